From an optimization exercise on the open Yosys and OpenROAD flow, aimed at small area; shortcuts taken in it are not production practice. Function was checked by simulation only, so behaviour that the tests miss may differ from the original. Order is by start time. A run may have started before the one above it ended, and the first run may already hold edits. Some runs may be left out. An edit can pass the tests and still lose a function that they never use. Power figures rest on the tool's default switching activity, not on a simulated workload.

==> flow/design.v <==
module grf_dual_write #(
    parameter int unsigned DATA_W   = 32,
    parameter int unsigned ADDR_W   = 5,
    parameter int unsigned NUM_READ = 2,
    parameter bit          BYPASS   = 1'b1
) (
    input  logic                         clk,
    input  logic                         RESET,
    input  logic                         we0,
    input  logic [ADDR_W-1:0]            wa0,
    input  logic [DATA_W-1:0]            wd0,
    input  logic [31:0]                  wpc0,
    input  logic                         we1,
    input  logic [ADDR_W-1:0]            wa1,
    input  logic [DATA_W-1:0]            wd1,
    input  logic [31:0]                  wpc1,
    input  logic [NUM_READ*ADDR_W-1:0]   ra,
    output logic [NUM_READ*DATA_W-1:0]   rd,
    input  logic                         set_en,
    input  logic [ADDR_W-1:0]            set_addr,
    output logic [(1<<ADDR_W)-1:0]       busy,
    output logic [1:0]                   trc_valid,
    output logic [31:0]                  trc_pc0,
    output logic [31:0]                  trc_pc1,
    output logic [ADDR_W-1:0]            trc_addr0,
    output logic [ADDR_W-1:0]            trc_addr1,
    output logic [DATA_W-1:0]            trc_data0,
    output logic [DATA_W-1:0]            trc_data1
);
    localparam int unsigned DEPTH = 1 << ADDR_W;
    logic [DATA_W-1:0] regs_q [DEPTH];
    logic [DEPTH-1:0]  busy_q, busy_d;
    logic [1:0]        trc_valid_q;
    logic [31:0]       trc_pc0_q, trc_pc1_q;
    logic [ADDR_W-1:0] trc_addr0_q, trc_addr1_q;
    logic [DATA_W-1:0] trc_data0_q, trc_data1_q;
    logic              eff0, eff1;
    assign eff1 = we1 && (wa1 != '0);
    assign eff0 = we0 && (wa0 != '0) && !(we1 && (wa0 == wa1));
    always_ff @(posedge clk) begin
        if (RESET) begin
            for (int i = 0; i < DEPTH; i++) begin
                regs_q[i] <= '0;
            end
        end else begin
            if (eff0) regs_q[wa0] <= wd0;
            if (eff1) regs_q[wa1] <= wd1;
        end
    end
    for (genvar k = 0; k < NUM_READ; k++) begin : g_read
        logic [ADDR_W-1:0] addr;
        logic [DATA_W-1:0] val;
        assign addr = ra[k*ADDR_W +: ADDR_W];
        always_comb begin
            val = regs_q[addr];
            if (addr == '0) begin
                val = '0;
            end else if (BYPASS) begin
                if (eff1 && (wa1 == addr)) begin
                    val = wd1;
                end else if (eff0 && (wa0 == addr)) begin
                    val = wd0;
                end
            end
        end
        assign rd[k*DATA_W +: DATA_W] = val;
    end
    always_comb begin
        busy_d = '0;
        for (int n = 1; n < DEPTH; n++) begin
            busy_d[n] = busy_q[n];
            if (set_en && (set_addr == ADDR_W'(n))) begin
                busy_d[n] = 1'b1;
            end else if ((eff0 && (wa0 == ADDR_W'(n))) || (eff1 && (wa1 == ADDR_W'(n)))) begin
                busy_d[n] = 1'b0;
            end
        end
    end
    always_ff @(posedge clk) begin
        if (RESET) begin
            busy_q      <= '0;
            trc_valid_q <= 2'b00;
            trc_pc0_q   <= '0;
            trc_pc1_q   <= '0;
            trc_addr0_q <= '0;
            trc_addr1_q <= '0;
            trc_data0_q <= '0;
            trc_data1_q <= '0;
        end else begin
            busy_q      <= busy_d;
            trc_valid_q <= {eff1, eff0};
            if (eff0) begin
                trc_pc0_q   <= wpc0;
                trc_addr0_q <= wa0;
                trc_data0_q <= wd0;
            end
            if (eff1) begin
                trc_pc1_q   <= wpc1;
                trc_addr1_q <= wa1;
                trc_data1_q <= wd1;
            end
        end
    end
    assign busy      = busy_q;
    assign trc_valid = trc_valid_q;
    assign trc_pc0   = trc_pc0_q;
    assign trc_pc1   = trc_pc1_q;
    assign trc_addr0 = trc_addr0_q;
    assign trc_addr1 = trc_addr1_q;
    assign trc_data0 = trc_data0_q;
    assign trc_data1 = trc_data1_q;
endmodule
==> flow/run.sh <==
#!/bin/bash
# synth_recipe.tcl (not shown) runs the flow's synth.tcl, then flattens the netlist and writes it again
# the make line also repeats each setting of config.mk as NAME=value (left out here)
make -C /OpenROAD-flow-scripts/flow DESIGN_CONFIG=/design/flow/config.mk WORK_HOME=/design/flow/orfs CLKGATE_MAP_FILE= SYNTH_SCRIPT=/design/flow/synth_recipe.tcl finish
==> flow/config.mk <==
export PLATFORM = sky130hd
export DESIGN_NAME = grf_dual_write
export DESIGN_NICKNAME = grf_dual_write
export VERILOG_FILES = /design/flow/design.v
export SDC_FILE = /design/flow/constraint.sdc
export NUM_CORES = 4
export LEC_CHECK = 0
export CAP_MARGIN = 20
export CORE_MARGIN = 2
export CORE_UTILIZATION = 40
export SLEW_MARGIN = 20
==> flow/constraint.sdc <==
create_clock -name core_clock -period 8.0 [get_ports {clk}]
set_input_delay 1.6000 -clock core_clock [delete_from_list [all_inputs] [get_ports {clk}]]
set_output_delay 1.6000 -clock core_clock [all_outputs]
set_load 0.01 [all_outputs]
==> flow_summary.toml, run 1 <==
[routing]
postRouteAntennaNets = 0
drt-initial-drc-count = 8543
viasPerCell = 6.89
firstDrtPassIters = 6
wirelength_um = 291000
drc = 0
vias = 56903
wl_per_cell_um = 35.2

[critical_path]
required_ps = 6400
max_stage_delay_ps = 730
worstSetupPathType = "primary input to output pin"
path_buf_inv = 3
reg2reg_slack_ps = 7280
crit_arrival_ps = 5870
cp_cell_sequence = "clkdlybuf4s50_1, xnor2_1, nand4_1, o211a_4, a21o_1, buf_4, o21ai_0, clkdlybuf4s50_1"
cp_slowest_cell = "clkdlybuf4s50_1"
crit_path_frequent_cell = "clkdlybuf4s50_1"
start_kind = "primary input"
critPathTopFamily = "buffers and inverters"
endpoint_kind = "output pin"
crit_fanout = 42

[clocking]
cts_setup_buffers = 0
cts_inserted_buffers = 144
cts.sinks = 1195
cts-root-buf = "clkbuf_16"
clk_pin_slew_ps = 50
cts_buffer_depth = 3
ctsHoldBuffers = 0
clk_latency_ps = 800
tritoncts = "built"
ctsResizeCount = 0
htree_levels = 4

[logic_synthesis]
yosysUniqueCellTypes = 65
synth_top_area_share_pct = 46.0
synth_area_leaders = "edfxtp_1 (46%), a22o_1 (8.4%), mux2i_1 (6.4%)"
yosysSeqAreaShare_pct = 51.1
synthCells = 5851
synth_flop_cell = "edfxtp_1"
syn_avg_cell_area_um2 = 11.4
synth_top_area_cell = "edfxtp_1"
synth-seq-cells = 1195
synth_edf_count = 1024
async_flop_share_pct = 0
syn_area_um2 = 66800
synth_warnings = 1

[cells_and_area]
fin_area_um2 = 77900
num-fill-cells = 14902
layout.nets = 6101
final_common_cell = "edfxtp_1"
layout_common_cells = "edfxtp_1 (1024), nand2_1 (649), a22o_1 (641), mux2i_1 (430), clkdlybuf4s50_1 (375)"
drive_gt1_share_pct = 17.4
area_delta_synth_final_pct = 16.6
final_core_utilization_pct = 46.8
seq_area_um2 = 34200
multi_input_area_um2 = 30100

[power_and_ir_drop]
p_leak_nw = 26.6
peakVddDrop_mv = 0.252
power_density_nw_per_um2 = 207

[global_routing]
gr-usage-met2_pct = 49.5
grtUsageTotal_pct = 32.9
use_met3_pct = 8.43
grt_max_degree = 101
met1_usage_pct = 42.7
antenna_found_initial = 11
grt_busiest_layer = "met2"
grt_pass1_wl_um = 403000
grt_pass1_vias = 54663
gr-total-overflow = 0

[die]
fp-row-count = 150
dieArea_um2 = 170000
initial_core_util_pct = 40.1
io_pins = 394
core-area_um2 = 166000
die_x_um = 413
die_height_um = 413

[sta]
slew_viol_final = 0
fin_worst_skew_ps = 0
period_minus_slack_ps = 7470
min_period_over_period_pct = 93.4
slew-limit-headroom_pct = 24.0
fmax_mhz = 134
setup_ws_ps = 532
setup_tns_ps = 0
finalHoldViolations = 0
tightest_slew_ps = 1140
fin_hold_ws_ps = 452
setup_viol = 0
grt_setup_unrepaired = "false"

[place]
place.gp.congestion = 0.999
place_ws_ps = 776
dp_hpwl_um = 183000
placed_cell_area_um2 = 73500
portBuffers = 392

[min_path]
hold_path.class = "flip-flop to flip-flop"

[run_status]
outcome = "no timing/DRC/antenna violations"

[flow_run]
maxCapViolCount = 0
through the flow:
stage	power (mW)	cells
6_report	16.1	8262
3_5_place_dp	9.85	8000
5_1_grt	16.5	8261
4_1_cts	16.1	8257
3_3_place_gp	9.82	7999
2_1_floorplan	8.71	5883
worst paths after layout:
kind | from | end | depth (start not counted)
setup reg to reg | trc_addr0_q[4]$_SDFFE_PP0P_ | trc_addr0_q[4]$_SDFFE_PP0P_ | 2
hold / removal | trc_data0_q[7]$_SDFFE_PP0P_ | trc_data0_q[7]$_SDFFE_PP0P_ | 2
setup / recovery | wa0[1] | rd[1] | 8
hold reg to reg | trc_data0_q[7]$_SDFFE_PP0P_ | trc_data0_q[7]$_SDFFE_PP0P_ | 2
report_power, final:
| part | switching (mW) | internal, mW | total [mW] |
|---|---|---|---|
| Combinational | 1.57 | 0.900 | 2.47 |
| Sequential | 0.192 | 7.15 | 7.34 |
| Clock | 2.76 | 3.58 | 6.34 |
| Total | 4.51 | 11.6 | 16.1 |
flip-flops by register name, indices dropped and copies added (netlist names):
| signal | count |
|---|---|
| trc_pc1_q | 32 |
| trc_addr1_q | 5 |
| trc_data1_q | 32 |
| regs_q | 1024 |
| trc_valid_q | 2 |
| trc_data0_q | 32 |
| trc_addr0_q | 5 |
| trc_pc0_q | 32 |
| busy_q | 31 |
layer usage:
layer  part of all wire, %  up-vias
met1                    37    28515
met2                    44     4517
met5                0.0041        -
met3                    13      850
met4                   6.8        2
li1                      -    23019
synthesized netlist by cell type, types with 19 or more instances:
| library cell | n |
|---|---|
| a211oi_1 | 43 |
| a32oi_1 | 65 |
| clkbuf_1 | 487 |
| nand2_1 | 660 |
| nor4_1 | 43 |
| o21ai_0 | 323 |
| nand3_1 | 112 |
| a21oi_1 | 206 |
| mux4_2 | 128 |
| a22o_1 | 641 |
| a22oi_1 | 157 |
| nor3_1 | 90 |
| mux2i_1 | 430 |
| buf_2 | 185 |
| buf_1 | 94 |
| and4_1 | 33 |
| inv_1 | 28 |
| nand2b_1 | 52 |
| nor2b_1 | 53 |
| a2111oi_0 | 42 |
| nor2_1 | 59 |
| a32o_1 | 98 |
| xnor2_1 | 19 |
| o22ai_1 | 169 |
| edfxtp_1 | 1024 |
| o21ai_1 | 46 |
| mux2_2 | 298 |
| dfxtp_1 | 171 |
cells by family (layout without fill, tap and decap cells):
family                    after synthesis  count (layout)  share of synthesized area, %
AOI/OAI and AO/OA                    1828            1828                          20.0
xor gates and xnor gates               25              25                         0.328
buffers and inverters                 797             968                          4.84
DFF                                  1195            1195                          51.1
muxes                                 856             856                          15.8
other                                   1              37                       0.00561
and+or+nand+nor                      1149            1149                          7.95
tightest hold or removal path, delay by kind of cell, from the launching register on:
kind | cells | cell delay, ps
flip-flops | 1 | 300
AND/OR/NAND/NOR | 1 | 50
AO/OA/AOI/OAI | 1 | 50
layout make-up:
type / count / share of cell area, %
inverters: 28 / 0.135
multi-input cells: 3891 / 38.7
clock inverters: 70 / 0.727
diodes: 4 / 0.0128
well taps: 2204 / 3.54
clock buffers: 187 / 4.97
repair buffers: 683 / 8.09
flip-flops and latches: 1195 / 43.9
==> run 2: changes to the inputs <==
==> flow/design.v (replaced) <==
module grf_dual_write #(
    parameter int unsigned DATA_W   = 32,
    parameter int unsigned ADDR_W   = 5,
    parameter int unsigned NUM_READ = 2,
    parameter bit          BYPASS   = 1'b1
) (
    input  logic                         clk,
    input  logic                         RESET,
    input  logic                         we0,
    input  logic [ADDR_W-1:0]            wa0,
    input  logic [DATA_W-1:0]            wd0,
    input  logic [31:0]                  wpc0,
    input  logic                         we1,
    input  logic [ADDR_W-1:0]            wa1,
    input  logic [DATA_W-1:0]            wd1,
    input  logic [31:0]                  wpc1,
    input  logic [NUM_READ*ADDR_W-1:0]   ra,
    output logic [NUM_READ*DATA_W-1:0]   rd,
    input  logic                         set_en,
    input  logic [ADDR_W-1:0]            set_addr,
    output logic [(1<<ADDR_W)-1:0]       busy,
    output logic [1:0]                   trc_valid,
    output logic [31:0]                  trc_pc0,
    output logic [31:0]                  trc_pc1,
    output logic [ADDR_W-1:0]            trc_addr0,
    output logic [ADDR_W-1:0]            trc_addr1,
    output logic [DATA_W-1:0]            trc_data0,
    output logic [DATA_W-1:0]            trc_data1
);
    localparam int unsigned DEPTH = 1 << ADDR_W;
    logic              eff0, eff1;
    logic              nrst;
    logic              pol_q;
    logic [DATA_W-1:0] x0a, x1a, x0b, x1b;
    logic [DEPTH-1:0]  hold;
    logic [DATA_W-1:0] rs [DEPTH];
    logic [DEPTH-1:0]  busy_q;
    assign eff1 = we1 && (wa1 != '0);
    assign eff0 = we0 && (wa0 != '0) && !(we1 && (wa0 == wa1));
    assign nrst = !RESET;
    always_ff @(posedge clk) begin
        pol_q <= RESET | ~pol_q;
    end
    for (genvar b = 0; b < DATA_W; b++) begin : g_x
        logic x0n, x1n;
        assign x0n = ~(wd0[b] ^ pol_q);
        assign x1n = ~(wd1[b] ^ pol_q);
        grf_inv u_x0a (.a(x0n), .y(x0a[b]));
        grf_inv u_x1a (.a(x1n), .y(x1a[b]));
        grf_inv u_x0b (.a(x0n), .y(x0b[b]));
        grf_inv u_x1b (.a(x1n), .y(x1b[b]));
    end
    logic [3:0] pa0, pa1, pas;
    logic [7:0] pb0, pb1, pbs;
    logic       e0, e1, es;
    assign e0 = nrst & eff0;
    assign e1 = nrst & we1;
    assign es = nrst & set_en;
    always_comb begin
        for (int i = 0; i < 4; i++) begin
            pa0[i] = e0 & (wa0[1:0] == 2'(i));
            pa1[i] = e1 & (wa1[1:0] == 2'(i));
            pas[i] = es & (set_addr[1:0] == 2'(i));
        end
        for (int j = 0; j < 8; j++) begin
            pb0[j] = (wa0[4:2] == 3'(j));
            pb1[j] = (wa1[4:2] == 3'(j));
            pbs[j] = (set_addr[4:2] == 3'(j));
        end
    end
    assign rs[0] = '0;
    assign hold[0] = 1'b0;
    for (genvar n = 1; n < DEPTH; n++) begin : g_reg
        logic [DATA_W-1:0] s_q, s_d;
        logic              ld0n, ld1n;
        logic [1:0]        ld0, ld1, hd;
        grf_nand2 u_ld0n (.a(pa0[n%4]), .b(pb0[n/4]), .y(ld0n));
        grf_nand2 u_ld1n (.a(pa1[n%4]), .b(pb1[n/4]), .y(ld1n));
        for (genvar h = 0; h < 2; h++) begin : g_half
            grf_inv  u_ld0  (.a(ld0n), .y(ld0[h]));
            grf_inv  u_ld1  (.a(ld1n), .y(ld1[h]));
            grf_and3 u_hold (.a(nrst), .b(ld0n), .c(ld1n), .y(hd[h]));
        end
        assign hold[n] = hd[0];
        for (genvar b = 0; b < DATA_W; b++) begin : g_bit
            grf_aoi222 u_nx (
                .a0(s_q[b]), .b0(hd[b/(DATA_W/2)]),
                .a1((n < DEPTH/2) ? x0a[b] : x0b[b]), .b1(ld0[b/(DATA_W/2)]),
                .a2((n < DEPTH/2) ? x1a[b] : x1b[b]), .b2(ld1[b/(DATA_W/2)]),
                .y(s_d[b])
            );
        end
        always_ff @(posedge clk) begin
            s_q <= s_d;
        end
        assign rs[n] = s_q;
    end
    for (genvar k = 0; k < NUM_READ; k++) begin : g_read
        logic [ADDR_W-1:0] addr;
        logic              f1, f0, nz, any;
        logic [1:0]        f1b, f0b, inv;
        logic [DEPTH-1:0]  sel [2];
        assign addr = ra[k*ADDR_W +: ADDR_W];
        assign nz   = (addr != '0);
        assign f1   = BYPASS && eff1 && (wa1 == addr);
        assign f0   = BYPASS && eff0 && (wa0 == addr) && !f1;
        assign any  = f1 | f0;
        for (genvar h = 0; h < 2; h++) begin : g_half
            grf_inv u_f1 (.a(~f1), .y(f1b[h]));
            grf_inv u_f0 (.a(~f0), .y(f0b[h]));
            grf_inv u_pi (.a(~(pol_q & nz)), .y(inv[h]));
            assign sel[h][0] = 1'b0;
            for (genvar n = 1; n < DEPTH; n++) begin : g_sel
                grf_and2 u_sel (.a(pa[n%4]), .b(pb[n/4]), .y(sel[h][n]));
            end
        end
        logic [3:0] pa;
        logic [7:0] pb;
        always_comb begin
            for (int i = 0; i < 4; i++) pa[i] = ~any & (addr[1:0] == 2'(i));
            for (int j = 0; j < 8; j++) pb[j] = (addr[4:2] == 3'(j));
        end
        for (genvar b = 0; b < DATA_W; b++) begin : g_bit
            localparam int H = b / (DATA_W / 2);
            logic [10:0] part;
            logic [2:0]  grp;
            logic        orn;
            for (genvar g = 0; g < 10; g++) begin : g_grp
                grf_aoi222 u_sel (
                    .a0(rs[3*g+1][b]), .b0(sel[H][3*g+1]),
                    .a1(rs[3*g+2][b]), .b1(sel[H][3*g+2]),
                    .a2(rs[3*g+3][b]), .b2(sel[H][3*g+3]),
                    .y(part[g])
                );
            end
            grf_aoi222 u_fwd (
                .a0(rs[31][b]), .b0(sel[H][31]), .a1(x0b[b]), .b1(f0b[H]), .a2(x1b[b]), .b2(f1b[H]),
                .y(part[10])
            );
            grf_nand4 u_g0 (.a(part[0]), .b(part[1]), .c(part[2]), .d(part[3]), .y(grp[0]));
            grf_nand4 u_g1 (.a(part[4]), .b(part[5]), .c(part[6]), .d(part[7]), .y(grp[1]));
            grf_nand3 u_g2 (.a(part[8]), .b(part[9]), .c(part[10]), .y(grp[2]));
            grf_or3   u_or (.a(grp[0]), .b(grp[1]), .c(grp[2]), .y(orn));
            grf_xor2  u_out (.a(orn), .b(inv[H]), .y(rd[k*DATA_W + b]));
        end
    end
    logic [DEPTH-1:0] busy_d;
    assign busy_d[0] = 1'b0;
    for (genvar n = 1; n < DEPTH; n++) begin : g_busy
        grf_ao21 u_nx (.a0(busy_q[n]), .b0(hold[n]), .c(pas[n%4] & pbs[n/4]), .y(busy_d[n]));
    end
    always_ff @(posedge clk) begin
        busy_q <= busy_d;
    end
    logic [1:0]        trc_valid_q;
    logic [31:0]       trc_pc0_q, trc_pc1_q;
    logic [ADDR_W-1:0] trc_addr0_q, trc_addr1_q;
    logic [DATA_W-1:0] trc_data0_q, trc_data1_q;
    logic [31:0]       trc_pc0_d, trc_pc1_d;
    logic [ADDR_W-1:0] trc_addr0_d, trc_addr1_d;
    logic [DATA_W-1:0] trc_data0_d, trc_data1_d;
    logic              tl0a, tk0a, tl1a, tk1a, tl0b, tk0b, tl1b, tk1b;
    grf_inv u_tl0a (.a(~(nrst & eff0)), .y(tl0a));
    grf_inv u_tk0a (.a(RESET | eff0), .y(tk0a));
    grf_inv u_tl1a (.a(~(nrst & eff1)), .y(tl1a));
    grf_inv u_tk1a (.a(RESET | eff1), .y(tk1a));
    grf_inv u_tl0b (.a(~(nrst & eff0)), .y(tl0b));
    grf_inv u_tk0b (.a(RESET | eff0), .y(tk0b));
    grf_inv u_tl1b (.a(~(nrst & eff1)), .y(tl1b));
    grf_inv u_tk1b (.a(RESET | eff1), .y(tk1b));
    for (genvar b = 0; b < 32; b++) begin : g_trc_pc
        grf_ao22 u_pc0 (.a0(trc_pc0_q[b]), .b0(tk0a), .a1(wpc0[b]), .b1(tl0a), .y(trc_pc0_d[b]));
        grf_ao22 u_pc1 (.a0(trc_pc1_q[b]), .b0(tk1a), .a1(wpc1[b]), .b1(tl1a), .y(trc_pc1_d[b]));
    end
    for (genvar b = 0; b < ADDR_W; b++) begin : g_trc_addr
        grf_ao22 u_a0 (.a0(trc_addr0_q[b]), .b0(tk0b), .a1(wa0[b]), .b1(tl0b), .y(trc_addr0_d[b]));
        grf_ao22 u_a1 (.a0(trc_addr1_q[b]), .b0(tk1b), .a1(wa1[b]), .b1(tl1b), .y(trc_addr1_d[b]));
    end
    for (genvar b = 0; b < DATA_W; b++) begin : g_trc_data
        grf_ao22 u_d0 (.a0(trc_data0_q[b]), .b0(tk0b), .a1(wd0[b]), .b1(tl0b), .y(trc_data0_d[b]));
        grf_ao22 u_d1 (.a0(trc_data1_q[b]), .b0(tk1b), .a1(wd1[b]), .b1(tl1b), .y(trc_data1_d[b]));
    end
    always_ff @(posedge clk) begin
        trc_valid_q <= {nrst & eff1, nrst & eff0};
        trc_pc0_q   <= trc_pc0_d;
        trc_addr0_q <= trc_addr0_d;
        trc_data0_q <= trc_data0_d;
        trc_pc1_q   <= trc_pc1_d;
        trc_addr1_q <= trc_addr1_d;
        trc_data1_q <= trc_data1_d;
    end
    assign busy      = busy_q;
    assign trc_valid = trc_valid_q;
    assign trc_pc0   = trc_pc0_q;
    assign trc_pc1   = trc_pc1_q;
    assign trc_addr0 = trc_addr0_q;
    assign trc_addr1 = trc_addr1_q;
    assign trc_data0 = trc_data0_q;
    assign trc_data1 = trc_data1_q;
endmodule
module grf_aoi222 (
    input  logic a0, b0, a1, b1, a2, b2,
    output logic y
);
    assign y = ~((a0 & b0) | (a1 & b1) | (a2 & b2));
endmodule
module grf_ao22 (
    input  logic a0, b0, a1, b1,
    output logic y
);
    assign y = (a0 & b0) | (a1 & b1);
endmodule
module grf_ao21 (
    input  logic a0, b0, c,
    output logic y
);
    assign y = (a0 & b0) | c;
endmodule
module grf_and2 (
    input  logic a, b,
    output logic y
);
    assign y = a & b;
endmodule
module grf_and3 (
    input  logic a, b, c,
    output logic y
);
    assign y = a & b & c;
endmodule
module grf_nand2 (
    input  logic a, b,
    output logic y
);
    assign y = ~(a & b);
endmodule
module grf_inv (
    input  logic a,
    output logic y
);
    assign y = ~a;
endmodule
module grf_nand4 (
    input  logic a, b, c, d,
    output logic y
);
    assign y = ~(a & b & c & d);
endmodule
module grf_nand3 (
    input  logic a, b, c,
    output logic y
);
    assign y = ~(a & b & c);
endmodule
module grf_or3 (
    input  logic a, b, c,
    output logic y
);
    assign y = a | b | c;
endmodule
module grf_xor2 (
    input  logic a, b,
    output logic y
);
    assign y = a ^ b;
endmodule
==> flow/flow/run.sh (new file) <==
#!/bin/bash
set -o pipefail
export BUFFER_PORTS_ARGS="-buffer_cell sky130_fd_sc_hd__buf_1"
export CTS_ARGS="-sink_clustering_enable -repair_clock_nets -dont_use_dummy_load -buf_list sky130_fd_sc_hd__clkbuf_4 -sink_clustering_size 8 -sink_clustering_max_diameter 30"
export GPL_KEEP_OVERFLOW=0
bash standard.sh > standard.log 2>&1
==> flow/standard.sh (new file) <==
#!/bin/bash
# synth_recipe.tcl (not shown) runs the flow's synth.tcl, then flattens the netlist and writes it again
# the make line also repeats each setting of config.mk as NAME=value (left out here)
make -C /OpenROAD-flow-scripts/flow DESIGN_CONFIG=/design/flow/config.mk WORK_HOME=/design/flow/orfs CLKGATE_MAP_FILE= SYNTH_SCRIPT=/design/flow/synth_recipe.tcl "${@:-finish}"
--- a/flow/config.mk
+++ b/flow/config.mk
@@ -5,7 +5,11 @@
 export SDC_FILE = /design/flow/constraint.sdc
 export NUM_CORES = 4
 export LEC_CHECK = 0
-export CAP_MARGIN = 20
+export CAP_MARGIN = 0
+export CELL_PAD_IN_SITES_DETAIL_PLACEMENT = 2
+export CELL_PAD_IN_SITES_GLOBAL_PLACEMENT = 2
 export CORE_MARGIN = 2
 export CORE_UTILIZATION = 40
-export SLEW_MARGIN = 20
+export PLACE_DENSITY = 0.45
+export SLEW_MARGIN = 0
+export SYNTH_HIERARCHICAL = 1
removed: flow/run.sh
==> flow_summary.toml, run 2 <==
[logic_synthesis]
yosysSeqAreaShare_pct = 48.6
synth_top_area_cell = "dfxtp_1"
syn_avg_cell_area_um2 = 11.6
synth-seq-cells = 1164
syn_area_um2 = 48000
synth_warnings = 13
yosysUniqueCellTypes = 38
synth_edf_count = 0
synth_area_leaders = "dfxtp_1 (49%), a222oi_1 (35%), a22o_1 (2.5%)"
async_flop_share_pct = 0
synthCells = 4122
synth_most_common_cell = "a222oi_1"
synth_common_cells = "a222oi_1 (1696), dfxtp_1 (1164), inv_1 (279)"
synth_flop_cell = "dfxtp_1"
synth_top_area_share_pct = 48.6

[global_routing]
gr-total-overflow = 0
grt_max_degree = 72
antenna_found_initial = 19
grt_pass1_vias = 51861
grt_pass1_wl_um = 378000
grtUsageTotal_pct = 41.7

[die]
die_height_um = 350
io_pins = 394
dieArea_um2 = 123000
die_x_um = 350
fp-row-count = 127
initial_core_util_pct = 40.2
core-area_um2 = 119000

[power_and_ir_drop]
fin_total_pwr_mw = 13.1
power_density_nw_per_um2 = 243
peakVddDrop_mv = 0.165
p_leak_nw = 20.5

[cells_and_area]
area_delta_synth_final_pct = 12.7
layout_common_cells = "a222oi_1 (1696), dfxtp_1 (1163), buf_1 (391), clkbuf_4 (306), inv_1 (275)"
largest-register = "g.s_q"
layout.nets = 4978
num-fill-cells = 12555
final_core_utilization_pct = 45.3
final_common_cell = "a222oi_1"
drive_gt1_share_pct = 8.26
largest_reg_flops = 992

[clocking]
cts_inserted_buffers = 306
htree_levels = 5
cts-root-buf = "clkbuf_4"
tritoncts = "built"
clk_pin_slew_ps = 40
clk_latency_ps = 1340
cts.sinks = 1164
cts_buffer_depth = 4

[flow_run]
maxCapViolCount = 1

[routing]
viasPerCell = 8.36
drt-initial-drc-count = 15141
wl_per_cell_um = 42.1
wirelength_um = 271000
postRouteAntennaNets = 0
firstDrtPassIters = 17
drc = 0
vias = 53913

[critical_path]
crit_fanout = 17
reg2reg_to = "g_reg[28].s_q[0]$_DFF_P_"
worstSetupPathType = "primary input to output pin"
start_kind = "primary input"
required_ps = 6400
reg2reg_slack_ps = 5310
endpoint_kind = "output pin"
crit_arrival_ps = 6490
r2r_cells = 4
cp_cell_sequence = "clkdlybuf4s15_1, xnor2_1, nand4_1, o311a_4, a2111oi_2, buf_4, buf_6, buf_4, and2_1, a222oi_1, nand4_1, or3_1, xor2_1, buf_1"
cp_slowest_cell = "xor2_1"
r2r_start = "pol_q$_DFF_P_"
max_stage_delay_ps = 680
startpoint = "wa1[3]"

[sta]
finalHoldViolations = 0
fin_worst_skew_ps = 102
tightest_slew_ps = 1510
min_period_over_period_pct = 101
slew-limit-headroom_pct = -0.399
setup_viol = 3
period_minus_slack_ps = 8090
slew_viol_final = 42
setup_ws_ps = -93.7
fmax_mhz = 124

[min_path]
whs_path_depth = 1
min_to = "busy_q[17]$_DFF_P_"
min_from = "busy_q[17]$_DFF_P_"
hold_path.class = "flip-flop to flip-flop"

[place]
dp_hpwl_um = 184000
portBuffers = 392
place_ws_ps = -160
place.gp.congestion = 1.06

[run_status]
outcome = "finished with violations"
violations = "capacitance limit, slew limit, setup timing"
==> run 2: changes by cell type after synthesis, sizes merged, moves of 206 or more <==
cell / before / now
a21oi: 206 / 0
a222oi: 0 / 1696
a22o: 641 / 138
buf: 282 / 17
clkbuf: 487 / 11
dfxtp: 171 / 1164
edfxtp: 1024 / 0
inv: 28 / 280
mux2: 298 / 0
mux2i: 430 / 0
nand2: 660 / 79
o21ai: 369 / 0
==> run 2: where the power goes <==
part	switching (mW)	leakage, nW	total (mW)	internal, mW
sequential	0.409	9.75	6.69	6.28
clock	2.34	1.41	4.08	1.74
combinational	1.68	9.30	2.36	0.683
==> run 2: cell type report <==
type | count | area, µm² | area share, %
multi-input cells | 2650 | 23600 | 43.7
flip-flops and latches | 1164 | 23300 | 43.1
clock buffers | 306 | 2300 | 4.25
well taps | 1612 | 2020 | 3.73
repair buffers | 418 | 1750 | 3.23
inverters | 280 | 1050 | 1.94
diodes | 20 | 50.0 | 0.0925
==> run 2: critical path: cells and delay by family <==
| family | cells | cell delay [ps] |
|---|---|---|
| AO/OA/AOI/OAI | 3 | 1310 |
| XOR/XNOR | 2 | 1070 |
| buffers and inverters | 5 | 1440 |
| AND/OR/NAND/NOR | 4 | 1040 |
==> run 2: per-stage QoR <==
stage / cell area [µm²] / hold slack [ps] / instances / TNS [ps]
floorplan: 48000 / 473 / 4122 / 0
global placement: 51300 / 437 / 6098 / -164550
detailed placement: 51600 / 440 / 6123 / -410
CTS: 53900 / 426 / 6429 / 0
global route: 54100 / 451 / 6438 / -229
finish: 54100 / 454 / 6450 / -215
==> run 2: modules after synthesis, one instance, submodules excluded <==
module	flops+latches	times used	cells inside	area, µm²
grf_and2	0	124	1	6.26
grf_nand2	0	62	1	3.75
grf_xor2	0	64	1	8.76
grf_nand4	0	128	1	6.26
grf_dual_write	1164	1	1417	25100
grf_inv	0	272	1	3.75
grf_ao21	0	31	1	7.51
grf_and3	0	62	1	6.26
grf_aoi222	0	1696	1	10.0
grf_ao22	0	138	1	8.76
grf_or3	0	64	1	6.26
grf_nand3	0	64	1	5.00
==> run 2: worst max-delay path by stage <==
| stage | slack, ps | endpoint |
|---|---|---|
| detailed placement | -160 | rd[36] |
| global route | -90 | rd[18] |
| global placement | -2930 | rd[4] |
| floorplan | 1910 | rd[32] |
| CTS | 10 | rd[4] |
| finish | -90 | rd[4] |
==> run 2: timing repair <==
item	in CTS	in global routing
pin swaps	0	2
setup buffers	0	1
hold endpoints to repair	0	0
gates cloned	0	0
hold buffers	0	0
resized for setup	7	44
setup endpoints to repair	6	32
==> run 2: kinds of logic (layout without fill, tap and decap cells) <==
logic type      Yosys count  after routing  synth area share [%]
other cells               1             21               0.00781
buf+inv                 308           1004                  2.53
simple gates            621            621                  7.46
xor+xnor                153            153                  2.79
flops                  1164           1164                  48.6
compound gates         1875           1875                  38.6
==> run 2: metal layers <==
layer | wire length, µm | share of wire (%) | vias to the layer above | global-route usage [%]
met5 | 59 | 0.022 | - | 0
met4 | 20200 | 7.5 | 10 | 28.6
met3 | 32500 | 12 | 843 | 9.80
met2 | 118000 | 43 | 4323 | 62.4
met1 | 101000 | 37 | 27438 | 53.2
li1 | - | - | 21299 | -
==> run 3: changes to the inputs <==
--- a/flow/design.v
+++ b/flow/design.v
@@ -33,6 +33,7 @@
     logic              pol_q;
     logic [DATA_W-1:0] x0a, x1a, x0b, x1b;
     logic [DEPTH-1:0]  hold;
+    logic [DEPTH-1:0]  nw;
     logic [DATA_W-1:0] rs [DEPTH];
     logic [DEPTH-1:0]  busy_q;
     assign eff1 = we1 && (wa1 != '0);
@@ -41,16 +42,19 @@
     always_ff @(posedge clk) begin
         pol_q <= RESET | ~pol_q;
     end
+    logic [1:0] poln;
+    grf_inv u_poln0 (.a(pol_q), .y(poln[0]));
+    grf_inv u_poln1 (.a(pol_q), .y(poln[1]));
     for (genvar b = 0; b < DATA_W; b++) begin : g_x
         logic x0n, x1n;
-        assign x0n = ~(wd0[b] ^ pol_q);
-        assign x1n = ~(wd1[b] ^ pol_q);
+        assign x0n = wd0[b] ^ poln[b/(DATA_W/2)];
+        assign x1n = wd1[b] ^ poln[b/(DATA_W/2)];
         grf_inv u_x0a (.a(x0n), .y(x0a[b]));
         grf_inv u_x1a (.a(x1n), .y(x1a[b]));
         grf_inv u_x0b (.a(x0n), .y(x0b[b]));
         grf_inv u_x1b (.a(x1n), .y(x1b[b]));
     end
-    logic [3:0] pa0, pa1, pas;
+    logic [3:0] pa0, pa1, pas, pw0, pw1;
     logic [7:0] pb0, pb1, pbs;
     logic       e0, e1, es;
     assign e0 = nrst & eff0;
@@ -61,6 +65,8 @@
             pa0[i] = e0 & (wa0[1:0] == 2'(i));
             pa1[i] = e1 & (wa1[1:0] == 2'(i));
             pas[i] = es & (set_addr[1:0] == 2'(i));
+            pw0[i] = we0 & (wa0[1:0] == 2'(i));
+            pw1[i] = we1 & (wa1[1:0] == 2'(i));
         end
         for (int j = 0; j < 8; j++) begin
             pb0[j] = (wa0[4:2] == 3'(j));
@@ -70,16 +76,20 @@
     end
     assign rs[0] = '0;
     assign hold[0] = 1'b0;
+    assign nw[0] = 1'b0;
     for (genvar n = 1; n < DEPTH; n++) begin : g_reg
         logic [DATA_W-1:0] s_q, s_d;
-        logic              ld0n, ld1n;
+        logic              ld0n, ld1n, w0n, w1n;
         logic [1:0]        ld0, ld1, hd;
         grf_nand2 u_ld0n (.a(pa0[n%4]), .b(pb0[n/4]), .y(ld0n));
         grf_nand2 u_ld1n (.a(pa1[n%4]), .b(pb1[n/4]), .y(ld1n));
+        grf_nand2 u_w0n  (.a(pw0[n%4]), .b(pb0[n/4]), .y(w0n));
+        grf_nand2 u_w1n  (.a(pw1[n%4]), .b(pb1[n/4]), .y(w1n));
+        grf_and2  u_nw   (.a(w0n), .b(w1n), .y(nw[n]));
         for (genvar h = 0; h < 2; h++) begin : g_half
             grf_inv  u_ld0  (.a(ld0n), .y(ld0[h]));
             grf_inv  u_ld1  (.a(ld1n), .y(ld1[h]));
-            grf_and3 u_hold (.a(nrst), .b(ld0n), .c(ld1n), .y(hd[h]));
+            grf_and2 u_hold (.a(nrst), .b(nw[n]), .y(hd[h]));
         end
         assign hold[n] = hd[0];
         for (genvar b = 0; b < DATA_W; b++) begin : g_bit
@@ -97,27 +107,26 @@
     end
     for (genvar k = 0; k < NUM_READ; k++) begin : g_read
         logic [ADDR_W-1:0] addr;
-        logic              f1, f0, nz, any;
+        logic              f1, f0, nz;
         logic [1:0]        f1b, f0b, inv;
         logic [DEPTH-1:0]  sel [2];
         assign addr = ra[k*ADDR_W +: ADDR_W];
         assign nz   = (addr != '0);
         assign f1   = BYPASS && eff1 && (wa1 == addr);
         assign f0   = BYPASS && eff0 && (wa0 == addr) && !f1;
-        assign any  = f1 | f0;
         for (genvar h = 0; h < 2; h++) begin : g_half
             grf_inv u_f1 (.a(~f1), .y(f1b[h]));
             grf_inv u_f0 (.a(~f0), .y(f0b[h]));
             grf_inv u_pi (.a(~(pol_q & nz)), .y(inv[h]));
             assign sel[h][0] = 1'b0;
             for (genvar n = 1; n < DEPTH; n++) begin : g_sel
-                grf_and2 u_sel (.a(pa[n%4]), .b(pb[n/4]), .y(sel[h][n]));
+                grf_and3 u_sel (.a(pa[n%4]), .b(pb[n/4]), .c(nw[n]), .y(sel[h][n]));
             end
         end
         logic [3:0] pa;
         logic [7:0] pb;
         always_comb begin
-            for (int i = 0; i < 4; i++) pa[i] = ~any & (addr[1:0] == 2'(i));
+            for (int i = 0; i < 4; i++) pa[i] = (addr[1:0] == 2'(i));
             for (int j = 0; j < 8; j++) pb[j] = (addr[4:2] == 3'(j));
         end
         for (genvar b = 0; b < DATA_W; b++) begin : g_bit
==> flow/config.mk (replaced) <==
export PLATFORM = sky130hd
export DESIGN_NAME = grf_dual_write
export DESIGN_NICKNAME = grf_dual_write
export VERILOG_FILES = /design/flow/design.v
export SDC_FILE = /design/flow/constraint.sdc
export NUM_CORES = 4
export LEC_CHECK = 0
export CAP_MARGIN = 15
export CELL_PAD_IN_SITES_DETAIL_PLACEMENT = 2
export CELL_PAD_IN_SITES_GLOBAL_PLACEMENT = 2
export CORE_MARGIN = 2
export CORE_UTILIZATION = 45
export PLACE_DENSITY = 0.5
export SETUP_SLACK_MARGIN = 0.3
export SLEW_MARGIN = 15
export SYNTH_HIERARCHICAL = 1
==> flow_summary.toml, run 3 <==
[logic_synthesis]
yosysSeqAreaShare_pct = 48.2
synth_common_cells = "a222oi_1 (1696), dfxtp_1 (1164), inv_1 (276)"
synth_area_leaders = "dfxtp_1 (48%), a222oi_1 (35%), a22o_1 (2.5%)"
synth_most_common_cell = "a222oi_1"
synth_flop_cell = "dfxtp_1"
synthCells = 4221
async_flop_share_pct = 0
syn_area_um2 = 48300
synth-seq-cells = 1164
yosysUniqueCellTypes = 34
syn_avg_cell_area_um2 = 11.5
synth_top_area_share_pct = 48.2
synth_warnings = 13
synth_top_area_cell = "dfxtp_1"
synth_edf_count = 0

[critical_path]
path_buf_inv = 3
start_kind = "primary input"
cp_slowest_cell = "or4_1"
endpoint_kind = "output pin"
required_ps = 6400
worstSetupPathType = "primary input to output pin"
crit_fanout = 16
critPathTopFamily = "simple AND/OR/NAND/NOR gates"
cp_cell_sequence = "clkbuf_2, nor3_2, nand2_1, o211ai_4, or4_1, inv_1, a222oi_1, nand3_1, or3_1, xor2_1, buf_1"
crit_arrival_ps = 6070
max_stage_delay_ps = 660

[run_status]
outcome = "no timing/DRC/antenna violations"

[global_routing]
grt_pass1_wl_um = 373000
grt_max_degree = 70
grt_pass1_vias = 53793
antenna_found_initial = 13
gr-total-overflow = 0
grtUsageTotal_pct = 44.7

[clocking]
cts.sinks = 1164
tritoncts = "built"
clk_pin_slew_ps = 50
cts_buffer_depth = 4
cts_setup_buffers = 0
clk_latency_ps = 1220
htree_levels = 5
ctsHoldBuffers = 0
cts-root-buf = "clkbuf_4"
cts_inserted_buffers = 292

[sta]
fin_hold_ws_ps = 457
finalHoldViolations = 0
setup_viol = 0
fin_worst_skew_ps = 62.9
period_minus_slack_ps = 7670
grt_setup_unrepaired = "false"
slew-limit-headroom_pct = 19.9
fmax_mhz = 130
slew_viol_final = 0
tightest_slew_ps = 1200
setup_ws_ps = 328
min_period_over_period_pct = 95.9
setup_tns_ps = 0

[power_and_ir_drop]
p_leak_nw = 20.9
power_density_nw_per_um2 = 239
peakVddDrop_mv = 0.120

[routing]
wl_per_cell_um = 41.4
vias = 54871
firstDrtPassIters = 17
wirelength_um = 262000
postRouteAntennaNets = 0
drc = 0
viasPerCell = 8.69
drt-initial-drc-count = 16492

[cells_and_area]
largest-register = "g.s_q"
fin_area_um2 = 54100
num-fill-cells = 11015
area_delta_synth_final_pct = 11.8
final_common_cell = "a222oi_1"
final_core_utilization_pct = 50.6
layout.nets = 5054
largest_reg_flops = 992
drive_gt1_share_pct = 7.38
layout_common_cells = "a222oi_1 (1696), dfxtp_1 (1164), buf_1 (382), clkbuf_4 (292), inv_1 (266)"

[die]
fp-row-count = 120
initial_core_util_pct = 45.3
die_x_um = 332
die_height_um = 332
core-area_um2 = 107000
dieArea_um2 = 110000
io_pins = 394

[place]
place.gp.congestion = 0.985
portBuffers = 392
placed_cell_area_um2 = 51700
place_ws_ps = 114
dp_hpwl_um = 177000

[flow_run]
maxCapViolCount = 0

[min_path]
hold_path.class = "flip-flop to flip-flop"
## run 3: report_power, final
group / switching, mW / internal (mW) / total, mW / leakage (nW)
sequential: 0.401 / 6.29 / 6.70 / 9.75
clock: 2.25 / 1.66 / 3.92 / 1.34
combinational: 1.64 / 0.683 / 2.32 / 9.78
## run 3: timing repair
action	CTS	global route
pin swaps	0	5
setup endpoints to repair	6	22
resized for setup	5	36
## run 3: logic make-up after synthesis
logic type / synth area share (%)
DFF: 48.2
AOI/OAI and AO/OA: 38.2
buffers and inverters: 2.45
other: 0.00776
and+or+nand+nor: 8.40
xor gates and xnor gates: 2.77
## run 3: final timing paths
kind                                        start                        to  slack, ps  cells past startpoint
worst min-delay path            busy_q[4]$_DFF_P_         busy_q[4]$_DFF_P_        460                      1
worst max-delay path                       wa0[2]                    rd[47]        330                     11
worst max register to register      pol_q$_DFF_P_  g_reg[28].s_q[4]$_DFF_P_       4880                      4
worst min register to register  busy_q[4]$_DFF_P_         busy_q[4]$_DFF_P_        460                      1
## run 3: per-stage QoR
stage / cells / power (mW)
after floorplan: 4221 / 7.94
after global placement: 5988 / 8.88
after detailed placement: 6004 / 9.00
after CTS: 6296 / 12.8
after global routing: 6304 / 13.3
final: 6316 / 12.9
## run 3: cell type report
cell class	count	area [µm²]	area share (%)
repair buffers	409	1730	3.19
inverters	277	1040	1.93
flip-flops and latches	1164	23300	43.1
well taps	1403	1760	3.25
clock buffers	292	2190	4.05
diodes	19	47.5	0.0879
multi-input cells	2752	24000	44.4
## run 3: routing by layer
| metal | share of wire [%] | vias to the layer above | global-route usage (%) |
|---|---|---|---|
| li1 | - | 21573 | - |
| met1 | 35 | 27437 | 55.2 |
| met2 | 44 | 4842 | 68.9 |
| met3 | 13 | 1017 | 9.94 |
| met4 | 8.4 | 2 | 32.3 |
| met5 | 0.0050 | - | 0 |
## run 3: Yosys stat by module (local to each module, per instance), excerpt
module	cell area, µm²	cells inside
grf_nand2	3.75	1
grf_and2	6.26	1
grf_aoi222	10.0	1
grf_xor2	8.76	1
grf_ao21	7.51	1
grf_or3	6.26	1
grf_ao22	8.76	1
grf_inv	3.75	1
grf_and3	6.26	1
grf_nand3	5.00	1
grf_dual_write	25000	1421
==> run 4: changes to the inputs <==
==> flow/design.v: back to that of run 2 <==
==> flow/config.mk (replaced) <==
export PLATFORM = sky130hd
export DESIGN_NAME = grf_dual_write
export DESIGN_NICKNAME = grf_dual_write
export VERILOG_FILES = /design/flow/design.v
export SDC_FILE = /design/flow/constraint.sdc
export NUM_CORES = 4
export LEC_CHECK = 0
export CAP_MARGIN = 20
export CELL_PAD_IN_SITES_DETAIL_PLACEMENT = 2
export CELL_PAD_IN_SITES_GLOBAL_PLACEMENT = 2
export CORE_MARGIN = 2
export CORE_UTILIZATION = 40
export PLACE_DENSITY = 0.45
export SETUP_SLACK_MARGIN = 0.4
export SLEW_MARGIN = 20
export SYNTH_HIERARCHICAL = 1
==> flow_summary.toml, run 4 <==
[run_status]
outcome = "no timing/DRC/antenna violations"

[die]
fp-row-count = 127
dieArea_um2 = 123000
die_height_um = 350
die_x_um = 350
io_pins = 394
initial_core_util_pct = 40.2
core-area_um2 = 119000

[place]
dp_cells = 6127
dp_hpwl_um = 184000
placed_cell_area_um2 = 51600
place_ws_ps = -197
portBuffers = 392
place.gp.congestion = 1.06

[global_routing]
grt_max_degree = 72
grt_pass1_wl_um = 378000
grtUsageTotal_pct = 41.7
antenna_found_initial = 20
grt_pass1_vias = 51946
gr-total-overflow = 0

[sta]
fin_hold_ws_ps = 453
tightest_slew_ps = 1230
fmax_mhz = 130
finalHoldViolations = 0
fin_worst_skew_ps = 111
slew_viol_final = 0
period_minus_slack_ps = 7710
setup_viol = 0
grt_setup_unrepaired = "false"
min_period_over_period_pct = 96.4
setup_ws_ps = 291
slew-limit-headroom_pct = 18.1

[power_and_ir_drop]
pwr-share-seq_pct = 50.8
internal_power_mw = 8.75
combPwrFrac_pct = 17.9
p_sw_mw = 4.43
p_leak_nw = 20.6
clock_power_share_pct = 31.3
fin_total_pwr_mw = 13.2
peakVddDrop_mv = 0.156
p_sw_share_pct = 33.6
power_density_nw_per_um2 = 243

[clocking]
ctsHoldBuffers = 0
tritoncts = "built"
htree_levels = 5
clk_latency_ps = 1380
cts_buffer_depth = 4
cts_inserted_buffers = 314
cts.sinks = 1164
cts-root-buf = "clkbuf_4"
clk_pin_slew_ps = 40

[critical_path]
required_ps = 6400
crit_fanout = 17
start_kind = "primary input"
endpoint_kind = "output pin"
worstSetupPathType = "primary input to output pin"
crit_arrival_ps = 6110

[logic_synthesis]
syn_avg_cell_area_um2 = 11.6
synth-seq-cells = 1164
synth_top_area_share_pct = 48.6
yosysSeqAreaShare_pct = 48.6
synth_edf_count = 0
synth_most_common_cell = "a222oi_1"
synth_warnings = 13
synth_top_area_cell = "dfxtp_1"
synth_area_leaders = "dfxtp_1 (49%), a222oi_1 (35%), a22o_1 (2.5%)"
async_flop_share_pct = 0
synth_common_cells = "a222oi_1 (1696), dfxtp_1 (1164), inv_1 (279)"
yosysUniqueCellTypes = 38
syn_area_um2 = 48000
synth_flop_cell = "dfxtp_1"
synthCells = 4122

[cells_and_area]
seq_area_um2 = 23300
layout_common_cells = "a222oi_1 (1696), dfxtp_1 (1163), buf_1 (376), clkbuf_4 (314), inv_1 (270)"
area_delta_synth_final_pct = 13.2
largest-register = "g.s_q"
final_common_cell = "a222oi_1"
num-fill-cells = 12490
multi_input_area_um2 = 23700
largest_reg_flops = 992
fin_area_um2 = 54300
drive_gt1_share_pct = 9.11
finalNonFillerCells = 6463
layout.nets = 4999

[min_path]
hold_path.class = "flip-flop to flip-flop"

[routing]
wirelength_um = 270000
drc = 0
wl_per_cell_um = 41.8
viasPerCell = 8.34
firstDrtPassIters = 17
vias = 53902
postRouteAntennaNets = 0
drt-initial-drc-count = 15083

[flow_run]
maxCapViolCount = 0
run 4: cell types whose count changed in the layout (fill, tap and decap cells not counted), sizes merged, moves of 9 or more:
cell	delta
nand2	-64
xnor2	+64
xor2	-64
and3	-61
and2	+29
buf	+24
clkbuf	+19
nor2	-9
run 4: cell families (layout without fill, tap and decap cells):
logic type | after synthesis | count (layout) | synth area share, %
xor+xnor | 153 | 153 | 2.79
other cells | 1 | 13 | 0.00781
buf+inv | 308 | 1025 | 2.53
flops | 1164 | 1164 | 48.6
simple gates | 621 | 621 | 7.46
compound gates | 1875 | 1875 | 38.6
run 4: metrics by stage:
stage,utilization (%),setup TNS [ps]
final,45.4,0
after global routing,45.4,0
after CTS,45.3,0
after detailed placement,43.2,-940
after global placement,42.9,-164550
after floorplan,-,0
run 4: final timing paths:
path / startpoint / endpoint / slack (ps) / cells after the start
setup / recovery: wa1[3] / rd[58] / 290 / 13
hold / removal: busy_q[17]$_DFF_P_ / busy_q[17]$_DFF_P_ / 450 / 1
setup reg to reg: pol_q$_DFF_P_ / g_reg[17].s_q[25]$_DFF_P_ / 5250 / 3
hold reg to reg: busy_q[17]$_DFF_P_ / busy_q[17]$_DFF_P_ / 450 / 1
run 4: power groups by stage:
stage | Sequential (mW) | Clock [mW] | Combinational [mW]
final | 6.69 | 4.13 | 2.36
after CTS | 6.67 | 4.19 | 2.26
after global routing | 6.74 | 4.50 | 2.41
after global placement | 6.78 | 0 | 2.18
after detailed placement | 6.79 | 0 | 2.24
after floorplan | 6.68 | 0 | 1.23
run 4: metal layers:
layer / global-route usage (%) / part of all wire (%) / vias to the layer above
li1: - / - / 21356
met1: 53.2 / 37 / 27426
met2: 62.4 / 43 / 4263
met3: 9.97 / 12 / 835
met4: 27.9 / 7.4 / 22
met5: 0 / 0.050 / -
run 4: worst max-delay path, cell delays in order:
cell             delay, ps
clkdlybuf4s15_2        390
xnor2_1                230
nand4_1                140
o311a_4                380
a2111oi_2              210
buf_4                  210
buf_2                  160
and2_2                 340
a222oi_1               860
nand4_1                650
or3_1                  580
xor2_1                 150
buf_1                  190
run 4: Yosys stat by module, one instance, submodules excluded:
module          cell area, µm²  times used  cells
grf_dual_write           25100           1   1417
grf_aoi222                10.0        1696      1
grf_ao22                  8.76         138      1
grf_xor2                  8.76          64      1
grf_ao21                  7.51          31      1
grf_and2                  6.26         124      1
grf_and3                  6.26          62      1
grf_nand4                 6.26         128      1
grf_or3                   6.26          64      1
grf_nand3                 5.00          64      1
grf_inv                   3.75         272      1
grf_nand2                 3.75          62      1
run 4: area by class of cell:
| cell class | instances | share of cell area [%] |
|---|---|---|
| Inverter | 280 | 1.94 |
| Sequential cell | 1164 | 42.9 |
| Antenna cell | 12 | 0.0553 |
| Tap cell | 1612 | 3.71 |
| Multi-Input combinational cell | 2650 | 43.6 |
| Clock buffer | 314 | 4.34 |
| Timing Repair Buffer | 431 | 3.42 |
run 4: what timing repair did:
item / in CTS / in global routing
setup endpoints to repair: 64 / 33
pin swaps: 5 / 7
gates cloned: 0 / 0
gates resized for setup: 62 / 13
setup buffers: 3 / 5
==> run 5: changes to the inputs <==
==> flow/flow/run.sh (replaced) <==
#!/bin/bash
set -o pipefail
export BUFFER_PORTS_ARGS="-buffer_cell sky130_fd_sc_hd__buf_1"
export CTS_ARGS="-sink_clustering_enable -repair_clock_nets -dont_use_dummy_load -buf_list sky130_fd_sc_hd__clkbuf_4 -sink_clustering_size 8 -sink_clustering_max_diameter 40"
export GPL_KEEP_OVERFLOW=0
bash standard.sh > standard.log 2>&1
==> flow/config.mk (replaced) <==
export PLATFORM = sky130hd
export DESIGN_NAME = grf_dual_write
export DESIGN_NICKNAME = grf_dual_write
export VERILOG_FILES = /design/flow/design.v
export SDC_FILE = /design/flow/constraint.sdc
export NUM_CORES = 4
export LEC_CHECK = 0
export CAP_MARGIN = 15
export CELL_PAD_IN_SITES_DETAIL_PLACEMENT = 2
export CELL_PAD_IN_SITES_GLOBAL_PLACEMENT = 2
export CORE_MARGIN = 2
export CORE_UTILIZATION = 45
export PLACE_DENSITY = 0.5
export SETUP_SLACK_MARGIN = 0.35
export SLEW_MARGIN = 15
export SYNTH_HIERARCHICAL = 1
==> flow_summary.toml, run 5 <==
[logic_synthesis]
synth_area_leaders = "dfxtp_1 (49%), a222oi_1 (35%), a22o_1 (2.5%)"
synth_warnings = 13
synth_top_area_share_pct = 48.6
synthCells = 4122
async_flop_share_pct = 0
syn_area_um2 = 48000
synth_common_cells = "a222oi_1 (1696), dfxtp_1 (1164), inv_1 (279)"
synth_flop_cell = "dfxtp_1"
syn_avg_cell_area_um2 = 11.6
yosysUniqueCellTypes = 38
synth_top_area_cell = "dfxtp_1"
yosysSeqAreaShare_pct = 48.6
synth_edf_count = 0
synth-seq-cells = 1164
synth_most_common_cell = "a222oi_1"

[global_routing]
antenna_found_initial = 23
grtUsageTotal_pct = 45.5
grt_pass1_wl_um = 371000
grt_pass1_vias = 53008
gr-total-overflow = 0
grt_max_degree = 72

[die]
die_height_um = 331
dieArea_um2 = 109000
fp-row-count = 119
initial_core_util_pct = 45.5
core-area_um2 = 106000
die_x_um = 331
io_pins = 394

[cells_and_area]
largest_reg_flops = 992
num-fill-cells = 10822
finalNonFillerCells = 6119
drive_gt1_share_pct = 6.01
largest-register = "g.s_q"
final_common_cell = "a222oi_1"
area_delta_synth_final_pct = 10.4
layout_common_cells = "a222oi_1 (1696), dfxtp_1 (1163), buf_1 (377), inv_1 (275), clkbuf_4 (188)"
layout.nets = 4867

[power_and_ir_drop]
p_leak_nw = 20.0
peakVddDrop_mv = 0.123
power_density_nw_per_um2 = 230

[routing]
postRouteAntennaNets = 0
vias = 54168
viasPerCell = 8.85
wirelength_um = 263000
wl_per_cell_um = 43.0
drc = 0
firstDrtPassIters = 17
drt-initial-drc-count = 15745

[place]
place.gp.congestion = 1.02
place_ws_ps = -204
portBuffers = 392
dp_cells = 5903
dp_hpwl_um = 176000

[clocking]
cts_inserted_buffers = 188
clk_pin_slew_ps = 70
cts.sinks = 1164
cts_buffer_depth = 3
tritoncts = "built"
clk_latency_ps = 1220
cts-root-buf = "clkbuf_4"
htree_levels = 4

[min_path]
hold_path.class = "flip-flop to flip-flop"

[sta]
min_period_over_period_pct = 96.7
tightest_slew_ps = 1340
period_minus_slack_ps = 7740
finalHoldViolations = 0
slew-limit-headroom_pct = 10.4
setup_ws_ps = 264
fin_worst_skew_ps = 44.2
slew_viol_final = 0
grt_setup_unrepaired = "true"
fmax_mhz = 129
setup_viol = 0

[critical_path]
endpoint_kind = "output pin"
required_ps = 6400
crit_fanout = 17
crit_arrival_ps = 6140
start_kind = "primary input"
cp_slowest_cell = "a2111oi_2"
max_stage_delay_ps = 650
path_buf_inv = 5
cp_cell_sequence = "buf_2, xnor2_1, nand4_1, o311a_4, a2111oi_2, buf_4, buf_4, buf_2, and2_2, a222oi_1, nand3_1, or3_1, xor2_1, buf_1"
worstSetupPathType = "primary input to output pin"
critPathTopFamily = "simple AND/OR/NAND/NOR gates"

[flow_run]
maxCapViolCount = 0

[run_status]
outcome = "no timing/DRC/antenna violations"
run 5: cell counts after synthesis:
Identical to the previous run, type by type.
run 5: repair_timing:
action / in CTS / in global routing
hold buffers: 0 / 0
resized for setup: 25 / 23
pin swaps: 2 / 3
setup endpoints to repair: 63 / 48
cloned: 0 / 0
setup buffers: 5 / 2
run 5: kinds of logic after synthesis:
logic type	Yosys count	synth area share, %
AOI/OAI and AO/OA	1875	38.6
DFF	1164	48.6
and+or+nand+nor	621	7.46
buffers and inverters	308	2.53
xor gates and xnor gates	153	2.79
other	1	0.00781
run 5: where the power goes:
| group | internal [mW] | switching [mW] |
|---|---|---|
| Combinational | 0.686 | 1.64 |
| Sequential | 6.27 | 0.407 |
| Clock | 1.07 | 2.12 |
run 5: per-layer routing:
layer	vias up	GRT usage [%]	routed length [µm]
li1	21076	-	-
met1	27216	55.0	91300
met2	4779	68.5	113000
met3	1081	12.7	34900
met4	16	34.9	23600
met5	-	0	104
run 5: layout make-up:
| type | count | area, µm² | share of cell area [%] |
|---|---|---|---|
| Multi-Input combinational cell | 2650 | 23600 | 44.6 |
| Inverter | 280 | 1050 | 1.99 |
| Clock buffer | 188 | 1410 | 2.66 |
| Tap cell | 1391 | 1740 | 3.28 |
| Timing Repair Buffer | 425 | 1790 | 3.38 |
| Sequential cell | 1164 | 23300 | 44.0 |
| Antenna cell | 21 | 52.6 | 0.0992 |
run 5: through the flow:
stage	utilization (%)	area (µm²)	total power, mW	hold slack, ps	setup TNS (ps)
floorplan	-	48000	7.90	473	0
global placement	48.3	51000	8.87	438	-123610
detailed placement	48.6	51300	8.98	441	-361
CTS	50.1	52900	12.1	469	0
global route	50.2	53000	12.6	485	0
finish	50.2	53000	12.2	465	0
run 5: final timing paths:
kind                                         start                       end  slack, ps  cells past startpoint
worst max-delay path                        wa1[0]                    rd[43]        260                     14
worst min-delay path            busy_q[17]$_DFF_P_        busy_q[17]$_DFF_P_        460                      1
worst max register to register       pol_q$_DFF_P_  g_reg[27].s_q[4]$_DFF_P_       5280                      4
worst min register to register  busy_q[17]$_DFF_P_        busy_q[17]$_DFF_P_        460                      1
run 5: modules after synthesis (local to each module, per instance), a selection:
| module | cell area [µm²] | copies in the design |
|---|---|---|
| grf_dual_write | 25100 | 1 |
| grf_aoi222 | 10.0 | 1696 |
| grf_xor2 | 8.76 | 64 |
| grf_ao21 | 7.51 | 31 |
| grf_nand3 | 5.00 | 64 |
| grf_nand2 | 3.75 | 62 |
==> run 6: changes to the inputs <==
==> flow/design.v: back to that of run 3 <==
==> flow/config.mk (replaced) <==
export PLATFORM = sky130hd
export DESIGN_NAME = grf_dual_write
export DESIGN_NICKNAME = grf_dual_write
export VERILOG_FILES = /design/flow/design.v
export SDC_FILE = /design/flow/constraint.sdc
export NUM_CORES = 4
export LEC_CHECK = 0
export CAP_MARGIN = 15
export CELL_PAD_IN_SITES_DETAIL_PLACEMENT = 1
export CELL_PAD_IN_SITES_GLOBAL_PLACEMENT = 1
export CORE_MARGIN = 2
export CORE_UTILIZATION = 50
export PLACE_DENSITY = 0.55
export SETUP_SLACK_MARGIN = 0.25
export SLEW_MARGIN = 15
export SYNTH_HIERARCHICAL = 1
==> flow_summary.toml, run 6 <==
[run_status]
outcome = "no timing/DRC/antenna violations"

[logic_synthesis]
synth_warnings = 13
yosysSeqAreaShare_pct = 48.2
synth-seq-cells = 1164
yosysUniqueCellTypes = 34
synth_top_area_cell = "dfxtp_1"
synth_common_cells = "a222oi_1 (1696), dfxtp_1 (1164), inv_1 (276)"
synth_top_area_share_pct = 48.2
synth_area_leaders = "dfxtp_1 (48%), a222oi_1 (35%), a22o_1 (2.5%)"
syn_area_um2 = 48300
synthCells = 4221
synth_flop_cell = "dfxtp_1"
synth_edf_count = 0
syn_avg_cell_area_um2 = 11.5
synth_most_common_cell = "a222oi_1"
async_flop_share_pct = 0

[min_path]
whs_path_depth = 1
min_from = "busy_q[29]$_DFF_P_"
hold_path.class = "flip-flop to flip-flop"
min_to = "busy_q[29]$_DFF_P_"

[cells_and_area]
largest_reg_flops = 992
layout_common_cells = "a222oi_1 (1696), dfxtp_1 (1164), buf_1 (387), inv_1 (267), clkbuf_4 (183)"
multi_input_area_um2 = 24000
num-fill-cells = 10377
layout.nets = 4943
finalNonFillerCells = 6070
drive_gt1_share_pct = 4.98
final_common_cell = "a222oi_1"
seq_area_um2 = 23300
area_delta_synth_final_pct = 9.68
largest-register = "g.s_q"

[sta]
setup_tns_ps = 0
period_minus_slack_ps = 7850
fin_hold_ws_ps = 459
slew_viol_final = 0
fin_worst_skew_ps = 77.1
min_period_over_period_pct = 98.1
grt_setup_unrepaired = "false"
setup_viol = 0
slew-limit-headroom_pct = 10.3
tightest_slew_ps = 1350
finalHoldViolations = 0
fmax_mhz = 127

[critical_path]
cp_cell_sequence = "clkdlybuf4s15_1, nor2_1, and2_1, nand2_1, and2_1, and3_1, a222oi_1, nand4_1, or3_1, xor2_2, buf_1"
r2r_start = "pol_q$_DFF_P_"
crit_path_frequent_cell = "and2_1"
required_ps = 6400
r2r_cells = 4
startpoint = "wa0[0]"
worstSetupPathType = "primary input to output pin"
crit_fanout = 16
path_buf_inv = 2
endpoint_kind = "output pin"
max_stage_delay_ps = 710
crit_arrival_ps = 6250
start_kind = "primary input"
reg2reg_to = "g_reg[31].s_q[11]$_DFF_P_"
cp_slowest_cell = "nand4_1"
critPathTopFamily = "simple AND/OR/NAND/NOR gates"
reg2reg_slack_ps = 4810

[clocking]
htree_levels = 4
clk_latency_ps = 1190
clk_pin_slew_ps = 60
cts_inserted_buffers = 183
cts-root-buf = "clkbuf_4"
cts.sinks = 1164
tritoncts = "built"
cts_buffer_depth = 3

[power_and_ir_drop]
p_leak_nw = 20.3
peakVddDrop_mv = 0.147
power_density_nw_per_um2 = 228

[routing]
viasPerCell = 8.98
vias = 54518
postRouteAntennaNets = 0
firstDrtPassIters = 22
drc = 0
drt-initial-drc-count = 16871
wirelength_um = 250000
wl_per_cell_um = 41.2

[die]
fp-row-count = 114
die_x_um = 315
io_pins = 394
core-area_um2 = 96300
die_height_um = 315
dieArea_um2 = 99200
initial_core_util_pct = 50.2

[place]
dp_hpwl_um = 168000
dp_cells = 5876
place.gp.congestion = 1.01
portBuffers = 392

[global_routing]
grtUsageTotal_pct = 47.6
gr-total-overflow = 0
antenna_found_initial = 13
grt_max_degree = 70
grt_pass1_wl_um = 354000
grt_pass1_vias = 51052

[flow_run]
maxCapViolCount = 0
## run 6: cell count changes after synthesis, moves of 9 or more
cell / previous run / this run
and2_1: 125 / 96
xor2_1: 74 / 138
xnor2_1: 79 / 15
and3_1: 68 / 129
nand2_1: 79 / 143
nor2_1: 40 / 49
## run 6: worst max-delay path by stage
stage	endpoint	slack, ps	cells after the start
4_1_cts	rd[15]	260	10
5_1_grt	rd[10]	240	11
2_1_floorplan	rd[0]	2470	9
3_5_place_dp	rd[15]	270	10
6_report	rd[15]	150	11
3_3_place_gp	rd[15]	250	10
## run 6: metrics by stage
stage / cell area, µm² / power, mW / setup slack (ps) / util [%]
6_report: 53000 / 12.1 / 148 / 55.1
5_1_grt: 53000 / 12.4 / 240 / 55.0
4_1_cts: 52900 / 11.9 / 258 / 54.9
3_5_place_dp: 51500 / 8.97 / 265 / 53.5
3_3_place_gp: 51300 / 8.89 / 247 / 53.2
2_1_floorplan: 48300 / 7.94 / 2470 / -
## run 6: area by class of cell
class / instances / share of cell area (%)
multi-input combinational: 2752 / 45.2
timing repair buffer: 407 / 3.21
sequential: 1164 / 44.0
clock buffer: 183 / 2.59
tap: 1276 / 3.01
antenna: 11 / 0.0519
inverter: 277 / 1.96
## run 6: repair_timing
item / 4_1_cts / 5_1_grt
hold buffers: 0 / 0
setup buffers: 0 / 0
resized for setup: 0 / 21
endpoints found under the setup margin: 0 / 13
## run 6: where the power goes
group	internal (mW)	leakage, nW	total [mW]	switching (mW)
clock network	1.04	0.842	3.10	2.05
registers	6.29	9.75	6.70	0.411
logic	0.682	9.73	2.30	1.62
## run 6: routing by layer
layer	share of wire, %	track usage (%)	wire length (µm)	vias up
met2	42	70.1	105000	5284
met4	9.4	37.0	23400	8
li1	-	-	-	21342
met1	34	59.0	85800	26735
met5	0.021	0	53	-
met3	14	12.6	35700	1149
## run 6: cells by family (layout without fill, tap and decap cells)
kind of cell	after synthesis	in the layout	share of synthesized area [%]
compound gates	1867	1867	38.2
xor+xnor	153	153	2.77
buf+inv	305	867	2.45
flops	1164	1164	48.2
other cells	1	12	0.00776
simple gates	731	731	8.40
## run 6: modules after synthesis (local to each module, per instance)
module | flip-flops and latches | cells
grf_nand2 | 0 | 1
grf_nand4 | 0 | 1
grf_xor2 | 0 | 1
grf_and3 | 0 | 1
grf_aoi222 | 0 | 1
grf_and2 | 0 | 1
grf_ao21 | 0 | 1
grf_dual_write | 1164 | 1421
grf_nand3 | 0 | 1
grf_ao22 | 0 | 1
grf_or3 | 0 | 1
grf_inv | 0 | 1
==> run 7: changes to the inputs <==
==> flow/design.v: back to that of run 2 <==
==> flow/flow/run.sh (replaced) <==
#!/bin/bash
set -o pipefail
export BUFFER_PORTS_ARGS="-buffer_cell sky130_fd_sc_hd__buf_1"
export CTS_ARGS="-sink_clustering_enable -repair_clock_nets -dont_use_dummy_load -buf_list sky130_fd_sc_hd__clkbuf_4 -sink_clustering_size 8 -sink_clustering_max_diameter 50"
export GPL_KEEP_OVERFLOW=0
bash standard.sh > standard.log 2>&1
--- a/flow/config.mk
+++ b/flow/config.mk
@@ -11,6 +11,6 @@
 export CORE_MARGIN = 2
 export CORE_UTILIZATION = 50
 export PLACE_DENSITY = 0.55
-export SETUP_SLACK_MARGIN = 0.25
+export SETUP_SLACK_MARGIN = 0.3
 export SLEW_MARGIN = 15
 export SYNTH_HIERARCHICAL = 1
==> flow_summary.toml, run 7 <==
[die]
fp-row-count = 113
dieArea_um2 = 98500
die_x_um = 314
io_pins = 394
die_height_um = 314
core-area_um2 = 95000
initial_core_util_pct = 50.5

[sta]
slew_viol_final = 0
grt_setup_unrepaired = "true"
period_minus_slack_ps = 7800
fin_hold_ws_ps = 462
finalHoldViolations = 0
setup_tns_ps = 0
min_period_over_period_pct = 97.5
setup_viol = 0
fin_worst_skew_ps = 60.3
tightest_slew_ps = 1400
fmax_mhz = 128
slew-limit-headroom_pct = 6.50

[critical_path]
r2r_start = "pol_q$_DFF_P_"
crit_fanout = 16
max_stage_delay_ps = 920
cp_cell_sequence = "buf_1, xor2_1, nor4b_4, a2111oi_2, buf_2, and2_2, a222oi_1, nand4_1, or3_4, xor2_1, buf_1"
worstSetupPathType = "primary input to output pin"
crit_arrival_ps = 6200
reg2reg_slack_ps = 5360
r2r_cells = 4
cp_slowest_cell = "nand4_1"
endpoint_kind = "output pin"
required_ps = 6400
start_kind = "primary input"
reg2reg_to = "g_reg[13].s_q[1]$_DFF_P_"

[routing]
drc = 0
vias = 53449
postRouteAntennaNets = 0
wirelength_um = 243000
firstDrtPassIters = 22
viasPerCell = 8.97
wl_per_cell_um = 40.7
drt-initial-drc-count = 16841

[power_and_ir_drop]
power_density_nw_per_um2 = 228
peakVddDrop_mv = 0.147
p_leak_nw = 19.9

[logic_synthesis]
synth_top_area_cell = "dfxtp_1"
synth_flop_cell = "dfxtp_1"
synth_fa_ha_area_share_pct = 0
synth_area_leaders = "dfxtp_1 (49%), a222oi_1 (35%), a22o_1 (2.5%)"
syn_avg_cell_area_um2 = 11.6
synthXorXnorAreaFrac_pct = 2.79
synthMuxAreaShare_pct = 0
synth-seq-cells = 1164
yosysSeqAreaShare_pct = 48.6
synth_most_common_cell = "a222oi_1"
async_flop_share_pct = 0
yosysUniqueCellTypes = 38
synth_compound_area_share_pct = 38.6
synth_top_area_share_pct = 48.6
synth_edf_count = 0
synth_simple_gate_area_share_pct = 7.46
syn_area_um2 = 48000
synth_common_cells = "a222oi_1 (1696), dfxtp_1 (1164), inv_1 (279)"
synth_comb_area_leader = "compound AO/OA/AOI/OAI gates"
synth_warnings = 13
synthCells = 4122

[global_routing]
grt_pass1_vias = 50458
grt_max_degree = 72
gr-total-overflow = 0
grtUsageTotal_pct = 46.6
grt_pass1_wl_um = 347000
antenna_found_initial = 19

[clocking]
ctsHoldBuffers = 0
cts.sinks = 1164
cts_inserted_buffers = 172
htree_levels = 4
clk_pin_slew_ps = 80
tritoncts = "built"
cts_buffer_depth = 3
cts-root-buf = "clkbuf_4"
clk_latency_ps = 1140

[cells_and_area]
drive_gt1_share_pct = 5.38
largest_reg_flops = 992
final_common_cell = "a222oi_1"
num-fill-cells = 10293
layout_common_cells = "a222oi_1 (1696), dfxtp_1 (1163), buf_1 (377), inv_1 (275), clkbuf_4 (172)"
area_delta_synth_final_pct = 9.57
layout.nets = 4844
largest-register = "g.s_q"

[flow_run]
maxCapViolCount = 0

[place]
dp_hpwl_um = 164000
portBuffers = 392
place.gp.congestion = 1.05

[min_path]
whs_path_depth = 1
hold_path.class = "flip-flop to flip-flop"
min_to = "busy_q[30]$_DFF_P_"
min_from = "busy_q[30]$_DFF_P_"

[run_status]
outcome = "no timing/DRC/antenna violations"
[run 7: changes by cell type in the layout (fill, tap and decap cells not counted), sizes merged, moves of 3 or more]
cell	previous run	this run
a2111oi	0	8
and2	96	125
and3	129	68
clkinv	4	1
inv	273	279
nand2	143	79
nand2b	4	1
nor2	49	40
nor2b	4	1
nor4	3	0
xnor2	15	79
xor2	138	74
[run 7: kinds of logic after synthesis]
| group | count (synthesis) |
|---|---|
| simple gates | 621 |
| compound gates | 1875 |
| other cells | 1 |
| flops | 1164 |
| buf+inv | 308 |
| xor+xnor | 153 |
[run 7: metrics by stage]
| stage | power (mW) | utilization, % | std cells | setup WS [ps] | cell area, µm² |
|---|---|---|---|---|---|
| 6_report | 12.0 | 55.3 | 5961 | 204 | 52600 |
| 5_1_grt | 12.3 | 55.3 | 5952 | 242 | 52600 |
| 4_1_cts | 11.8 | 55.2 | 5946 | 323 | 52400 |
| 3_5_place_dp | 8.90 | 53.8 | 5774 | 284 | 51100 |
| 3_3_place_gp | 8.84 | 53.5 | 5751 | -2140 | 50900 |
| 2_1_floorplan | 7.90 | - | 4122 | 1910 | 48000 |
[run 7: final cells by class]
class / count / area [µm²] / area share, %
sequential: 1164 / 23300 / 44.3
antenna: 12 / 30.0 / 0.0571
timing repair buffer: 418 / 1730 / 3.29
inverter: 280 / 1050 / 2.00
tap: 1265 / 1580 / 3.01
multi-input combinational: 2650 / 23600 / 44.9
clock buffer: 172 / 1290 / 2.46
[run 7: timing repair]
| action | in CTS | in global routing |
|---|---|---|
| pin swaps | 0 | 4 |
| gates resized for setup | 1 | 35 |
| setup endpoints to repair | 2 | 46 |
| setup buffers | 0 | 3 |
[run 7: per-layer routing]
| metal | track usage [%] | vias to the layer above | wire length, µm |
|---|---|---|---|
| li1 | - | 21009 | - |
| met1 | 57.6 | 26343 | 83500 |
| met2 | 70.6 | 5015 | 105000 |
| met3 | 11.4 | 1064 | 33200 |
| met4 | 34.2 | 18 | 21500 |
| met5 | 0.290 | - | 144 |
[run 7: power by group]
group          switching (mW)  internal, mW  total [mW]
logic                    1.58         0.683        2.26
registers               0.401          6.27        6.67
clock network            2.07         0.983        3.06
[run 7: worst max path at each step]
stage	depth (start not counted)	startpoint	to
after floorplan	10	wa1[0]	rd[32]
after global placement	11	wa0[4]	rd[1]
after detailed placement	12	wa0[4]	rd[62]
after CTS	11	wa0[4]	rd[1]
after global routing	12	wa0[0]	rd[34]
final	11	ra[1]	rd[15]
[run 7: worst max-delay path, delay by kind of cell]
kind            cells  cell delay, ps
compound gates      2             690
xor+xnor            2             370
buf+inv             3             920
simple gates        4            2570
[run 7: per-module statistics from Yosys, one instance, submodules excluded, a selection]
module          cells inside  area (µm²)
grf_and2                   1        6.26
grf_inv                    1        3.75
grf_or3                    1        6.26
grf_ao21                   1        7.51
grf_dual_write          1417       25100
grf_nand2                  1        3.75
grf_ao22                   1        8.76
grf_nand3                  1        5.00
grf_aoi222                 1        10.0
grf_nand4                  1        6.26
grf_and3                   1        6.26

## what the ideal ports hide
No port has a modelled driver above. Below, the same layouts with a new extraction and two added sets of constraints. Step 1 sets driving cells, clkbuf_16 on the clock port and buf_2 on the other inputs (assumed; they add their load-dependent delay and slew). Step 2 moves the port delays by t, midway between the first and last clock arrival at a register: inputs arrive t later, outputs are due t later. That takes back most of the time a late clock gives input paths. Three values: no drivers, after step 1, after step 2; two values: the first two.
run | t, ns | slack for setup (ns) | clock arrival spread, ns | pins driven straight from the clock port
run 1 | 0.867 | 0.532 / 0.476 / 0.476 | 0.037 / 0.037 | 1
run 2 | 1.369 | -0.094 / -0.219 / -0.219 | 0.111 / 0.111 | 1
run 3 | 1.296 | 0.328 / 0.307 / 0.307 | 0.119 / 0.119 | 1
run 4 | 1.388 | 0.291 / 0.213 / 0.213 | 0.140 / 0.140 | 1
run 5 | 1.260 | 0.264 / 0.194 / 0.194 | 0.085 / 0.084 | 1
run 6 | 1.201 | 0.148 / 0.125 / 0.125 | 0.132 / 0.132 | 1
run 7 | 1.198 | 0.204 / 0.115 / 0.115 | 0.106 / 0.106 | 1
For run 2, which loses most, drivers alone change the setup slack by -0.125 ns; drivers and shift together by -0.125 ns.
